This design comes from an exercise in tuning for small area on the open sky130 flow, not from production work.
RTL that was checked went through simulation tests only; none was proved equivalent to the original.
Runs are listed by start time; runs that overlapped did not see each other's results, and the first one shown may already differ from the original design.
Not every run is shown, and edits may drop behaviour that the tests do not exercise.
No functional check of the RTL was part of runs 3 to 6.
No activity file was given, so power comes from the tool's default toggle rates.

--- flow/design.v ---
`timescale 1ns/1ps
package video_pkg;
  typedef logic [9:0] hpos_t;
  typedef logic [9:0] vpos_t;
  typedef logic [5:0] rgb_t;
  localparam hpos_t H_VIEW  = 10'd640;
  localparam hpos_t H_TOTAL = 10'd800;
  localparam hpos_t H_SYNC_START = 10'd656;
  localparam hpos_t H_SYNC_END   = 10'd752;
  localparam vpos_t V_VIEW  = 10'd480;
  localparam vpos_t V_TOTAL = 10'd525;
  localparam vpos_t V_SYNC_START = 10'd490;
  localparam vpos_t V_SYNC_END   = 10'd492;
  localparam hpos_t H_HALF = 10'd320;
endpackage
`timescale 1ns/1ps
package texture_pkg;
  localparam int unsigned TEXEL_COUNT = 64;
  localparam logic [7:0] TSPI_CMD = 8'h6B;
  localparam int unsigned TSPI_CMD_LEN      = 8;
  localparam int unsigned TSPI_ADDR_LEN     = 24;
  localparam int unsigned TSPI_DUMMY_LEN    = 8;
  localparam int unsigned TSPI_PREAMBLE_LEN = TSPI_CMD_LEN + TSPI_ADDR_LEN + TSPI_DUMMY_LEN;
  localparam int unsigned TSPI_READ_LEN   = 2 * TEXEL_COUNT;
  localparam int unsigned TSPI_STREAM_LEN = TSPI_PREAMBLE_LEN + TSPI_READ_LEN;
  localparam int unsigned TSPI_HPOS_START = 640 - TSPI_PREAMBLE_LEN;
  typedef logic [1:0] wall_id_t;
  typedef logic [5:0] texu_t;
  typedef logic [5:0] texv_t;
  typedef logic [8:0] size_t;
  typedef logic [15:0] step_t;
  typedef logic [23:0] tex_addr_t;
  typedef logic [TEXEL_COUNT*6-1:0] texel_line_t;
  typedef enum logic [2:0] {
    TSPI_IDLE,
    TSPI_SEND_CMD,
    TSPI_SEND_ADDR,
    TSPI_DUMMY,
    TSPI_READ
  } tspi_phase_t;
endpackage
`timescale 1ns/1ps
module scan_timing (
  input  logic  clk,
  input  logic  reset,
  output video_pkg::hpos_t o_hpos,
  output video_pkg::vpos_t o_vpos,
  output logic  o_hmax,
  output logic  o_hsync_n,
  output logic  o_vsync_n,
  output logic  o_hblank,
  output logic  o_vblank,
  output logic  o_visible
);
  video_pkg::hpos_t h_next;
  video_pkg::vpos_t v_next;
  always_comb begin
    h_next = (o_hpos == video_pkg::H_TOTAL - 1) ? '0 : o_hpos + 1'b1;
    v_next = o_vpos;
    if (o_hpos == video_pkg::H_TOTAL - 1) begin
      v_next = (o_vpos == video_pkg::V_TOTAL - 1) ? '0 : o_vpos + 1'b1;
    end
  end
  always_ff @(posedge clk) begin
    if (!reset) begin
      o_hpos    <= '0;
      o_vpos    <= '0;
      o_hmax    <= 1'b0;
      o_hsync_n <= 1'b1;
      o_vsync_n <= 1'b1;
      o_hblank  <= 1'b0;
      o_vblank  <= 1'b0;
      o_visible <= 1'b1;
    end else begin
      o_hpos    <= h_next;
      o_vpos    <= v_next;
      o_hmax    <= (h_next == video_pkg::H_TOTAL - 1);
      o_hsync_n <= !(h_next >= video_pkg::H_SYNC_START && h_next < video_pkg::H_SYNC_END);
      o_vsync_n <= !(v_next >= video_pkg::V_SYNC_START && v_next < video_pkg::V_SYNC_END);
      o_hblank  <= (h_next >= video_pkg::H_VIEW);
      o_vblank  <= (v_next >= video_pkg::V_VIEW);
      o_visible <= (h_next < video_pkg::H_VIEW) && (v_next < video_pkg::V_VIEW);
    end
  end
endmodule
`timescale 1ns/1ps
module slice_queue (
  input  logic     clk,
  input  logic     reset,
  input  video_pkg::hpos_t    i_hpos,
  input  logic     i_slice_req,
  input  texture_pkg::wall_id_t i_slice_wall,
  input  logic     i_slice_side,
  input  texture_pkg::texu_t    i_slice_texu,
  input  texture_pkg::size_t    i_slice_size,
  input  texture_pkg::step_t    i_slice_step,
  output logic     o_slice_ack,
  output texture_pkg::wall_id_t fetch_wall,
  output logic     fetch_side,
  output texture_pkg::texu_t    fetch_texu,
  output texture_pkg::size_t    fetch_size,
  output texture_pkg::step_t    fetch_step,
  output texture_pkg::wall_id_t show_wall,
  output logic     show_side,
  output texture_pkg::texu_t    show_texu,
  output texture_pkg::size_t    show_size,
  output texture_pkg::step_t    show_step
);
  logic     pend_full;
  texture_pkg::wall_id_t pend_wall;
  logic     pend_side;
  texture_pkg::texu_t    pend_texu;
  texture_pkg::size_t    pend_size;
  texture_pkg::step_t    pend_step;
  logic take;
  logic promote;
  logic advance;
  assign take = i_slice_req && !o_slice_ack && !pend_full;
  assign promote = (i_hpos == texture_pkg::TSPI_HPOS_START - 1);
  assign advance = (i_hpos == video_pkg::H_TOTAL - 1);
  always_ff @(posedge clk) begin
    if (!reset) begin
      o_slice_ack      <= 1'b0;
      pend_full        <= 1'b0;
      fetch_wall <= '0;
      show_wall  <= '0;
    end else begin
      if (take) begin
        o_slice_ack <= 1'b1;
      end else if (!i_slice_req) begin
        o_slice_ack <= 1'b0;
      end
      if (promote) begin
        pend_full <= 1'b0;
      end
      if (take) begin
        pend_full <= 1'b1;
      end
      if (promote) begin
        fetch_wall <= pend_full ? pend_wall : '0;
      end
      if (advance) begin
        show_wall <= fetch_wall;
      end
    end
  end
  always_ff @(posedge clk) begin
    if (take) begin
      pend_wall <= i_slice_wall;
      pend_side <= i_slice_side;
      pend_texu <= i_slice_texu;
      pend_size <= i_slice_size;
      pend_step <= i_slice_step;
    end
    if (promote) begin
      fetch_side <= pend_side;
      fetch_texu <= pend_texu;
      fetch_size <= pend_size;
      fetch_step <= pend_step;
    end
    if (advance) begin
      show_side <= fetch_side;
      show_texu <= fetch_texu;
      show_size <= fetch_size;
      show_step <= fetch_step;
    end
  end
endmodule
`timescale 1ns/1ps
module texture_fetch (
  input  logic        clk,
  input  logic        reset,
  input  video_pkg::hpos_t       i_hpos,
  input  texture_pkg::wall_id_t    fetch_wall,
  input  logic        fetch_side,
  input  texture_pkg::texu_t       fetch_texu,
  input  texture_pkg::size_t       fetch_size,
  input  texture_pkg::step_t       fetch_step,
  output logic        o_tex_csb,
  output logic        o_tex_out0,
  output logic        o_tex_oeb0,
  input  logic [3:0]  i_tex_in,
  output texture_pkg::texel_line_t o_texels
);
  video_pkg::hpos_t       stream_state;
  texture_pkg::tspi_phase_t phase;
  texture_pkg::wall_id_t    wall_index;
  texture_pkg::tex_addr_t   slice_addr;
  logic [texture_pkg::TEXEL_COUNT-1:0] r0, r1, g0, g1, b0, b1;
  logic [texture_pkg::TEXEL_COUNT*6-1:0] captured;
  function automatic texture_pkg::tspi_phase_t phase_of(input video_pkg::hpos_t state);
    if (state < texture_pkg::TSPI_CMD_LEN) begin
      phase_of = texture_pkg::TSPI_SEND_CMD;
    end else if (state < texture_pkg::TSPI_CMD_LEN + texture_pkg::TSPI_ADDR_LEN) begin
      phase_of = texture_pkg::TSPI_SEND_ADDR;
    end else if (state < texture_pkg::TSPI_PREAMBLE_LEN) begin
      phase_of = texture_pkg::TSPI_DUMMY;
    end else if (state < texture_pkg::TSPI_STREAM_LEN) begin
      phase_of = texture_pkg::TSPI_READ;
    end else begin
      phase_of = texture_pkg::TSPI_IDLE;
    end
  endfunction
  assign stream_state = video_pkg::hpos_t'(i_hpos - texture_pkg::TSPI_HPOS_START);
  always_ff @(posedge clk) begin
    if (!reset) begin
      phase <= texture_pkg::TSPI_IDLE;
    end else begin
      phase <= phase_of(stream_state + 10'd1);
    end
  end
  assign wall_index = fetch_wall - 2'd1;
  assign slice_addr = {9'd0, wall_index, fetch_side, fetch_texu, 6'd0};
  assign o_tex_csb  = (phase == texture_pkg::TSPI_IDLE);
  assign o_tex_oeb0 = (phase == texture_pkg::TSPI_DUMMY) || (phase == texture_pkg::TSPI_READ);
  always_comb begin
    case (phase)
      texture_pkg::TSPI_SEND_CMD:  o_tex_out0 = texture_pkg::TSPI_CMD[3'd7 - stream_state[2:0]];
      texture_pkg::TSPI_SEND_ADDR: o_tex_out0 = slice_addr[5'd31 - stream_state[4:0]];
      default:        o_tex_out0 = 1'b0;
    endcase
  end
  always_ff @(posedge clk) begin
    if (phase == texture_pkg::TSPI_READ) begin
      if (!stream_state[0]) begin
        r0 <= {i_tex_in[0], r0[texture_pkg::TEXEL_COUNT-1:1]};
        g0 <= {i_tex_in[1], g0[texture_pkg::TEXEL_COUNT-1:1]};
        b0 <= {i_tex_in[2], b0[texture_pkg::TEXEL_COUNT-1:1]};
      end else begin
        r1 <= {i_tex_in[0], r1[texture_pkg::TEXEL_COUNT-1:1]};
        g1 <= {i_tex_in[1], g1[texture_pkg::TEXEL_COUNT-1:1]};
        b1 <= {i_tex_in[2], b1[texture_pkg::TEXEL_COUNT-1:1]};
      end
    end
  end
  for (genvar i = 0; i < texture_pkg::TEXEL_COUNT; i++) begin : g_regroup
    assign captured[i*6 +: 6] = {b1[i], b0[i], g1[i], g0[i], r1[i], r0[i]};
  end
  always_ff @(posedge clk) begin
    if (i_hpos == video_pkg::H_TOTAL - 1) begin
      o_texels <= captured;
    end
  end
endmodule
`timescale 1ns/1ps
module wall_span (
  input  logic  clk,
  input  logic  reset,
  input  video_pkg::hpos_t i_hpos,
  input  logic  i_hmax,
  input  texture_pkg::wall_id_t    show_wall,
  input  logic        show_side,
  input  texture_pkg::texu_t       show_texu,
  input  texture_pkg::size_t       show_size,
  input  texture_pkg::step_t       show_step,
  output logic  o_wall_en,
  output texture_pkg::texv_t o_texv
);
  logic signed [10:0] col;
  logic signed [10:0] span_lo;
  logic signed [10:0] span_hi;
  logic [16:0] texv_acc;
  assign col     = $signed({1'b0, i_hpos});
  assign span_lo = $signed({1'b0, video_pkg::H_HALF}) - $signed({2'b00, show_size});
  assign span_hi = $signed({1'b0, video_pkg::H_HALF}) + $signed({2'b00, show_size});
  assign o_wall_en = (show_wall != '0) && (col >= span_lo) && (col < span_hi);
  always_ff @(posedge clk) begin
    if (!reset) begin
      texv_acc <= '0;
    end else if (i_hmax) begin
      texv_acc <= '0;
    end else if (o_wall_en && !texv_acc[16]) begin
      texv_acc <= texv_acc + {1'b0, show_step};
    end
  end
  assign o_texv = texv_acc[16] ? '1 : texv_acc[15:10];
endmodule
`timescale 1ns/1ps
module pixel_mux (
  input  logic        i_visible,
  input  video_pkg::hpos_t       i_hpos,
  input  logic        i_wall_en,
  input  texture_pkg::texv_t       i_texv,
  input  texture_pkg::texel_line_t i_texels,
  input  video_pkg::rgb_t        i_sky,
  input  video_pkg::rgb_t        i_floor,
  output video_pkg::rgb_t        o_rgb
);
  always_comb begin
    if (!i_visible) begin
      o_rgb = '0;
    end else if (i_wall_en) begin
      o_rgb = i_texels[i_texv*6 +: 6];
    end else if (i_hpos < video_pkg::H_HALF) begin
      o_rgb = i_floor;
    end else begin
      o_rgb = i_sky;
    end
  end
endmodule
`timescale 1ns/1ps
module raycast_row (
  input  logic       clk,
  input  logic       reset,
  input  logic       i_slice_req,
  input  texture_pkg::wall_id_t   i_slice_wall,
  input  logic       i_slice_side,
  input  texture_pkg::texu_t      i_slice_texu,
  input  texture_pkg::size_t      i_slice_size,
  input  texture_pkg::step_t      i_slice_step,
  output logic       o_slice_ack,
  input  video_pkg::rgb_t       i_sky,
  input  video_pkg::rgb_t       i_floor,
  output logic       o_tex_csb,
  output logic       o_tex_out0,
  output logic       o_tex_oeb0,
  input  logic [3:0] i_tex_in,
  output logic       o_hsync_n,
  output logic       o_vsync_n,
  output logic       o_hblank,
  output logic       o_vblank,
  output video_pkg::hpos_t      o_hpos,
  output video_pkg::vpos_t      o_vpos,
  output video_pkg::rgb_t       o_rgb
);
  logic        hmax;
  logic        visible;
  logic        wall_en;
  texture_pkg::texv_t       texv;
  texture_pkg::texel_line_t texels;
  texture_pkg::wall_id_t    fetch_wall, show_wall;
  logic        fetch_side, show_side;
  texture_pkg::texu_t       fetch_texu, show_texu;
  texture_pkg::size_t       fetch_size, show_size;
  texture_pkg::step_t       fetch_step, show_step;
  scan_timing u_scan_timing (
    .clk       (clk),
    .reset     (reset),
    .o_hpos    (o_hpos),
    .o_vpos    (o_vpos),
    .o_hmax    (hmax),
    .o_hsync_n (o_hsync_n),
    .o_vsync_n (o_vsync_n),
    .o_hblank  (o_hblank),
    .o_vblank  (o_vblank),
    .o_visible (visible)
  );
  slice_queue u_slice_queue (
    .clk          (clk),
    .reset        (reset),
    .i_hpos       (o_hpos),
    .i_slice_req  (i_slice_req),
    .i_slice_wall (i_slice_wall),
    .i_slice_side (i_slice_side),
    .i_slice_texu (i_slice_texu),
    .i_slice_size (i_slice_size),
    .i_slice_step (i_slice_step),
    .o_slice_ack  (o_slice_ack),
    .fetch_wall   (fetch_wall),
    .fetch_side   (fetch_side),
    .fetch_texu   (fetch_texu),
    .fetch_size   (fetch_size),
    .fetch_step   (fetch_step),
    .show_wall    (show_wall),
    .show_side    (show_side),
    .show_texu    (show_texu),
    .show_size    (show_size),
    .show_step    (show_step)
  );
  texture_fetch u_texture_fetch (
    .clk         (clk),
    .reset       (reset),
    .i_hpos      (o_hpos),
    .fetch_wall  (fetch_wall),
    .fetch_side  (fetch_side),
    .fetch_texu  (fetch_texu),
    .fetch_size  (fetch_size),
    .fetch_step  (fetch_step),
    .o_tex_csb   (o_tex_csb),
    .o_tex_out0  (o_tex_out0),
    .o_tex_oeb0  (o_tex_oeb0),
    .i_tex_in    (i_tex_in),
    .o_texels    (texels)
  );
  wall_span u_wall_span (
    .clk        (clk),
    .reset      (reset),
    .i_hpos     (o_hpos),
    .i_hmax     (hmax),
    .show_wall  (show_wall),
    .show_side  (show_side),
    .show_texu  (show_texu),
    .show_size  (show_size),
    .show_step  (show_step),
    .o_wall_en  (wall_en),
    .o_texv     (texv)
  );
  pixel_mux u_pixel_mux (
    .i_visible (visible),
    .i_hpos    (o_hpos),
    .i_wall_en (wall_en),
    .i_texv    (texv),
    .i_texels  (texels),
    .i_sky     (i_sky),
    .i_floor   (i_floor),
    .o_rgb     (o_rgb)
  );
endmodule
--- flow/run.sh ---
#!/bin/bash
# synth_recipe.tcl (not shown) runs the flow's synth.tcl, then flattens the netlist and writes it again
# the make line also repeats each setting of config.mk as NAME=value (left out here)
make -C /OpenROAD-flow-scripts/flow DESIGN_CONFIG=/design/flow/config.mk WORK_HOME=/design/flow/orfs CLKGATE_MAP_FILE= SYNTH_SCRIPT=/design/flow/synth_recipe.tcl finish
--- flow/config.mk ---
export PLATFORM = sky130hd
export DESIGN_NAME = raycast_row
export DESIGN_NICKNAME = raycast_row
export VERILOG_FILES = /design/flow/design.v
export SDC_FILE = /design/flow/constraint.sdc
export NUM_CORES = 4
export LEC_CHECK = 0
export CAP_MARGIN = 20
export CORE_MARGIN = 2
export CORE_UTILIZATION = 40
export PLACE_DENSITY = 0.6
export SLEW_MARGIN = 20
--- flow/constraint.sdc ---
create_clock -name core_clock -period 20.0 [get_ports {clk}]
set_input_delay 4.0000 -clock core_clock [delete_from_list [all_inputs] [get_ports {clk}]]
set_output_delay 4.0000 -clock core_clock [all_outputs]
set_load 0.01 [all_outputs]
==> results of run 1 <==
## critical path, delay by kind of cell, from the launching register on
family	cells	cell delay, ns
AO/OA/AOI/OAI	4	1.09
flip-flops	1	0.90
AND/OR/NAND/NOR	3	1.34
buffers and inverters	3	1.58
## layer usage
metal | wire length [µm] | share of wire | up-vias | global-route usage
li1 | - | - | 7790 | -
met1 | 28900 | 0.44 | 8701 | 0.205
met2 | 31600 | 0.48 | 469 | 0.247
met3 | 3610 | 0.055 | 104 | 0.0315
met4 | 1760 | 0.027 | 2 | 0.0529
met5 | 13 | 0.00020 | - | 0
## through the flow
step | std cells | hold WS (ns) | worst slack (ns)
2_1_floorplan | 1891 | 0.400 | 2.13
3_3_place_gp | 2994 | 0.402 | 10.54
3_5_place_dp | 2994 | 0.406 | 10.51
4_1_cts | 3164 | 0.416 | 10.29
5_1_grt | 3165 | 0.417 | 10.13
6_report | 3165 | 0.415 | 10.40
## layout make-up
cell class | instances | area (µm²)
Inverter | 34 | 128
Timing Repair Buffer | 114 | 1110
Tap cell | 1080 | 1350
Fill cell | 7030 | 44600
Sequential cell | 911 | 26800
Clock inverter | 45 | 497
Clock buffer | 125 | 2510
Multi-Input combinational cell | 856 | 6250
## registers in the layout (all words and copies together) (netlist names), 10 cells and up
name	cells
u_texture_fetch.o_texels	384
u_texture_fetch.b0	64
u_texture_fetch.b1	64
u_texture_fetch.g0	64
u_texture_fetch.g1	64
u_texture_fetch.r0	64
u_texture_fetch.r1	64
u_wall_span.texv_acc	17
u_slice_queue.fetch_step	16
u_slice_queue.pend_step	16
u_slice_queue.show_step	16
u_scan_timing.o_hpos	10
u_scan_timing.o_vpos	10
## path summary, 6_finish.rpt
| check | from | slack, ns | endpoint | cells past startpoint |
|---|---|---|---|---|
| setup / recovery | u_wall_span.texv_acc[12] | 10.40 | o_rgb[5] | 10 |
| hold / removal | u_slice_queue.fetch_step[1] | 0.41 | u_slice_queue.show_step[1] | 0 |
| setup reg to reg | u_scan_timing.o_hpos[0] | 15.72 | u_texture_fetch.o_texels[368] | 6 |
| hold reg to reg | u_slice_queue.fetch_step[1] | 0.41 | u_slice_queue.show_step[1] | 0 |
## layout by cell type (no fill, tap or decap), types with 31 or more instances in the layout
cell type,count
sky130_fd_sc_hd__a22oi_1,40
sky130_fd_sc_hd__clkbuf_16,93
sky130_fd_sc_hd__nand3_1,31
sky130_fd_sc_hd__dfxtp_1,50
sky130_fd_sc_hd__a221oi_1,51
sky130_fd_sc_hd__nand2_1,45
sky130_fd_sc_hd__inv_1,33
sky130_fd_sc_hd__edfxtp_1,859
sky130_fd_sc_hd__mux2i_1,71
sky130_fd_sc_hd__clkdlybuf4s50_1,85
sky130_fd_sc_hd__o21ai_0,49
sky130_fd_sc_hd__ha_1,46
sky130_fd_sc_hd__a21oi_1,80
sky130_fd_sc_hd__nor2_1,78
## synthesized netlist by cell type, types with 14 or more instances
library cell / count / area, µm²
sky130_fd_sc_hd__dfxtp_1: 52 / 1040
sky130_fd_sc_hd__ha_1: 46 / 576
sky130_fd_sc_hd__o211ai_1: 23 / 173
sky130_fd_sc_hd__mux2i_1: 71 / 711
sky130_fd_sc_hd__a211oi_1: 20 / 150
sky130_fd_sc_hd__clkbuf_1: 54 / 203
sky130_fd_sc_hd__a221oi_1: 51 / 447
sky130_fd_sc_hd__a21oi_1: 81 / 405
sky130_fd_sc_hd__xnor2_1: 19 / 166
sky130_fd_sc_hd__nor2_1: 82 / 308
sky130_fd_sc_hd__nand2_1: 45 / 169
sky130_fd_sc_hd__xor2_1: 20 / 175
sky130_fd_sc_hd__buf_2: 24 / 120
sky130_fd_sc_hd__nand3b_1: 15 / 113
sky130_fd_sc_hd__mux2_2: 17 / 191
sky130_fd_sc_hd__o21ai_0: 49 / 245
sky130_fd_sc_hd__nor3_1: 22 / 110
sky130_fd_sc_hd__inv_1: 34 / 128
sky130_fd_sc_hd__a31oi_1: 14 / 87.6
sky130_fd_sc_hd__a22oi_1: 40 / 300
sky130_fd_sc_hd__a211o_1: 16 / 140
sky130_fd_sc_hd__nand3_1: 31 / 155
sky130_fd_sc_hd__edfxtp_1: 859 / 25800
## logic make-up after synthesis
logic type,synth area share
flip-flops,0.801
AO/OA/AOI/OAI,0.0832
AND/OR/NAND/NOR,0.0440
buffers and inverters,0.0152
multiplexers,0.0283
adder cells (fa/ha/maj),0.0181
XOR/XNOR,0.0102
==> metrics list, run 1 <==
- Required time of the worst setup path: 16.00 ns
- Of the cells placed in the final design, the portion with a size suffix greater than 1 is 0.0978.
- First-pass iteration count of the detailed router: 7
- The worst setup path is captured at an output port.
* Post-CTS Setup Bufs: 0
* Height of the chip: about 290 µm
- Net Count, Synth: 1,991
- TritonCTS clock tree: done
- Period Utilization, post-route: 0.480
* Initial core utilization: 0.402
- Clock buffers created by TritonCTS: slightly above 90
- Wire length of the first global-routing pass: between 100,000 and 150,000 µm
- The signal on the critical path passes through buf_4 -> and2_1 -> or2_2 -> a221oi_1 -> a211oi_1 -> nor4_1 -> buf_4 -> a31o_1 -> a21oi_1 -> clkdlybuf4s50_1.
- Port buffering added 85 buffers.
* TritonCTS Sinks: ~910
- From synthesis to final layout, the design area changed by 15.5%.
* Overflow after GRT: 0
- The worst setup path is launched from a flip-flop.
- After synthesis, the mean cell area works out to 17.7 µm².
* Core Util, Final: 0.465
- Counting flops with an async set or reset pin after synthesis yields a share of 0.
- Total length of routed wires: between 60,000 and 70,000 µm
* Flip-flop cell with the highest count after synthesis: sky130_fd_sc_hd__edfxtp_1
- The tightest min-delay check is of the flip-flop to flip-flop type.
- Post-cts resize count: 0
* Global routing usage summed across all routing layers: 0.153
- Pin count of the biggest net entering global routing: 181
- Via total after detailed routing: 17,100
- For this design the top-level I/O count stands at 87.
- DP HPWL: ~37,000 µm
* Achievable frequency: 104 MHz
- By instance count, the cell type seen most on the critical path is sky130_fd_sc_hd__buf_4.
* Maximum fanout along the worst path: around 50
- The number of hold buffers added after CTS was 0.
- Setup repair after global routing left no endpoint under its margin.
* Unique cell type count in the Yosys netlist: 73
- Std-Cell Core Area: 83,300 µm²
* Standard cell area after detailed placement: 35,700 µm²
- Number of synthesized flops with an enable pin: 859
* Clock transition time at the flip-flop clock pins of the worst setup and hold paths: 0.06 ns
- The routed design could run at a clock period as short as roughly 9.6 ns.
- The tree is rooted in a sky130_fd_sc_hd__clkbuf_16.
- Routed wire per std cell: roughly 21 µm
* H-tree levels: 3
- At the end of routability-driven placement, the weighted congestion stood at between 0.7 and 0.8.
- The max-slew violation total from the final report came to 0.
- Count of state elements after synthesis: 911
- The setup path with the least slack is of type flip-flop to output port.
- Post-layout instance area: roughly 39,000 µm²
- The number of antenna violations at the first check in global routing is 1.
- Post-route DRC violation count: 0
- Max-cap violations in this run came to 0.
- Of the synthesized area, sequential elements account for 0.801.
* Antenna violation net count after detailed routing: 0
- Measured slew at the worst slew-check pin: about 1.1 ns
- The die covers ~86,000 µm².
- Max clock buf depth: 3
- Final #Nets: approximately 2,100
- Normalized max-slew margin: 0.261
- Yosys printed 5 warnings.
- Data arrival time of the critical path: about 5.6 ns
- Among all stages on the critical path, the largest delay is contributed by sky130_fd_sc_hd__dfxtp_4.
- The synthesized netlist occupies a cell area of roughly 34,000 µm².
* Hold violation count in the final report: 0
* Violation count after the first detailed-route iteration: 1,580
- Final count of negative-setup-slack endpoints: 0
* Vias per cell: between 5 and 6
* Post-route clock skew: 0.0204 ns
- Vias in the first global route: ~17,000
* Synth Instances: between 1,500 and 2,000
- The run finished with no timing, DRC or antenna violations.
- The later pin in the worst-skew pair is clocked with a latency of roughly 0.65 ns.
- After floorplanning, the core was divided into around 110 placement rows.
* Horizontal die dimension: between 200 and 300 µm
* Slowest cell delay on critical path: roughly 0.90 ns
- The number of antenna diodes in the final layout is 0.
- Total Negative Setup Slacks: 0 ns
Power of run 1 is not shown: the default activity estimate is doubtful for this run.
==> run 2: changes to the inputs <==
==> flow/design.v (replaced) <==
`timescale 1ns/1ps
package video_pkg;
  typedef logic [9:0] hpos_t;
  typedef logic [9:0] vpos_t;
  typedef logic [5:0] rgb_t;
  localparam hpos_t H_VIEW  = 10'd640;
  localparam hpos_t H_TOTAL = 10'd800;
  localparam hpos_t H_SYNC_START = 10'd656;
  localparam hpos_t H_SYNC_END   = 10'd752;
  localparam vpos_t V_VIEW  = 10'd480;
  localparam vpos_t V_TOTAL = 10'd525;
  localparam vpos_t V_SYNC_START = 10'd490;
  localparam vpos_t V_SYNC_END   = 10'd492;
  localparam hpos_t H_HALF = 10'd320;
endpackage
`timescale 1ns/1ps
package texture_pkg;
  localparam int unsigned TEXEL_COUNT = 64;
  localparam logic [7:0] TSPI_CMD = 8'h6B;
  localparam int unsigned TSPI_CMD_LEN      = 8;
  localparam int unsigned TSPI_ADDR_LEN     = 24;
  localparam int unsigned TSPI_DUMMY_LEN    = 8;
  localparam int unsigned TSPI_PREAMBLE_LEN = TSPI_CMD_LEN + TSPI_ADDR_LEN + TSPI_DUMMY_LEN;
  localparam int unsigned TSPI_READ_LEN   = 2 * TEXEL_COUNT;
  localparam int unsigned TSPI_STREAM_LEN = TSPI_PREAMBLE_LEN + TSPI_READ_LEN;
  localparam int unsigned TSPI_HPOS_START = 640 - TSPI_PREAMBLE_LEN;
  typedef logic [1:0] wall_id_t;
  typedef logic [5:0] texu_t;
  typedef logic [5:0] texv_t;
  typedef logic [8:0] size_t;
  typedef logic [15:0] step_t;
  typedef logic [23:0] tex_addr_t;
  typedef logic [TEXEL_COUNT*6-1:0] texel_line_t;
  typedef enum logic [2:0] {
    TSPI_IDLE,
    TSPI_SEND_CMD,
    TSPI_SEND_ADDR,
    TSPI_DUMMY,
    TSPI_READ
  } tspi_phase_t;
endpackage
`timescale 1ns/1ps
module scan_timing (
  input  logic  clk,
  input  logic  reset,
  output video_pkg::hpos_t o_hpos,
  output video_pkg::vpos_t o_vpos,
  output logic  o_hmax,
  output logic  o_hsync_n,
  output logic  o_vsync_n,
  output logic  o_hblank,
  output logic  o_vblank,
  output logic  o_visible
);
  logic vmax;
  assign o_hmax = o_hpos[9] & o_hpos[8] & (&o_hpos[4:0]);
  assign vmax   = o_vpos[9] & o_vpos[3] & o_vpos[2];
  always_ff @(posedge clk) begin
    if (!reset || o_hmax) begin
      o_hpos <= '0;
    end else begin
      o_hpos <= o_hpos + 1'b1;
    end
    if (!reset || (o_hmax && vmax)) begin
      o_vpos <= '0;
    end else if (o_hmax) begin
      o_vpos <= o_vpos + 1'b1;
    end
  end
  assign o_hsync_n = !(o_hpos >= video_pkg::H_SYNC_START && o_hpos < video_pkg::H_SYNC_END);
  assign o_vsync_n = !(o_vpos >= video_pkg::V_SYNC_START && o_vpos < video_pkg::V_SYNC_END);
  assign o_hblank  = (o_hpos >= video_pkg::H_VIEW);
  assign o_vblank  = (o_vpos >= video_pkg::V_VIEW);
  assign o_visible = !o_hblank && !o_vblank;
endmodule
`timescale 1ns/1ps
module slice_queue (
  input  logic     clk,
  input  logic     reset,
  input  video_pkg::hpos_t    i_hpos,
  input  logic     i_slice_req,
  input  texture_pkg::wall_id_t i_slice_wall,
  input  logic     i_slice_side,
  input  texture_pkg::texu_t    i_slice_texu,
  input  texture_pkg::size_t    i_slice_size,
  input  texture_pkg::step_t    i_slice_step,
  output logic     o_slice_ack,
  output texture_pkg::wall_id_t cur_wall,
  output logic     cur_side,
  output texture_pkg::texu_t    cur_texu,
  output texture_pkg::size_t    cur_size,
  output texture_pkg::step_t    cur_step,
  output logic [5:0] late_left,
  output logic [6:0] late_step
);
  logic     pend_full;
  texture_pkg::wall_id_t pend_wall;
  logic     pend_side;
  texture_pkg::texu_t    pend_texu;
  texture_pkg::size_t    pend_size;
  texture_pkg::step_t    pend_step;
  logic take;
  logic promote;
  assign take    = i_slice_req && !o_slice_ack && !pend_full;
  assign promote = (i_hpos == texture_pkg::TSPI_HPOS_START - 1);
  always_ff @(posedge clk) begin
    if (!reset) begin
      o_slice_ack <= 1'b0;
      pend_full   <= 1'b0;
      cur_wall    <= '0;
    end else begin
      if (take) begin
        o_slice_ack <= 1'b1;
      end else if (!i_slice_req) begin
        o_slice_ack <= 1'b0;
      end
      if (take) begin
        pend_full <= 1'b1;
      end else if (promote) begin
        pend_full <= 1'b0;
      end
      if (promote) begin
        cur_wall <= pend_full ? pend_wall : '0;
      end
    end
  end
  logic [8:0] left_full;
  assign left_full = cur_size - 9'd280;
  always_ff @(posedge clk) begin
    if (promote) begin
      if (cur_wall == '0 || cur_size <= 9'd280) begin
        late_left <= '0;
      end else if (cur_size >= 9'd343) begin
        late_left <= '1;
      end else begin
        late_left <= left_full[5:0];
      end
      late_step <= cur_step[6:0];
    end else if (late_left != '0) begin
      late_left <= late_left - 1'b1;
    end
  end
  always_ff @(posedge clk) begin
    if (take) begin
      pend_wall <= i_slice_wall;
      pend_side <= i_slice_side;
      pend_texu <= i_slice_texu;
      pend_size <= i_slice_size;
      pend_step <= i_slice_step;
    end
    if (promote) begin
      cur_side <= pend_side;
      cur_texu <= pend_texu;
      cur_size <= pend_size;
      cur_step <= pend_step;
    end
  end
endmodule
`timescale 1ns/1ps
module texture_fetch (
  input  logic        clk,
  input  video_pkg::hpos_t       i_hpos,
  input  texture_pkg::wall_id_t    cur_wall,
  input  logic        cur_side,
  input  texture_pkg::texu_t       cur_texu,
  input  texture_pkg::texv_t       i_texv,
  output logic        o_tex_csb,
  output logic        o_tex_out0,
  output logic        o_tex_oeb0,
  input  logic [3:0]  i_tex_in,
  output video_pkg::rgb_t          o_texel
);
  logic [127:0] ring_r, ring_g, ring_b;
  logic         window;
  texture_pkg::wall_id_t wall_index;
  logic [31:0]  stream;
  assign window = (i_hpos[9:7] == 3'b101);
  always_ff @(posedge clk) begin
    ring_r <= {ring_r[126:0], window ? i_tex_in[0] : ring_r[127]};
    ring_g <= {ring_g[126:0], window ? i_tex_in[1] : ring_g[127]};
    ring_b <= {ring_b[126:0], window ? i_tex_in[2] : ring_b[127]};
  end
  assign o_tex_csb  = !(i_hpos >= 10'd600 && i_hpos < 10'd768);
  assign o_tex_oeb0 = (i_hpos >= 10'd632 && i_hpos < 10'd768);
  assign wall_index = cur_wall - 2'd1;
  assign stream = {texture_pkg::TSPI_CMD, 9'd0, wall_index, cur_side, cur_texu, 6'd0};
  assign o_tex_out0 = stream[5'd23 - i_hpos[4:0]];
  logic [6:0] u, u1;
  logic [5:0] idx_e, idx_o;
  logic [63:0] ev_r, ev_g, ev_b, od_r, od_g, od_b;
  logic        e_r, e_g, e_b, o_r, o_g, o_b;
  assign u     = i_hpos[6:0] + 7'd31;
  assign u1    = i_hpos[6:0] + 7'd30;
  assign idx_e = u[6:1] - i_texv;
  assign idx_o = u1[6:1] - i_texv;
  for (genvar j = 0; j < 64; j++) begin : g_split
    assign ev_r[j] = ring_r[2*j];
    assign ev_g[j] = ring_g[2*j];
    assign ev_b[j] = ring_b[2*j];
    assign od_r[j] = ring_r[2*j+1];
    assign od_g[j] = ring_g[2*j+1];
    assign od_b[j] = ring_b[2*j+1];
  end
  assign e_r = ev_r[idx_e];
  assign e_g = ev_g[idx_e];
  assign e_b = ev_b[idx_e];
  assign o_r = od_r[idx_o];
  assign o_g = od_g[idx_o];
  assign o_b = od_b[idx_o];
  assign o_texel = u[0] ? {e_b, o_b, e_g, o_g, e_r, o_r}
                        : {o_b, e_b, o_g, e_g, o_r, e_r};
endmodule
`timescale 1ns/1ps
module wall_span (
  input  logic  clk,
  input  video_pkg::hpos_t i_hpos,
  input  logic  i_hmax,
  input  texture_pkg::wall_id_t    cur_wall,
  input  texture_pkg::size_t       cur_size,
  input  texture_pkg::step_t       cur_step,
  input  logic [5:0]  late_left,
  input  logic [6:0]  late_step,
  output logic  o_wall_en,
  output texture_pkg::texv_t o_texv
);
  logic [10:0] col_plus;
  logic [10:0] span_hi;
  logic [16:0] texv_acc;
  logic [16:0] texv_sum;
  logic        late;
  logic        early_en;
  texture_pkg::step_t step;
  assign col_plus  = {1'b0, i_hpos} + {2'b00, cur_size};
  assign span_hi   = 11'(video_pkg::H_HALF) + {2'b00, cur_size};
  assign early_en  = (cur_wall != '0) && (col_plus >= 11'(video_pkg::H_HALF))
                     && ({1'b0, i_hpos} < span_hi);
  assign late      = (i_hpos >= 10'd600);
  assign o_wall_en = late ? (late_left != '0) : early_en;
  assign step      = late ? {9'd0, late_step} : cur_step;
  assign texv_sum = {1'b0, texv_acc[15:0]} + {1'b0, step};
  always_ff @(posedge clk) begin
    if (!o_wall_en || i_hmax) begin
      texv_acc <= '0;
    end else begin
      texv_acc <= {texv_acc[16] | texv_sum[16], texv_sum[15:0]};
    end
  end
  assign o_texv = texv_acc[16] ? '1 : texv_acc[15:10];
endmodule
`timescale 1ns/1ps
module pixel_mux (
  input  logic        i_visible,
  input  video_pkg::hpos_t       i_hpos,
  input  logic        i_wall_en,
  input  video_pkg::rgb_t        i_texel,
  input  video_pkg::rgb_t        i_sky,
  input  video_pkg::rgb_t        i_floor,
  output video_pkg::rgb_t        o_rgb
);
  always_comb begin
    if (!i_visible) begin
      o_rgb = '0;
    end else if (i_wall_en) begin
      o_rgb = i_texel;
    end else if (i_hpos < video_pkg::H_HALF) begin
      o_rgb = i_floor;
    end else begin
      o_rgb = i_sky;
    end
  end
endmodule
`timescale 1ns/1ps
module raycast_row (
  input  logic       clk,
  input  logic       reset,
  input  logic       i_slice_req,
  input  texture_pkg::wall_id_t   i_slice_wall,
  input  logic       i_slice_side,
  input  texture_pkg::texu_t      i_slice_texu,
  input  texture_pkg::size_t      i_slice_size,
  input  texture_pkg::step_t      i_slice_step,
  output logic       o_slice_ack,
  input  video_pkg::rgb_t       i_sky,
  input  video_pkg::rgb_t       i_floor,
  output logic       o_tex_csb,
  output logic       o_tex_out0,
  output logic       o_tex_oeb0,
  input  logic [3:0] i_tex_in,
  output logic       o_hsync_n,
  output logic       o_vsync_n,
  output logic       o_hblank,
  output logic       o_vblank,
  output video_pkg::hpos_t      o_hpos,
  output video_pkg::vpos_t      o_vpos,
  output video_pkg::rgb_t       o_rgb
);
  logic        hmax;
  logic        visible;
  logic        wall_en;
  texture_pkg::texv_t       texv;
  video_pkg::rgb_t          texel;
  texture_pkg::wall_id_t    cur_wall;
  logic        cur_side;
  texture_pkg::texu_t       cur_texu;
  texture_pkg::size_t       cur_size;
  texture_pkg::step_t       cur_step;
  logic [5:0]  late_left;
  logic [6:0]  late_step;
  scan_timing u_scan_timing (
    .clk       (clk),
    .reset     (reset),
    .o_hpos    (o_hpos),
    .o_vpos    (o_vpos),
    .o_hmax    (hmax),
    .o_hsync_n (o_hsync_n),
    .o_vsync_n (o_vsync_n),
    .o_hblank  (o_hblank),
    .o_vblank  (o_vblank),
    .o_visible (visible)
  );
  slice_queue u_slice_queue (
    .clk          (clk),
    .reset        (reset),
    .i_hpos       (o_hpos),
    .i_slice_req  (i_slice_req),
    .i_slice_wall (i_slice_wall),
    .i_slice_side (i_slice_side),
    .i_slice_texu (i_slice_texu),
    .i_slice_size (i_slice_size),
    .i_slice_step (i_slice_step),
    .o_slice_ack  (o_slice_ack),
    .cur_wall     (cur_wall),
    .cur_side     (cur_side),
    .cur_texu     (cur_texu),
    .cur_size     (cur_size),
    .cur_step     (cur_step),
    .late_left    (late_left),
    .late_step    (late_step)
  );
  texture_fetch u_texture_fetch (
    .clk         (clk),
    .i_hpos      (o_hpos),
    .cur_wall    (cur_wall),
    .cur_side    (cur_side),
    .cur_texu    (cur_texu),
    .i_texv      (texv),
    .o_tex_csb   (o_tex_csb),
    .o_tex_out0  (o_tex_out0),
    .o_tex_oeb0  (o_tex_oeb0),
    .i_tex_in    (i_tex_in),
    .o_texel     (texel)
  );
  wall_span u_wall_span (
    .clk        (clk),
    .i_hpos     (o_hpos),
    .i_hmax     (hmax),
    .cur_wall   (cur_wall),
    .cur_size   (cur_size),
    .cur_step   (cur_step),
    .late_left  (late_left),
    .late_step  (late_step),
    .o_wall_en  (wall_en),
    .o_texv     (texv)
  );
  pixel_mux u_pixel_mux (
    .i_visible (visible),
    .i_hpos    (o_hpos),
    .i_wall_en (wall_en),
    .i_texel   (texel),
    .i_sky     (i_sky),
    .i_floor   (i_floor),
    .o_rgb     (o_rgb)
  );
endmodule
==> run 2 against run 1 <==
  * Clock skew grew 0.0092 ns
  * Via count shrank 45%
  * Area after synthesis shrank 48%
  * Critical path type is now input pin to output port
  * Register-to-register slack lost 0.51 ns
  * Worst setup slack lost 0.38 ns
  * Synthesized cell count shrank 38%
  * Cell count shrank 40%
  * Hold slack lost 0.092 ns
  * Highest routed layer is now met4
  * Count of clock-buffer cells in the layout shrank 53
==> metrics list, run 2 <==
- The run finished with no timing, DRC or antenna violations.
- Number of placed I/O pins: between 80 and 90
- Placer congestion estimate: 0.787
* Type of element launching the critical path: input pin
- Measured in cells, the most critical reg-to-reg path has a length of 19.
- Reg-to-reg critical path endpoint: u_wall_span.texv_acc[14]
- By instance count, the leading cell after synthesis is sky130_fd_sc_hd__dfxtp_1.
- Counting flops and latches in the post-synthesis netlist gives about 500.
* Antenna fix cells: 0
- Counting tap cells, the placed design contains a total of around 1,800 instances.
* Setup Slack @ Placement: ~10 ns
- The worst register-to-register path begins at u_scan_timing.o_hpos[1].
* Pin count of the biggest net entering global routing: 53
* Max cap viols: 0
- The worst hold path belongs to the class flip-flop to flip-flop.
- In this run the post-CTS setup repair buffer count came out at 0.
- First-pass iteration count of the detailed router: 4
* Ys async rst share: 0
- CP endpoint kind: output port
* Buffer type at the clock tree root: sky130_fd_sc_hd__clkbuf_16
- In this run the remaining antenna-violating nets after routing total 0.
* Standard cell area after detailed placement: 18,900 µm²
- In the final design database the tool counted approximately 1,400 nets.
* Launch instance of the worst min-delay path: u_texture_fetch.ring_g[103]
* Required time of the worst setup path: ~16 ns
* Worst voltage drop across the vdd grid: between 0.00006 and 0.00007 V
* Vias in the first global route: 9,828
* Data arrival time of the critical path: around 6 ns
* Routed wire per std cell: around 18 µm
- Synth Instances: ~1,200
- The finished layout holds about 1,900 standard cells, fillers aside.
- In the synthesized netlist the dominant register cell turns out to be sky130_fd_sc_hd__dfxtp_1.
- The clock passes through at most 3 buffers.
- TritonCTS Sinks: roughly 500
* Net Count, Synth: 1,290
- For this configuration, the core starts out at a cell density of 0.404.
- For this design the ratio of total power to cell area is between 100 and 150 nW/µm².
- By count the netlist is led by 425 x sky130_fd_sc_hd__dfxtp_1, 121 x sky130_fd_sc_hd__mux4_2, 79 x sky130_fd_sc_hd__edfxtp_1.
* Maximum fanout along the worst path: 1
- In the final layout, flip-flops and latches occupy between 10,000 and 15,000 µm².
- H-tree levels: 2
* Critical Setup Path Class: input pin to output port
* Via total after detailed routing: between 9,000 and 10,000
- After synthesis the cells add up to ~17,000 µm².
- After detailed routing, the number of remaining DRC violations is 0.
- Core Util, Final: 0.480
- Commonest cells after routing, fill and taps aside: 425 x sky130_fd_sc_hd__dfxtp_1, 121 x sky130_fd_sc_hd__mux4_2, 85 x sky130_fd_sc_hd__clkdlybuf4s50_1
- Core Rows: 76
* Overflow after GRT: 0
- Post-synth top area cell: sky130_fd_sc_hd__dfxtp_1
- Unique cell type count in the Yosys netlist: between 50 and 60
- Registers with the most flip-flops: u_texture_fetch.ring_b: 128 flops, u_texture_fetch.ring_g: 128 flops, u_texture_fetch.ring_r: 128 flops
- Once routing completed, OpenROAD measured the worst setup slack at between 10 and 15 ns.
- Input and output buffers added on the ports amount to 85.
- In the global route stage, met3 resource usage came out at 0.0356.
- Vias per cell: around 5
- Derived from the worst setup path, the maximum achievable clock frequency is around 100 MHz.
- Worst reg-to-reg setup slack: 15.21 ns
- For the final routed database, the setup TNS stands at 0 ns.
* Post-synth top area share: 0.491
- Area occupied by multi-input gates: between 6000 and 7000 µm²
- Setup violations remaining at the end of the flow were counted as 0.
* Post-route clock skew: about 0.030 ns
- Most common cell after layout, fill and taps aside: sky130_fd_sc_hd__dfxtp_1
* Synth top area cells: sky130_fd_sc_hd__dfxtp_1 49%, sky130_fd_sc_hd__mux4_2 16%, sky130_fd_sc_hd__edfxtp_1 14%
* Overall power of the completed layout: around 2.1 mW
- Synth Area per Inst: between 10 and 15 µm²
* Cell depth of the worst hold path: 0
* Post-route worst hold slack: about 0.32 ns
- Antenna violations before repair: 0
- Die area: around 45,000 µm²
- Normalized max-slew margin: 0.437
- In the final layout, the share of cells above drive strength 1 is 0.191.
- Height of the chip: 212 µm
- Yosys warnings: 5
- TritonCTS built the clock tree.
- Area added between synthesis and finish: 18.8%
- Final critical-path required period: about 10 ns
- After legalization and detailed placement, the total HPWL measured 22,600 µm.
- Hold violation count in the final report: 0
- Post-layout instance area: 20,600 µm²
- Of the available clock period, the critical path in the final layout requires 0.499.
* CTS hold repair buffers: 0
- The core region is 42,900 µm².
* Global routing met1 resource utilization: 0.213
* Insertion delay of the later-clocked pin in the worst-skew pair: roughly 0.60 ns
* Post-cts resize count: 0
* Global routing usage summed across all routing layers: 0.157
- Total length of routed wires: between 30,000 and 40,000 µm
- Clock buffers created by TritonCTS: 50
- The layout has 3,657 filler cells.
- Final Slew Violations: 0
- The first global-routing pass estimated 54,500 µm of wire.
- Counting flops with a built-in enable in the synthesized netlist gives a little under 80.
- The first routing iteration left ~440 violations.
- In this run the horizontal extent of the chip is between 200 and 250 µm.
- For hold timing, the worst endpoint is u_texture_fetch.ring_g[104].
- In the global route stage, met2 resource usage came out at 0.252.
- met2 is the most crowded layer.
* Part of the Yosys area used for sequential elements: 0.628
- Clock transition time at the flip-flop clock pins of the worst setup and hold paths: approximately 0.060 ns
- Setup repair after global routing missed its margin: no
* Leakage power total: between 7 and 8 nW
- At the pin with the least slew margin, the transition time is roughly 0.84 ns.
## run 2: how the worst max path moves through the flow
| stage | to | cells past startpoint | slack [ns] | startpoint |
|---|---|---|---|---|
| global route | o_rgb[0] | 12 | 9.90 | u_scan_timing.o_hpos[1] |
| detailed placement | o_rgb[1] | 5 | 10.07 | i_sky[1] |
| floorplan | o_rgb[1] | 3 | 11.48 | i_sky[1] |
| CTS | o_rgb[1] | 5 | 10.07 | i_sky[1] |
| finish | o_rgb[1] | 5 | 10.02 | i_sky[1] |
| global placement | o_rgb[3] | 5 | 10.08 | i_sky[3] |
## run 2: where the power goes
group / internal, mW / leakage [nW] / switching (mW)
clock: 0.555 / 0.840 / 0.394
combinational: 0.0640 / 2.75 / 0.0836
sequential: 1.04 / 4.17 / 0.00381
total: 1.65 / 7.76 / 0.481
## run 2: critical path, cell delays in order
cell,delay [ns]
sky130_fd_sc_hd__clkdlybuf4s50_1,0.45
sky130_fd_sc_hd__nor2b_1,0.12
sky130_fd_sc_hd__a211oi_1,0.10
sky130_fd_sc_hd__a211oi_1,0.63
sky130_fd_sc_hd__clkdlybuf4s50_1,0.67
## run 2: cell families (layout without fill, tap and decap cells)
group,Yosys count,in the layout,share of synthesized area
multiplexers,151,151,0.176
AO/OA/AOI/OAI,124,124,0.0465
XOR/XNOR,46,46,0.0232
AND/OR/NAND/NOR,197,197,0.0571
flip-flops,504,504,0.628
buffers and inverters,81,229,0.0199
adder cells (fa/ha/maj),67,67,0.0501
## run 2: layer usage
| layer | vias up | part of all wire |
|---|---|---|
| met2 | 186 | 0.46 |
| met5 | - | 0 |
| met3 | 56 | 0.050 |
| met4 | 0 | 0.025 |
| met1 | 4658 | 0.47 |
| li1 | 4517 | - |
## run 2: layout make-up
type                            instances  area share
Tap cell                              585      0.0355
Timing Repair Buffer                  100      0.0468
Clock inverter                         18      0.0117
Multi-Input combinational cell        585       0.300
Inverter                               39     0.00710
Sequential cell                       504       0.528
Clock buffer                           72      0.0712
==> run 3: changes to the inputs <==
--- a/flow/design.v
+++ b/flow/design.v
@@ -90,7 +90,7 @@
   output texture_pkg::texu_t    cur_texu,
   output texture_pkg::size_t    cur_size,
   output texture_pkg::step_t    cur_step,
-  output logic [5:0] late_left,
+  output logic [6:0] late_end,
   output logic [6:0] late_step
 );
   logic     pend_full;
@@ -124,20 +124,16 @@
       end
     end
   end
-  logic [8:0] left_full;
-  assign left_full = cur_size - 9'd280;
   always_ff @(posedge clk) begin
     if (promote) begin
-      if (cur_wall == '0 || cur_size <= 9'd280) begin
-        late_left <= '0;
-      end else if (cur_size >= 9'd343) begin
-        late_left <= '1;
+      if (cur_wall == '0 || cur_size < 9'd256) begin
+        late_end <= '0;
+      end else if (cur_size >= 9'd320) begin
+        late_end <= 7'd64;
       end else begin
-        late_left <= left_full[5:0];
+        late_end <= {1'b0, cur_size[5:0]};
       end
       late_step <= cur_step[6:0];
-    end else if (late_left != '0) begin
-      late_left <= late_left - 1'b1;
     end
   end
   always_ff @(posedge clk) begin
@@ -170,45 +166,42 @@
   input  logic [3:0]  i_tex_in,
   output video_pkg::rgb_t          o_texel
 );
-  logic [127:0] ring_r, ring_g, ring_b;
-  logic         window;
+  logic [63:0] ring [6];
+  logic        window;
+  logic        nib_hi;
+  logic [5:0]  nib_bit;
   texture_pkg::wall_id_t wall_index;
-  logic [31:0]  stream;
-  assign window = (i_hpos[9:7] == 3'b101);
-  always_ff @(posedge clk) begin
-    ring_r <= {ring_r[126:0], window ? i_tex_in[0] : ring_r[127]};
-    ring_g <= {ring_g[126:0], window ? i_tex_in[1] : ring_g[127]};
-    ring_b <= {ring_b[126:0], window ? i_tex_in[2] : ring_b[127]};
+  logic [31:0] stream;
+  assign window  = (i_hpos[9:7] == 3'b101);
+  assign nib_hi  = i_hpos[0];
+  assign nib_bit = {i_tex_in[2], i_tex_in[2], i_tex_in[1], i_tex_in[1], i_tex_in[0], i_tex_in[0]};
+  for (genvar k = 0; k < 6; k++) begin : g_ring
+    logic load;
+    assign load = window && (nib_hi == k[0]);
+    always_ff @(posedge clk) begin
+      ring[k][63:2] <= ring[k][62:1];
+      ring[k][1]    <= (load && i_hpos[6])  ? nib_bit[k] : ring[k][0];
+      ring[k][0]    <= (load && !i_hpos[6]) ? nib_bit[k] : ring[k][63];
+    end
   end
   assign o_tex_csb  = !(i_hpos >= 10'd600 && i_hpos < 10'd768);
   assign o_tex_oeb0 = (i_hpos >= 10'd632 && i_hpos < 10'd768);
   assign wall_index = cur_wall - 2'd1;
   assign stream = {texture_pkg::TSPI_CMD, 9'd0, wall_index, cur_side, cur_texu, 6'd0};
   assign o_tex_out0 = stream[5'd23 - i_hpos[4:0]];
-  logic [6:0] u, u1;
-  logic [5:0] idx_e, idx_o;
-  logic [63:0] ev_r, ev_g, ev_b, od_r, od_g, od_b;
-  logic        e_r, e_g, e_b, o_r, o_g, o_b;
-  assign u     = i_hpos[6:0] + 7'd31;
-  assign u1    = i_hpos[6:0] + 7'd30;
-  assign idx_e = u[6:1] - i_texv;
-  assign idx_o = u1[6:1] - i_texv;
-  for (genvar j = 0; j < 64; j++) begin : g_split
-    assign ev_r[j] = ring_r[2*j];
-    assign ev_g[j] = ring_g[2*j];
-    assign ev_b[j] = ring_b[2*j];
-    assign od_r[j] = ring_r[2*j+1];
-    assign od_g[j] = ring_g[2*j+1];
-    assign od_b[j] = ring_b[2*j+1];
+  logic [5:0]  y;
+  logic [63:0] sel;
+  assign y = i_hpos[5:0] - {i_texv[4:0], 1'b0} + {5'd0, i_texv[5]};
+  for (genvar j = 0; j < 64; j++) begin : g_sel
+    assign sel[j] = (y == j);
+  end
+  for (genvar k = 0; k < 6; k++) begin : g_read
+    logic [63:0] taps;
+    for (genvar j = 0; j < 64; j++) begin : g_tap
+      assign taps[j] = ring[k][(j + 31 - k % 2) % 64];
+    end
+    assign o_texel[k] = |(sel & taps);
   end
-  assign e_r = ev_r[idx_e];
-  assign e_g = ev_g[idx_e];
-  assign e_b = ev_b[idx_e];
-  assign o_r = od_r[idx_o];
-  assign o_g = od_g[idx_o];
-  assign o_b = od_b[idx_o];
-  assign o_texel = u[0] ? {e_b, o_b, e_g, o_g, e_r, o_r}
-                        : {o_b, e_b, o_g, e_g, o_r, e_r};
 endmodule
 `timescale 1ns/1ps
 module wall_span (
@@ -218,24 +211,23 @@
   input  texture_pkg::wall_id_t    cur_wall,
   input  texture_pkg::size_t       cur_size,
   input  texture_pkg::step_t       cur_step,
-  input  logic [5:0]  late_left,
+  input  logic [6:0]  late_end,
   input  logic [6:0]  late_step,
   output logic  o_wall_en,
   output texture_pkg::texv_t o_texv
 );
-  logic [10:0] col_plus;
-  logic [10:0] span_hi;
   logic [16:0] texv_acc;
   logic [16:0] texv_sum;
   logic        late;
   logic        early_en;
+  logic [9:0]  offs;
+  logic [8:0]  fold;
   texture_pkg::step_t step;
-  assign col_plus  = {1'b0, i_hpos} + {2'b00, cur_size};
-  assign span_hi   = 11'(video_pkg::H_HALF) + {2'b00, cur_size};
-  assign early_en  = (cur_wall != '0) && (col_plus >= 11'(video_pkg::H_HALF))
-                     && ({1'b0, i_hpos} < span_hi);
+  assign offs     = i_hpos - video_pkg::H_HALF;
+  assign fold     = offs[8:0] ^ {9{offs[9]}};
+  assign early_en = (cur_wall != '0) && (fold < cur_size);
   assign late      = (i_hpos >= 10'd600);
-  assign o_wall_en = late ? (late_left != '0) : early_en;
+  assign o_wall_en = late ? ({1'b0, i_hpos[5:0]} < late_end) : early_en;
   assign step      = late ? {9'd0, late_step} : cur_step;
   assign texv_sum = {1'b0, texv_acc[15:0]} + {1'b0, step};
   always_ff @(posedge clk) begin
@@ -304,7 +296,7 @@
   texture_pkg::texu_t       cur_texu;
   texture_pkg::size_t       cur_size;
   texture_pkg::step_t       cur_step;
-  logic [5:0]  late_left;
+  logic [6:0]  late_end;
   logic [6:0]  late_step;
   scan_timing u_scan_timing (
     .clk       (clk),
@@ -334,7 +326,7 @@
     .cur_texu     (cur_texu),
     .cur_size     (cur_size),
     .cur_step     (cur_step),
-    .late_left    (late_left),
+    .late_end     (late_end),
     .late_step    (late_step)
   );
   texture_fetch u_texture_fetch (
@@ -357,7 +349,7 @@
     .cur_wall   (cur_wall),
     .cur_size   (cur_size),
     .cur_step   (cur_step),
-    .late_left  (late_left),
+    .late_end   (late_end),
     .late_step  (late_step),
     .o_wall_en  (wall_en),
     .o_texv     (texv)
--- a/flow/config.mk
+++ b/flow/config.mk
@@ -8,5 +8,6 @@
 export CAP_MARGIN = 20
 export CORE_MARGIN = 2
 export CORE_UTILIZATION = 40
+export CTS_BUF_LIST = sky130_fd_sc_hd__clkbuf_4
 export PLACE_DENSITY = 0.6
 export SLEW_MARGIN = 20
==> run 3 against run 2 <==
  * Hold slack worse by 0.015 ns
  * Fmax is 2.1% lower
  * Global-route usage is 5.6 points higher
  * Clock skew is 0.030 ns higher
  * Sequential share of layout area is 0.52 points higher
  * Utilization is 0.41 points higher
  * Highest routed layer unchanged
  * Count of clock-buffer cells in the layout is 118 higher
  * Largest cell class unchanged
==> metrics list, run 3 <==
- The flow ran to the end and the layout has no timing, DRC or antenna violations.
- Achievable frequency: just under 100 MHz
* Post-route clock skew: ~0.060 ns
* Post-synth top area cell: sky130_fd_sc_hd__dfxtp_1
* Worst-path cell chain: ha_1 -> ha_1 -> nand2b_1 -> o32a_1 -> nand2_1 -> a221o_1 -> o31ai_1 -> o2111ai_1 -> a2111oi_0 -> a211oi_1 -> clkdlybuf4s50_1
- TritonCTS clock tree: done
* Vias per cell: about 5.5
- Post-route DRC violation count: 0
* Unique cell type count in the Yosys netlist: 80
- Tracing the worst setup path back leads to its startpoint at u_scan_timing.o_hpos[3].
- In this run the tool buffered the top-level ports with 85 buffer cells.
* Core Rows: 75
- The library cell used most frequently in the layout, excluding fill and tap cells, is sky130_fd_sc_hd__dfxtp_1.
- Clock buffers created by TritonCTS: between 100 and 150
- Sequential fraction of design power: 0.479
- Sum of buffers and inverters on the critical path: 1
- In the final layout, the share of cells above drive strength 1 is 0.186.
- Largest Register: u_texture_fetch.ring
- Placer congestion estimate: ~0.83
- Kind of cell adding the most delay to the critical path: compound AO/OA/AOI/OAI gates
- Of the total power, the clock network draws 0.422.
- Of the post-synthesis cell area, the dominant cell type holds 0.495.
* Vias in the first global route: about 12,000
- The register with the most flip-flops in the layout has 384 of them.
- Overflow after GRT: 0
- In the post-synthesis netlist, the cell with the most instances is sky130_fd_sc_hd__dfxtp_1.
- The H-tree generated during clock tree synthesis spans 4 levels.
- Buffer type at the clock tree root: sky130_fd_sc_hd__clkbuf_4
- Dividing the detail-routed wire length by the instance count gives 20.8 µm.
- First-pass iteration count of the detailed router: 5
- By startpoint and endpoint, the worst setup path is classified as flip-flop to output port.
- For this design the static power due to leakage is approximately 7.8 nW.
- The number of nets in the synthesized netlist is roughly 1,500.
- Post-CTS repair changed the size of 0 cells.
* Pin count of the biggest net entering global routing: a little under 50
- Commonest cells after routing, fill and taps aside: 425 x sky130_fd_sc_hd__dfxtp_1, 190 x sky130_fd_sc_hd__clkbuf_4, 85 x sky130_fd_sc_hd__clkdlybuf4s50_1
* Registers with the most flip-flops: u_texture_fetch.ring: 384 flops, u_wall_span.texv_acc: 17 flops
* Normalized max-slew margin: 0.251
- The startpoint identified for the worst hold timing path is u_texture_fetch.ring[3][14].
* Net Sw Frac: 0.262
- Worst voltage drop across the vdd grid: between 0.00007 and 0.00008 V
* Max clock buf depth: 3
* Synth Instances: 1,406
* Number of placed I/O pins: just under 90
* Net Sw Power: about 570 µW
- Counting stages on the worst path, the most repeated cell is sky130_fd_sc_hd__ha_1.
- For this run, the total global-route usage over all layers was measured as 0.213.
- Cell internal power was estimated by the tool at 1.60 mW.
- Worst min-delay path class: flip-flop to flip-flop
- The multi-input combinational cells in the finished layout cover a total of approximately 5900 µm².
- Post-route worst hold slack: between 0.3 and 0.4 ns
* Reg2Reg Launch Point: u_scan_timing.o_hpos[7]
* Max cap viols: 0
* CP endpoint kind: output port
* Final Slew Violations: 0
* Height of the chip: about 210 µm
* Die area: around 45,000 µm²
* Via total after detailed routing: between 10,000 and 15,000
- Sequential standard cell area: between 10,000 and 15,000 µm²
- The worst hold path was traced through 0 stages.
- STA puts the critical path data required time at 16.00 ns.
* Cells after DPL: ~2,000
* Slowest cell delay on critical path: ~0.84 ns
* Total length of routed wires: 46,400 µm
- Synth cell count leaders: 425 x sky130_fd_sc_hd__dfxtp_1, 80 x sky130_fd_sc_hd__edfxtp_1, 67 x sky130_fd_sc_hd__nor2_1
* Horizontal die dimension: roughly 210 µm
- Post-CTS Setup Bufs: 0
- Yosys warnings: 6
- STA puts the critical path data arrival time at roughly 6.2 ns.
* Maximum fanout along the worst path: 17
- Insertion delay of the later-clocked pin in the worst-skew pair: approximately 0.93 ns
- Violation count after the first detailed-route iteration: between 900 and 1,000
- Compared with the post-synthesis result, the final layout area differs by 18.9%.
- Detailed placement finished with a half-perimeter wire length of between 20,000 and 30,000 µm.
- For this run, the number of standard cells in the final layout without fillers is roughly 2,200.
- STA classifies the critical path startpoint as a flip-flop.
- Flip-flop cell with the highest count after synthesis: sky130_fd_sc_hd__dfxtp_1
- The synthesized design contains 80 enable-type register cells.
- The share of the Yosys chip area taken by registers is 0.634.
- Hold violation count in the final report: 0
* Clock transition time at the flip-flop clock pins of the worst setup and hold paths: approximately 0.060 ns
- Pwr dens: about 110 nW/µm²
- At the pin with the least slew margin, the transition time is 1.11 ns.
- Ys async rst share: 0
- Ranked by total cell area, the synthesized netlist is headed by sky130_fd_sc_hd__dfxtp_1 49%, sky130_fd_sc_hd__edfxtp_1 14%, sky130_fd_sc_hd__ha_1 3.6%.
- Filler Cell Count: about 3,900
- Antenna violations before repair: 3
* Synthesized cell area: approximately 17,000 µm²
* TritonCTS Sinks: between 500 and 600
- For the worst flop-to-flop path, the logic depth is 14.
- Total Negative Setup Slacks: 0 ns
* Wire length of the first global-routing pass: 70,900 µm
- Count of state elements after synthesis: roughly 510
- Stages on worst setup path: 11
* Final count of negative-setup-slack endpoints: 0
* Comb power frac: 0.099
* Std-Cell Core Area: 42,200 µm²
- The initial utilization of the core area, before any placement, comes to 0.407.
- For this design, the CTS-stage hold fixing added 0 buffers.
* Final #Nets: 1,697
- For this design, the slowest cell found on the critical path is sky130_fd_sc_hd__a2111oi_0.
* Antenna violation net count after detailed routing: 0
- Period Utilization, post-route: 0.510
- The worst path needs slightly above 10 ns of the cycle, external delays included.
- Setup repair after global routing left no endpoint under its margin.
- Each instance of the synthesized netlist takes up on average roughly 12 µm².
run 3: power groups by stage:
stage,registers [mW],clock network (mW),logic (mW)
6_report,1.04,0.915,0.215
5_1_grt,1.04,0.998,0.223
4_1_cts,1.04,0.938,0.209
3_5_place_dp,1.06,0,0.208
3_3_place_gp,1.06,0,0.207
2_1_floorplan,1.06,0,0.117
run 3: metrics by stage:
| stage | instance area [µm²] | power [mW] | worst slack (ns) | utilization |
|---|---|---|---|---|
| floorplan | 17200 | 1.18 | 11.43 | - |
| global placement | 18700 | 1.27 | 10.25 | 0.443 |
| detailed placement | 18700 | 1.27 | 10.27 | 0.444 |
| CTS | 20400 | 2.19 | 9.82 | 0.484 |
| global route | 20500 | 2.26 | 9.51 | 0.485 |
| finish | 20500 | 2.17 | 9.80 | 0.485 |
run 3: worst reg2reg max path: stages, from the launching register on:
cell	delay (ns)
sky130_fd_sc_hd__dfxtp_1	0.74
sky130_fd_sc_hd__inv_1	0.18
sky130_fd_sc_hd__ha_1	0.26
sky130_fd_sc_hd__nor2b_1	0.17
sky130_fd_sc_hd__o41ai_4	0.40
sky130_fd_sc_hd__buf_4	0.30
sky130_fd_sc_hd__mux2_2	0.36
sky130_fd_sc_hd__ha_1	0.33
sky130_fd_sc_hd__o21a_1	0.13
sky130_fd_sc_hd__o21ai_0	0.36
sky130_fd_sc_hd__a21oi_1	0.16
sky130_fd_sc_hd__o31a_1	0.31
sky130_fd_sc_hd__o21ai_0	0.34
sky130_fd_sc_hd__mux2i_1	0.23
sky130_fd_sc_hd__a21oi_1	0.07
run 3: cell type report:
cell class / instances / area share
flip-flops and latches: 505 / 0.533
multi-input cells: 801 / 0.289
clock buffers: 190 / 0.0697
repair buffers: 117 / 0.0533
well taps: 539 / 0.0330
clock inverters: 35 / 0.0142
inverters: 38 / 0.00697
diodes: 6 / 0.000734
run 3: final timing paths:
path / end / slack [ns]
hold / removal: u_texture_fetch.ring[3][15] / 0.31
setup / recovery: o_rgb[3] / 9.80
hold reg to reg: u_texture_fetch.ring[3][15] / 0.31
setup reg to reg: u_wall_span.texv_acc[14] / 15.54
run 3: layer usage:
metal,part of all wire,vias to the layer above,GRT usage
met5,0,-,0
met4,0.027,0,0.102
met3,0.091,103,0.0762
met2,0.45,529,0.321
met1,0.44,5891,0.273
li1,-,5701,-
run 3: kinds of logic (layout without fill, tap and decap cells):
family                   after synthesis  after routing  share of synthesized area
AO/OA/AOI/OAI                        357            357                      0.155
XOR/XNOR                              40             40                     0.0232
adder cells (fa/ha/maj)               51             51                     0.0375
buffers and inverters                100            380                     0.0259
flip-flops                           505            505                      0.634
multiplexers                          57             57                     0.0372
other                                  0              6                          0
AND/OR/NAND/NOR                      296            296                     0.0876
==> run 4: changes to the inputs <==
--- a/flow/config.mk
+++ b/flow/config.mk
@@ -8,6 +8,7 @@
 export CAP_MARGIN = 20
 export CORE_MARGIN = 2
 export CORE_UTILIZATION = 40
-export CTS_BUF_LIST = sky130_fd_sc_hd__clkbuf_4
+export CTS_BUF_LIST = sky130_fd_sc_hd__clkbuf_2 sky130_fd_sc_hd__clkbuf_4
+export CTS_CLUSTER_SIZE = 20
 export PLACE_DENSITY = 0.6
 export SLEW_MARGIN = 20
==> run 4 against run 3 <==
  * Area after synthesis did not move
  * Sequential power barely moved
  * Combinational power barely moved
  * Flip-flop and latch count did not move
  * Highest routed layer unchanged
  * Critical path depth did not move
==> metrics list, run 4 <==
- Result of the run: no timing/DRC/antenna violations
- For the worst-skew pair, the clock arrives at the later sink with an insertion delay of between 0.9 and 1 ns.
- Largest Register: u_texture_fetch.ring
- No sink is reached through more buffers than the 3 on the longest clock path.
- The floorplan has between 70 and 80 rows.
- CP max stage cell: sky130_fd_sc_hd__a2111oi_0
* Height of the chip: around 210 µm
* Maximum fanout along the worst path: 17
* Clock transition time at the flip-flop clock pins of the worst setup and hold paths: 0.06 ns
- Post-CTS Setup Bufs: 0
* Depth of the worst register-to-register path: 14
- Period Utilization, post-route: 0.510
- Fraction of the mapped netlist area in compound gates: 0.155
- The commonest cells after synthesis are 425 x sky130_fd_sc_hd__dfxtp_1, 80 x sky130_fd_sc_hd__edfxtp_1, 67 x sky130_fd_sc_hd__nor2_1.
- The number of antenna violations at the first check in global routing came to 3.
- At the end of the flow, the number of nets in the layout was between 1,500 and 2,000.
- Post-cts resize count: 0
- Synth top area cells: sky130_fd_sc_hd__dfxtp_1 49%, sky130_fd_sc_hd__edfxtp_1 14%, sky130_fd_sc_hd__ha_1 3.6%
- Unique cell type count in the Yosys netlist: 80
- The number of global-route vias before repair came to roughly 12,000.
* Dominant combinational cell family by area after synthesis: compound AO/OA/AOI/OAI gates
* Total length of routed wires: about 46,000 µm
- Worst-path cell chain: ha_1 -> ha_1 -> nand2b_1 -> o32a_1 -> nand2_1 -> a221o_1 -> o31ai_1 -> o2111ai_1 -> a2111oi_0 -> a211oi_1 -> clkdlybuf4s50_1
- STA puts the critical path data required time at 16.00 ns.
- Data arrival time of the critical path: about 6.2 ns
* H-tree levels: 4
- Via total after detailed routing: ~12,000
- Final critical-path required period: around 10 ns
- Of the total synthesized cell area, the portion taken by AND, OR, NAND and NOR gates is 0.0876.
- Sequential fraction of design power: 0.479
- Critical Setup Path Class: flip-flop to output port
* Normalized max-slew margin: 0.251
- Compared with the post-synthesis result, the final layout area differs by 18.9%.
- Post-synth top area cell: sky130_fd_sc_hd__dfxtp_1
- The worst-case IR drop observed on VDD is just over 0.00007 V.
* Part of the Yosys area used for sequential elements: 0.634
* Routed wire per std cell: about 21 µm
- Hold repair after CTS inserted 0 buffers.
- Reg2Reg Launch Point: u_scan_timing.o_hpos[7]
- Critical Path Start: u_scan_timing.o_hpos[3]
- DP HPWL: around 29,000 µm
- Worst reg-to-reg setup slack: between 15 and 20 ns
- TritonCTS clock tree: done
* Cell depth of the worst hold path: 0
* Leakage power total: ~7.8 nW
- With fillers left out, the area of the finished cells amounts to between 20,000 and 25,000 µm².
* Number of cells in the finished layout apart from fillers: approximately 2,200
- On the critical path the largest part of the delay comes from compound AO/OA/AOI/OAI gates.
- The mapped netlist covers between 15,000 and 20,000 µm².
- Yosys mapped a number of flops with a built-in enable equal to 80.
* Flip-flop cell with the highest count after synthesis: sky130_fd_sc_hd__dfxtp_1
* Vias per cell: approximately 5.5
- Counting every net in the synthesized netlist gives between 1,500 and 2,000.
- Hold timing on the final database bottoms out at a slack of slightly above 0.3 ns.
- The share of total power dissipated in the clock network is 0.422.
- Post-synth top area share: 0.495
* Registers with the most flip-flops: u_texture_fetch.ring: 384 flops, u_wall_span.texv_acc: 17 flops
* Standard cell area after detailed placement: roughly 19,000 µm²
- Antenna violation net count after detailed routing: 0
- For this run, the number of Yosys warnings is 6.
- Reg-to-reg critical path endpoint: u_wall_span.texv_acc[14]
* Setup repair after global routing missed its margin: no
* Library cell with the highest instance count after synthesis: sky130_fd_sc_hd__dfxtp_1
- Ratio of cells with drive above 1 in the final layout: 0.186
- The core region is 42,200 µm².
* Placer congestion estimate: about 0.83
* Post-route DRC violation count: 0
- Die area: about 45,000 µm²
* CP endpoint kind: output port
- Setup violations remaining at the end of the flow were counted as 0.
* Measured slew at the worst slew-check pin: 1.11 ns
- Internal power: between 1.5 and 2 mW
* TritonCTS Sinks: roughly 510
- The tree is rooted in a sky130_fd_sc_hd__clkbuf_4.
- Pwr dens: around 110 nW/µm²
* Violation count after the first detailed-route iteration: about 970
- Slowest cell delay on critical path: roughly 0.84 ns
- Overall power of the completed layout: 2.17 mW
- Counting stages on the worst path, the most repeated cell is sky130_fd_sc_hd__ha_1.
* Horizontal die dimension: 211 µm
* Sum of buffers and inverters on the critical path: 1
- Post-route clock skew: 0.0597 ns
- Of the total synthesized cell area, the portion taken by full adders, half adders and majority gates is 0.0375.
* Global routing usage summed across all routing layers: 0.213
- Initial core utilization: 0.407
* Overflow after GRT: 0
* Cells after DPL: about 2,000
- Entering global routing, the biggest net connects between 40 and 50 pins.
- Number of flip-flops in the largest register: 384
- Wire length of the first global-routing pass: between 70,000 and 80,000 µm
- The share of total power dissipated in combinational logic is 0.099.
* Synth Area per Inst: approximately 12 µm²
- Total Negative Setup Slacks: 0 ns
- Portion of netlist area occupied by mux cells: 0.0372
- The library cells used most frequently in the layout, excluding fill and tap cells, are 425 x sky130_fd_sc_hd__dfxtp_1, 190 x sky130_fd_sc_hd__clkbuf_4, 85 x sky130_fd_sc_hd__clkdlybuf4s50_1.
- Max cap viols: 0
- For this run, asynchronously set or reset flops after synthesis account for 0.
* Port buffer count: 85
- TritonCTS created 130 clock buffers.
- Achievable frequency: between 90 and 100 MHz
* Synth Instances: 1,406
- Final Slew Violations: 0
- The worst setup path is launched from a flip-flop.
* Number of placed I/O pins: 87
- The first detailed-routing pass took 5 iterations.
- The count of final hold-check violations is 0.
- The path class of the tightest hold or removal check is flip-flop to flip-flop.
* XOR/XNOR share of the synthesized area: 0.0232
- Net Sw Power: roughly 570 µW
- Count of state elements after synthesis: between 500 and 600
* Most common cell after layout, fill and taps aside: sky130_fd_sc_hd__dfxtp_1
- Launch instance of the worst min-delay path: u_texture_fetch.ring[3][14]
- The path with the worst hold slack has its endpoint at u_texture_fetch.ring[3][15].
* Net Sw Frac: 0.262
==> run 4: cell counts after synthesis <==
No cell type changed its count.
==> run 4: power by group through the flow <==
stage	clock network, mW	logic, mW	registers [mW]
2_1_floorplan	0	0.117	1.06
3_3_place_gp	0	0.207	1.06
3_5_place_dp	0	0.208	1.06
4_1_cts	0.938	0.209	1.04
5_1_grt	0.998	0.223	1.04
6_report	0.915	0.215	1.04
==> run 4: cell families after synthesis <==
group | after synthesis
mux | 57
buf+inv | 100
compound gates | 357
simple gates | 296
fa+ha+maj | 51
flops | 505
xor+xnor | 40
==> run 4: worst max path at each step <==
| stage | end | slack (ns) | cells past startpoint |
|---|---|---|---|
| after floorplan | o_rgb[0] | 11.43 | 3 |
| after global placement | o_rgb[4] | 10.25 | 5 |
| after detailed placement | o_rgb[4] | 10.27 | 5 |
| after CTS | o_rgb[3] | 9.82 | 11 |
| after global routing | o_rgb[3] | 9.51 | 11 |
| final | o_rgb[3] | 9.80 | 11 |
==> run 4: final cells by class <==
| type | count | area [µm²] |
|---|---|---|
| Antenna cell | 6 | 15.0 |
| Clock buffer | 190 | 1430 |
| Clock inverter | 35 | 292 |
| Fill cell | 3874 | 21800 |
| Inverter | 38 | 143 |
| Multi-Input combinational cell | 801 | 5910 |
| Sequential cell | 505 | 10900 |
| Tap cell | 539 | 674 |
| Timing Repair Buffer | 117 | 1090 |
==> run 4: metrics by stage <==
step | util | setup WS, ns
final | 0.485 | 9.80
after global routing | 0.485 | 9.51
after CTS | 0.484 | 9.82
after detailed placement | 0.444 | 10.27
after global placement | 0.443 | 10.25
after floorplan | - | 11.43
==> run 4: routing by layer <==
metal,track usage,vias up,share of wire,routed length (µm)
met4,0.102,0,0.027,1260
met1,0.273,5891,0.44,20300
met2,0.321,529,0.45,20700
li1,-,5701,-,-
met3,0.0762,103,0.091,4220
met5,0,-,0,0
==> run 5: changes to the inputs <==
--- a/flow/design.v
+++ b/flow/design.v
@@ -67,10 +67,11 @@
       o_vpos <= o_vpos + 1'b1;
     end
   end
-  assign o_hsync_n = !(o_hpos >= video_pkg::H_SYNC_START && o_hpos < video_pkg::H_SYNC_END);
-  assign o_vsync_n = !(o_vpos >= video_pkg::V_SYNC_START && o_vpos < video_pkg::V_SYNC_END);
-  assign o_hblank  = (o_hpos >= video_pkg::H_VIEW);
-  assign o_vblank  = (o_vpos >= video_pkg::V_VIEW);
+  assign o_hblank  = o_hpos[9] & (o_hpos[8] | o_hpos[7]);
+  assign o_hsync_n = !(o_hpos[9] & !o_hpos[8] & o_hpos[7]
+                       & (o_hpos[6:4] != 3'b000) & (o_hpos[6:4] != 3'b111));
+  assign o_vblank  = o_vpos[9] | (&o_vpos[8:5]);
+  assign o_vsync_n = !(o_vpos[9:1] == 9'b011110101);
   assign o_visible = !o_hblank && !o_vblank;
 endmodule
 `timescale 1ns/1ps
@@ -226,7 +227,7 @@
   assign offs     = i_hpos - video_pkg::H_HALF;
   assign fold     = offs[8:0] ^ {9{offs[9]}};
   assign early_en = (cur_wall != '0) && (fold < cur_size);
-  assign late      = (i_hpos >= 10'd600);
+  assign late      = i_hpos[9] & i_hpos[6] & (i_hpos[5] | (i_hpos[4] & i_hpos[3]));
   assign o_wall_en = late ? ({1'b0, i_hpos[5:0]} < late_end) : early_en;
   assign step      = late ? {9'd0, late_step} : cur_step;
   assign texv_sum = {1'b0, texv_acc[15:0]} + {1'b0, step};
@@ -254,7 +255,7 @@
       o_rgb = '0;
     end else if (i_wall_en) begin
       o_rgb = i_texel;
-    end else if (i_hpos < video_pkg::H_HALF) begin
+    end else if (!i_hpos[9] && !(i_hpos[8] && (i_hpos[7] || i_hpos[6]))) begin
       o_rgb = i_floor;
     end else begin
       o_rgb = i_sky;
--- a/flow/config.mk
+++ b/flow/config.mk
@@ -8,7 +8,8 @@
 export CAP_MARGIN = 20
 export CORE_MARGIN = 2
 export CORE_UTILIZATION = 40
-export CTS_BUF_LIST = sky130_fd_sc_hd__clkbuf_2 sky130_fd_sc_hd__clkbuf_4
-export CTS_CLUSTER_SIZE = 20
+export CTS_BUF_LIST = sky130_fd_sc_hd__clkbuf_8
+export CTS_CLUSTER_DIAMETER = 60
+export CTS_CLUSTER_SIZE = 12
 export PLACE_DENSITY = 0.6
 export SLEW_MARGIN = 20
==> run 5 against run 4 <==
  * Still clean on timing, DRC and antenna
  * Clock power down 36%
  * Combinational power fell by 19%
  * Power down 17%
  * Non-clock buffer count is 9 lower
  * Worst setup slack better by 0.48 ns
  * Die area shrank 3.2%
  * Via count fell by 10%
  * Clock skew fell by 0.021 ns
  * Hold slack better by 0.034 ns
==> metrics list, run 5 <==
- Post-synth top area cell: sky130_fd_sc_hd__dfxtp_1
- Wire length of the first global-routing pass: around 64,000 µm
- The die is between 200 and 250 µm wide.
- Among all flip-flop cells after synthesis, the most frequent one is sky130_fd_sc_hd__dfxtp_1.
- Critical Setup Path Class: flip-flop to output port
- Area added between synthesis and finish: 14.2%
- Power share of the clock group: 0.324
- Net Sw Power: 455 µW
- The die is slightly above 200 µm tall.
- Most common cell after layout, fill and taps aside: sky130_fd_sc_hd__dfxtp_1
- Final Slew Violations: 0
- After detailed routing, the number of remaining DRC violations is 0.
* Post-route worst hold slack: approximately 0.34 ns
- Global routing usage summed across all routing layers: 0.190
* Achievable frequency: 103 MHz
- The number of antenna violations at the first check in global routing was 1.
- Registers with the most flip-flops: u_texture_fetch.ring: 384 flops, u_wall_span.texv_acc: 17 flops
* Synth Instances: 1,354
* Routed wire per std cell: 20.9 µm
- Reg2Reg Launch Point: u_scan_timing.o_hpos[6]
- Type of element launching the critical path: flip-flop
- Unique cell type count in the Yosys netlist: 76
* Setup repair after global routing missed its margin: no
- For this run the aggregate overflow at the end of global routing stands at 0.
- Number of cells in the finished layout apart from fillers: between 1,500 and 2,000
* Worst voltage drop across the vdd grid: between 0.00004 and 0.00005 V
- Library cell with the highest instance count after synthesis: sky130_fd_sc_hd__dfxtp_1
* Reg-to-reg critical path endpoint: u_wall_span.texv_acc[15]
* Normalized max-slew margin: 0.278
- In this design, the stage delay of the slowest critical-path cell is roughly 0.75 ns.
- Clock transition time at the flip-flop clock pins of the worst setup and hold paths: approximately 0.080 ns
* Max clock buf depth: 3
- The final layout contains routed wiring with a total length of roughly 42,000 µm.
* Synthesized cell area: approximately 17,000 µm²
- Insertion delay of the later-clocked pin in the worst-skew pair: 0.65 ns
* Die area: approximately 43,000 µm²
- Kind of cell adding the most delay to the critical path: compound AO/OA/AOI/OAI gates
* Internal power: ~1.3 mW
- In the global route stage, met3 resource usage came out at 0.0482.
* Overall power of the completed layout: 1.80 mW
- Synth Area per Inst: ~12 µm²
- Together, buffers and inverters on the worst path number 2.
- Power spread over the standard cell area amounts to between 90 and 100 nW/µm².
* Data arrival time of the critical path: 5.71 ns
* Post-CTS Setup Bufs: 0
* Vias in the first global route: around 11,000
- Data on the critical path is required at its endpoint by about 16 ns.
- Buffers inserted during clock tree synthesis total 50.
* First-pass iteration count of the detailed router: 5
- The count of final hold-check violations is 0.
- Summed over all failing endpoints, the final setup total negative slack is 0 ns.
- The register with the most flip-flops in the layout has approximately 380 of them.
- Yosys warnings: 6
* Via total after detailed routing: between 10,000 and 15,000
* Synth cell count leaders: 425 x sky130_fd_sc_hd__dfxtp_1, 83 x sky130_fd_sc_hd__a22oi_1, 80 x sky130_fd_sc_hd__edfxtp_1
* Number of placed I/O pins: between 80 and 90
* H-tree levels: 2
- Final #Nets: approximately 1,600
- TritonCTS Sinks: just over 500
- Ranked by flip-flop count, first place goes to u_texture_fetch.ring.
* Worst hold path endpoint: u_texture_fetch.ring[4][60]
- The share of synthesized area in the top cell type comes to 0.511.
* Vias per cell: between 5 and 6
- Buffer type at the clock tree root: sky130_fd_sc_hd__clkbuf_8
- Pin count of the biggest net entering global routing: 52
- Final critical-path required period: about 10 ns
- The library cells used most frequently in the layout, excluding fill and tap cells, are 425 x sky130_fd_sc_hd__dfxtp_1, 85 x sky130_fd_sc_hd__clkdlybuf4s50_1, 83 x sky130_fd_sc_hd__a22oi_1.
- STA classifies the critical path endpoint as an output port.
- Post-route clock skew: roughly 0.04 ns
* Placer congestion estimate: about 0.8
- Antenna violation net count after detailed routing: 0
* TritonCTS clock tree: done
- Final count of negative-setup-slack endpoints: 0
* Net Count, Synth: between 1,000 and 1,500
- Std-Cell Core Area: 40,900 µm²
* Worst min-delay path class: flip-flop to flip-flop
- Of the cells placed in the final design, the portion with a size suffix greater than 1 is 0.0964.
* Cells after DPL: just under 2,000
- Worst reg-to-reg setup slack: approximately 15 ns
- DP HPWL: around 26,000 µm
* Cell depth of the worst hold path: 0
- Ys async rst share: 0
- Synth top area cells: sky130_fd_sc_hd__dfxtp_1 51%, sky130_fd_sc_hd__edfxtp_1 14%, sky130_fd_sc_hd__a22oi_1 3.7%
- Launch instance of the worst min-delay path: u_texture_fetch.ring[4][59]
- Global routing met1 resource utilization: 0.256
* Net Sw Frac: 0.253
- Sequential fraction of design power: 0.579
* CP max stage cell: sky130_fd_sc_hd__xor2_1
- Traced cell by cell, the critical path runs through o21ai_0 -> xor2_1 -> xor2_1 -> ha_1 -> a211oi_1 -> o21ai_0 -> o211ai_1 -> o211ai_1 -> o311a_1 -> buf_4 -> a2111oi_0 -> and3_1 -> a221oi_1 -> clkdlybuf4s50_1.
* Port buffer count: 85
- Met2 layer usage reported by global route: 0.301
* Violation count after the first detailed-route iteration: slightly above 900
* Period Utilization, post-route: 0.486
* Maximum fanout along the worst path: 15
* Core Util, Final: 0.464
- The global routing stage identified its most utilized layer as met2.
- After clock tree synthesis, the flow added hold-fix buffers numbering 0.
- The share of total power dissipated in combinational logic is 0.097.
- After floorplanning, the core was divided into 74 placement rows.
- The tool flagged a number of max-cap violations equal to 0.
- Depth of the worst register-to-register path: 13
- Result of the run: no timing/DRC/antenna violations
- Measured slew at the worst slew-check pin: around 1.1 ns
* Antenna fix cells: 0
* Number of synthesized flops with an enable pin: 80
- Counting flops and latches in the post-synthesis netlist gives 505.
- The initial utilization of the core area, before any placement, comes to 0.407.
* Part of the Yosys area used for sequential elements: 0.655
- For this design the static power due to leakage is 7.05 nW.
- Once the clock tree was built, the resizer swapped 0 gates to a different size.
[run 5: cell types whose count changed after synthesis, sizes merged, moves of 12 or more]
| cell | before | now |
|---|---|---|
| a22oi | 48 | 83 |
| nand2 | 54 | 71 |
| a21oi | 72 | 56 |
| clkbuf | 21 | 36 |
| nor2b | 20 | 7 |
| o21ai | 42 | 29 |
| mux2 | 35 | 23 |
| nor3 | 19 | 31 |
[run 5: final cells by class]
type	count	area [µm²]
clock buffers	52	716
clock inverters	15	111
fillers	3744	21900
repair buffers	108	1020
inverters	31	116
flip-flops and latches	505	10900
well taps	532	666
multi-input cells	751	5470
[run 5: cell families (layout without fill, tap and decap cells)]
kind of cell	after synthesis	count (layout)	synth area share
fa+ha+maj	50	50	0.0380
simple gates	300	300	0.0914
compound gates	317	317	0.140
xor+xnor	44	44	0.0240
buf+inv	98	206	0.0248
flops	505	505	0.655
mux	40	40	0.0265
[run 5: through the flow]
| step | area [µm²] | worst slack, ns |
|---|---|---|
| floorplan | 16600 | 11.51 |
| global placement | 18200 | 10.39 |
| detailed placement | 18200 | 10.36 |
| finish | 19000 | 10.29 |
| CTS | 19000 | 10.30 |
| global route | 19000 | 10.05 |
[run 5: how the worst max path moves through the flow]
stage | from | cells after the start | to | slack (ns)
3_3_place_gp | i_floor[2] | 5 | o_rgb[2] | 10.39
3_5_place_dp | i_floor[2] | 5 | o_rgb[2] | 10.36
6_report | u_scan_timing.o_hpos[6] | 14 | o_rgb[1] | 10.29
4_1_cts | u_scan_timing.o_hpos[2] | 12 | o_rgb[1] | 10.30
5_1_grt | u_scan_timing.o_hpos[6] | 13 | o_rgb[1] | 10.05
2_1_floorplan | i_floor[0] | 2 | o_rgb[0] | 11.51
[run 5: worst reg2reg max path, delay by kind of cell, from the launching register on]
family,cells,cell delay [ns]
and+or+nand+nor,2,0.60
buffers and inverters,1,0.32
AOI/OAI and AO/OA,6,1.50
DFF,1,0.73
adders and majority gates,1,0.35
muxes,1,0.27
xor gates and xnor gates,2,0.90
[run 5: power by group through the flow]
stage	logic, mW	clock network [mW]	registers (mW)
6_report	0.174	0.583	1.04
5_1_grt	0.183	0.641	1.04
4_1_cts	0.172	0.604	1.04
3_5_place_dp	0.171	0	1.06
3_3_place_gp	0.171	0	1.06
2_1_floorplan	0.0962	0	1.06
[run 5: layer usage]
| layer | vias up | routed length (µm) |
|---|---|---|
| li1 | 5155 | - |
| met1 | 5283 | 18600 |
| met2 | 444 | 18500 |
| met3 | 75 | 3540 |
| met4 | 2 | 1060 |
| met5 | - | 13 |
==> run 6: changes to the inputs <==
--- a/flow/config.mk
+++ b/flow/config.mk
@@ -8,8 +8,8 @@
 export CAP_MARGIN = 20
 export CORE_MARGIN = 2
 export CORE_UTILIZATION = 40
-export CTS_BUF_LIST = sky130_fd_sc_hd__clkbuf_8
-export CTS_CLUSTER_DIAMETER = 60
-export CTS_CLUSTER_SIZE = 12
+export CTS_BUF_LIST = sky130_fd_sc_hd__clkbuf_16
+export CTS_CLUSTER_DIAMETER = 80
+export CTS_CLUSTER_SIZE = 20
 export PLACE_DENSITY = 0.6
 export SLEW_MARGIN = 20
==> run 6 against run 5 <==
  * Non-clock buffer count stayed put
  * Area after synthesis is the same
  * First-iteration DRC count is 5.1% higher
  * Global-route usage shrank 0.30 points
  * Utilization rose by 0.17 points
  * Still clean on timing, DRC and antenna
  * Hold slack worse by 0.0018 ns
  * Clock skew decreased by 0.023 ns
  * Largest power group unchanged
==> metrics list, run 6 <==
* Normalized max-slew margin: 0.269
* Period Utilization, post-route: 0.484
- Result of the run: no timing/DRC/antenna violations
- Initial core utilization: 0.407
- Clock buffers created by TritonCTS: 31
- On the worst path, the slowest cell contributes a delay of roughly 0.77 ns.
- In this run the register-to-register setup slack is 15.20 ns.
* Std-Cell Core Area: 40,900 µm²
- For this block, wires on met1 add up to around 19,000 µm.
- Worst hold path endpoint: u_texture_fetch.ring[3][26]
- The floorplan step defined a die boundary enclosing ~43,000 µm².
* Hold violation count in the final report: 0
- Antenna violation net count after detailed routing: 0
* Height of the chip: between 200 and 250 µm
* Measured slew at the worst slew-check pin: roughly 1.1 ns
- Synth cell count leaders: 425 x sky130_fd_sc_hd__dfxtp_1, 83 x sky130_fd_sc_hd__a22oi_1, 80 x sky130_fd_sc_hd__edfxtp_1
- The critical path goes through o21ai_0 -> xor2_1 -> xor2_1 -> ha_1 -> a211oi_1 -> o21ai_0 -> o211ai_1 -> o211ai_1 -> o311a_1 -> buf_4 -> a2111oi_0 -> and3_1 -> a221oi_1 -> clkdlybuf4s50_1.
- CP endpoint kind: output port
- Placer congestion estimate: around 0.8
* Data arrival time of the critical path: roughly 5.7 ns
- Across all layers, the routed design uses ~11,000 vias.
- Part of the Yosys area used for sequential elements: 0.655
- Clock-pin slew was measured on the worst setup and hold paths at around 0.08 ns.
* Overall power of the completed layout: ~1.8 mW
- The setup path with the least slack is of type flip-flop to output port.
* DP HPWL: 25,700 µm
- The number of different library cells used by synthesis comes to 76.
* Global routing usage summed across all routing layers: 0.187
* Post-synth top area cell: sky130_fd_sc_hd__dfxtp_1
- Reg2Reg Launch Point: u_scan_timing.o_hpos[6]
- Ratio of cells with drive above 1 in the final layout: 0.0842
- In this run the static leakage power is roughly 7 nW.
- The clock passes through at most 3 buffers.
* TritonCTS clock tree: done
- Buffer type at the clock tree root: sky130_fd_sc_hd__clkbuf_16
- The worst-case IR drop observed on VDD is between 0.00007 and 0.00008 V.
- The number of setup buffers added after CTS is 0.
- In this run the count of I/O pins placed on the die edge is 87.
- Post-route worst hold slack: roughly 0.34 ns
* Flip-flop cell with the highest count after synthesis: sky130_fd_sc_hd__dfxtp_1
- Post-route clock skew: between 0.015 and 0.02 ns
* Total length of routed wires: just over 40,000 µm
- In the post-synthesis netlist, the biggest area contributors are sky130_fd_sc_hd__dfxtp_1 51%, sky130_fd_sc_hd__edfxtp_1 14%, sky130_fd_sc_hd__a22oi_1 3.7%.
- Routed wire per std cell: between 20 and 25 µm
- Wire segments on met2 add up to between 15,000 and 20,000 µm in the final route.
* Required time of the worst setup path: ~16 ns
- Violation count after the first detailed-route iteration: between 900 and 1,000
* Synth Area per Inst: around 12 µm²
* Max cap viols: 0
* Yosys warnings: 6
- Net Count, Synth: between 1,000 and 1,500
- Number of synthesized flops with an enable pin: 80
- In this run the worst hold path is classified as flip-flop to flip-flop.
- Ys async rst share: 0
- The worst register-to-register path has a depth of 13.
- Number of flip-flops in the largest register: around 380
* Insertion delay of the later-clocked pin in the worst-skew pair: slightly above 0.6 ns
- The worst hold path begins at u_texture_fetch.ring[3][25].
- The largest registers in the layout are u_texture_fetch.ring: 384 flops, u_wall_span.texv_acc: 17 flops.
* Overflow after GRT: 0
- Entering global routing, the biggest net connects 52 pins.
* Core Rows: 74
- Of the post-synthesis cell area, the dominant cell type holds 0.511.
- Counting flops per register, the top entry is u_texture_fetch.ring.
- Post-route DRC violation count: 0
- Input and output buffers added on the ports amount to 85.
- Library cell with the highest instance count after synthesis: sky130_fd_sc_hd__dfxtp_1
- After clock tree synthesis, the flow added hold-fix buffers numbering 0.
- Antenna fix cells: 0
* Pwr dens: around 97 nW/µm²
* Wire length of the first global-routing pass: ~64,000 µm
* Reg-to-reg critical path endpoint: u_wall_span.texv_acc[15]
- The number of antenna violations at the first check in global routing came to 1.
- Total Negative Setup Slacks: 0 ns
- Of all nets on the critical path, the largest fanout is 15.
- Dividing the detail-routed via count by the number of cells gives around 5.5.
- Max layer used: met5
- Synth Instances: 1,354
* Area added between synthesis and finish: 14.6%
- Commonest cells after routing, fill and taps aside: 425 x sky130_fd_sc_hd__dfxtp_1, 85 x sky130_fd_sc_hd__clkdlybuf4s50_1, 83 x sky130_fd_sc_hd__a22oi_1
- The number of global-route vias before repair is approximately 11,000.
* Achievable frequency: slightly above 100 MHz
* Wire length on met3: 3050 µm
- The synthesized design contains approximately 510 register bits.
- The net count of the finished layout is 1,531.
- In this run the horizontal extent of the chip is between 200 and 250 µm.
- CTS built an H-tree with a depth of 1.
- Type of element launching the critical path: flip-flop
* TritonCTS Sinks: about 500
- Most common cell after layout, fill and taps aside: sky130_fd_sc_hd__dfxtp_1
- Post-CTS repair changed the size of 0 cells.
- Final critical-path required period: approximately 9.7 ns
* Synthesized cell area: 16,600 µm²
- The worst hold path was traced through 0 stages.
- First-pass iteration count of the detailed router: 6
- Setup repair after global routing left no endpoint under its margin.
* Final Slew Violations: 0
* Final count of negative-setup-slack endpoints: 0
* CP max stage cell: sky130_fd_sc_hd__xor2_1
==> run 6: cell counts after synthesis <==
Identical to the previous run, type by type.
==> run 6: where the power goes <==
group / leakage (nW) / internal [mW] / switching [mW]
clock network: 0.451 / 0.297 / 0.334
registers: 4.15 / 1.04 / 0.00355
logic: 2.45 / 0.0532 / 0.121
==> run 6: metrics by stage <==
| stage | utilization | setup WS (ns) | instance area (µm²) | cells |
|---|---|---|---|---|
| after global routing | 0.466 | 10.11 | 19100 | 1969 |
| after CTS | 0.466 | 10.34 | 19100 | 1969 |
| after global placement | 0.444 | 10.39 | 18200 | 1927 |
| after floorplan | - | 11.51 | 16600 | 1354 |
| final | 0.466 | 10.32 | 19100 | 1969 |
| after detailed placement | 0.444 | 10.36 | 18200 | 1927 |
==> run 6: layout make-up <==
class | count | area, µm²
flip-flops and latches | 505 | 10900
clock inverters | 11 | 120
well taps | 532 | 666
inverters | 31 | 116
fillers | 3721 | 21800
repair buffers | 108 | 1020
multi-input cells | 751 | 5470
clock buffers | 31 | 776
==> run 6: critical path: cells and delay by family (launching register included) <==
family,cells,cell delay [ns]
compound gates,8,1.85
xor+xnor,2,0.92
buf+inv,2,0.92
flops,1,0.74
fa+ha+maj,1,0.35
simple gates,1,0.28
==> run 6: how the worst max path moves through the flow <==
stage | from | end | slack (ns) | depth (start not counted)
after floorplan | i_floor[0] | o_rgb[0] | 11.51 | 2
after global routing | u_scan_timing.o_hpos[6] | o_rgb[1] | 10.11 | 13
final | u_scan_timing.o_hpos[6] | o_rgb[1] | 10.32 | 14
after global placement | i_floor[2] | o_rgb[2] | 10.39 | 5
after CTS | u_scan_timing.o_hpos[2] | o_rgb[1] | 10.34 | 12
after detailed placement | i_floor[2] | o_rgb[2] | 10.36 | 5
==> run 6: cell families after synthesis <==
| group | synth area share |
|---|---|
| AOI/OAI and AO/OA | 0.140 |
| xor gates and xnor gates | 0.0240 |
| adders and majority gates | 0.0380 |
| buffers and inverters | 0.0248 |
| DFF | 0.655 |
| muxes | 0.0265 |
| and+or+nand+nor | 0.0914 |
==> run 6: layer usage <==
layer  track usage  vias to the layer above
met5             0                        -
met4        0.0511                        2
met3        0.0367                       71
met2         0.300                      393
met1         0.259                     5319
li1              -                     5108

re-timing with driven ports:
Ports are ideal in the flow. The routed layouts listed here were re-timed in OpenROAD. Step 1 sets driving cells, clkbuf_16 on the clock port and buf_2 on the other inputs (assumed; they add their load-dependent delay and slew). Step 2 adds t to the input delays and takes it off the output delays; t is the mean of the earliest and latest rising clock arrival at the registers after step 1. Input paths then give back, and output paths get back, about the clock's delay inside the block. Three values: no drivers, after step 1, after step 2; two values: the first two.
| run | t (ns) | setup WS [ns] | slew at the worst register clock pin (ns) | worst slew at a driven data input, ns |
|---|---|---|---|---|
| run 1 | 0.704 | 10.399 / 10.337 / 10.498 | 0.06 / 0.06 | 0.06 |
| run 2 | 0.637 | 10.020 / 9.990 / 9.990 | 0.06 / 0.06 | 0.04 |
| run 3 | 0.959 | 9.805 / 9.751 / 10.197 | 0.07 / 0.07 | 0.05 |
| run 4 | 0.959 | 9.805 / 9.751 / 10.197 | 0.07 / 0.07 | 0.05 |
| run 5 | 0.680 | 10.286 / 10.233 / 10.372 | 0.09 / 0.09 | 0.06 |
| run 6 | 0.652 | 10.323 / 10.268 / 10.350 | 0.08 / 0.08 | 0.06 |
After both steps every run listed still meets setup and hold. For run 2, which loses most, drivers alone change the setup slack by -0.030 ns; drivers and shift together by -0.030 ns.
